Context: an optimization exercise on an open-source flow, tuned for small area. The choices shown serve that exercise and are no tape-out recipe.
The RTL was checked by simulation tests, not by an equivalence proof against the original design.
Runs are listed by start time; runs that overlapped did not see each other's results, and the first one shown may already differ from the original design.
Some runs may be left out. An edit can pass the tests and still lose a function that they never use.
Power and IR drop assume default switching activity.

## config.mk

```make
export PLATFORM = sky130hd
export DESIGN_NAME = multicycle_datapath
export DESIGN_NICKNAME = multicycle_datapath
export VERILOG_FILES = /design/flow/design.v
export SDC_FILE = /design/flow/constraint.sdc
export NUM_CORES = 4
export LEC_CHECK = 0
export CAP_MARGIN = 20
export CORE_MARGIN = 2
export CORE_UTILIZATION = 40
export SLEW_MARGIN = 20
```

## constraint.sdc

```tcl
create_clock -name core_clock -period 12.0 [get_ports {clk}]
set_input_delay 2.4000 -clock core_clock [delete_from_list [all_inputs] [get_ports {clk}]]
set_output_delay 2.4000 -clock core_clock [all_outputs]
set_load 0.01 [all_outputs]
```

## design.v

```verilog
module multicycle_datapath #(
  parameter logic [31:0] RESET_PC = 32'h0000_0000
) (
  input  logic        clk,
  input  logic        reset,
  input  logic        PCWriteCondition,
  input  logic        PCWrite,
  input  logic        IorD,
  input  logic        MemRead,
  input  logic        MemWrite,
  input  logic        MemtoReg,
  input  logic        IRWrite,
  input  logic        PCSource,
  input  logic [1:0]  ALUOp,
  input  logic        ALUSrcA,
  input  logic [1:0]  ALUSrcB,
  input  logic        RegWrite,
  input  logic [31:0] mem_rdata,
  output logic [31:0] instr,
  output logic        zero,
  output logic [31:0] mem_addr,
  output logic [31:0] mem_wdata,
  output logic        mem_read,
  output logic        mem_write,
  output logic [31:0] pc
);
  typedef enum logic [3:0] {
    ALU_ADD,
    ALU_SUB,
    ALU_SLL,
    ALU_SLT,
    ALU_SLTU,
    ALU_XOR,
    ALU_SRL,
    ALU_SRA,
    ALU_OR,
    ALU_AND
  } alu_op_e;
  localparam logic [6:0] OPC_LOAD   = 7'b0000011;
  localparam logic [6:0] OPC_STORE  = 7'b0100011;
  localparam logic [6:0] OPC_BRANCH = 7'b1100011;
  logic [31:0] old_pc;
  logic [31:0] ir;
  logic [31:0] mdr;
  logic [31:0] a_q;
  logic [31:0] b_q;
  logic [31:0] alu_out;
  logic [31:0] rf [32];
  logic [4:0]  rs1;
  logic [4:0]  rs2;
  logic [4:0]  rd;
  logic [31:0] rs1_data;
  logic [31:0] rs2_data;
  logic [31:0] wb_data;
  logic [31:0] imm;
  logic [31:0] op_a;
  logic [31:0] op_b;
  logic [31:0] alu_result;
  alu_op_e     alu_op;
  logic        pc_load;
  assign rs1 = ir[19:15];
  assign rs2 = ir[24:20];
  assign rd  = ir[11:7];
  assign rs1_data = (rs1 == 5'd0) ? 32'd0 : rf[rs1];
  assign rs2_data = (rs2 == 5'd0) ? 32'd0 : rf[rs2];
  assign wb_data  = MemtoReg ? mdr : alu_out;
  assign instr     = ir;
  assign mem_addr  = IorD ? alu_out : pc;
  assign mem_wdata = b_q;
  assign mem_read  = MemRead & ~reset;
  assign mem_write = MemWrite & ~reset;
  always_comb begin
    imm = {{20{ir[31]}}, ir[31:20]};
    case (ir[6:0])
      OPC_LOAD:   imm = {{20{ir[31]}}, ir[31:20]};
      OPC_STORE:  imm = {{20{ir[31]}}, ir[31:25], ir[11:7]};
      OPC_BRANCH: imm = {{19{ir[31]}}, ir[31], ir[7], ir[30:25], ir[11:8], 1'b0};
      default:    ;
    endcase
  end
  always_comb begin
    alu_op = ALU_ADD;
    case (ALUOp)
      2'b00: alu_op = ALU_ADD;
      2'b01: alu_op = ALU_SUB;
      2'b10: begin
        case (ir[14:12])
          3'b000: alu_op = ir[30] ? ALU_SUB : ALU_ADD;
          3'b001: alu_op = ALU_SLL;
          3'b010: alu_op = ALU_SLT;
          3'b011: alu_op = ALU_SLTU;
          3'b100: alu_op = ALU_XOR;
          3'b101: alu_op = ir[30] ? ALU_SRA : ALU_SRL;
          3'b110: alu_op = ALU_OR;
          default: alu_op = ALU_AND;
        endcase
      end
      default: alu_op = ALU_ADD;
    endcase
  end
  always_comb begin
    if (ALUSrcA)
      op_a = a_q;
    else if (ALUSrcB == 2'b10)
      op_a = old_pc;
    else
      op_a = pc;
  end
  always_comb begin
    case (ALUSrcB)
      2'b00:   op_b = b_q;
      2'b01:   op_b = 32'd4;
      default: op_b = imm;
    endcase
  end
  always_comb begin
    alu_result = 32'd0;
    case (alu_op)
      ALU_ADD:  alu_result = op_a + op_b;
      ALU_SUB:  alu_result = op_a - op_b;
      ALU_SLL:  alu_result = op_a << op_b[4:0];
      ALU_SLT:  alu_result = {31'd0, $signed(op_a) < $signed(op_b)};
      ALU_SLTU: alu_result = {31'd0, op_a < op_b};
      ALU_XOR:  alu_result = op_a ^ op_b;
      ALU_SRL:  alu_result = op_a >> op_b[4:0];
      ALU_SRA:  alu_result = $signed(op_a) >>> op_b[4:0];
      ALU_OR:   alu_result = op_a | op_b;
      ALU_AND:  alu_result = op_a & op_b;
      default:  alu_result = 32'd0;
    endcase
  end
  assign zero    = (alu_result == 32'd0);
  assign pc_load = PCWrite | (PCWriteCondition & zero);
  always_ff @(posedge clk) begin
    if (reset) begin
      pc      <= RESET_PC;
      old_pc  <= 32'd0;
      ir      <= 32'd0;
      mdr     <= 32'd0;
      a_q     <= 32'd0;
      b_q     <= 32'd0;
      alu_out <= 32'd0;
      for (int i = 0; i < 32; i++) begin
        rf[i] <= 32'd0;
      end
    end else begin
      mdr     <= mem_rdata;
      a_q     <= rs1_data;
      b_q     <= rs2_data;
      alu_out <= alu_result;
      if (IRWrite) begin
        ir     <= mem_rdata;
        old_pc <= pc;
      end
      if (pc_load) begin
        pc <= PCSource ? alu_out : alu_result;
      end
      if (RegWrite && (rd != 5'd0)) begin
        rf[rd] <= wb_data;
      end
    end
  end
endmodule
```

## run.sh

```bash
#!/bin/bash
# synth_recipe.tcl (not shown) runs the flow's synth.tcl, then flattens the netlist and writes it again
# the make line also repeats each setting of config.mk as NAME=value (left out here)
make -C /OpenROAD-flow-scripts/flow DESIGN_CONFIG=/design/flow/config.mk WORK_HOME=/design/flow/orfs CLKGATE_MAP_FILE= SYNTH_SCRIPT=/design/flow/synth_recipe.tcl finish
```

==> summary.txt, run 1 <==
Via Count=56,300; CTS tree=done; DR WL/cell=38.2 µm; drt first pass iters=5; worst vdd ir=0.000145 V; gpl congestion=1.11; synth unique cells=100; share of the synthesized area in the top cell type=0.434; Yosys warning count=1; Crit path required time=9600 ps; Routed Antenna Nets=0; status=finished clean; worst hold path class=reg2reg; Total Routing Usage GR=0.357; Site Rows=154; Max clock buf depth=3; RSZ-0062 raised after global routing=false; CTS Hold Bufs=0; crit-path cells=clkdlybuf4s50_1 > nor2b_1 > mux2i_1 > o21ai_0 > buf_4 > inv_1 > ha_1 > fa_1 > nor2_1 > o211ai_1 > a211oi_1 > nor3_1 > buf_4 > o221ai_1 > buf_4 > o211ai_1 > a211o_1 > a31oi_1 > nand4_1 > or2_2 > nor4_4 > and3_1 > buf_12 > clkdlybuf4s50_1; final core occ=0.464; fmax=85.0 MHz; global-route wire length before repair=448 mm; sequential cell area fraction in the yosys report=0.497; antenna violations before repair=13; P per Cell Area=146 nW/µm²; Die ar.=180,000 µm²; WL met3=31.4 mm; final setup vio count=0; setup TNS=0 ps; Slew headroom=0.156; crit path max-delay cell type=clkdlybuf4s50_1; Chip Width=425 µm; WL final=327 mm; Clk Latency, worst-skew pair=800 ps; M1 WL=119 mm; Leak=28.1 nW; post-synthesis register bit count=1,248; Mapped Area=70,800 µm²; Port Buffer Count=178; CP endpoint kind=primary output; routed vias/inst=6.57; synth top area cells=edfxtp_1, mux4_2, nor2_1, dfxtp_1, mux2i_1; synth cell count leaders=nor2_1, edfxtp_1, mux4_2; vias in the first global route=54,400; multi-input logic area=33,700 µm²; minimum clock period=11,770 ps; Tcrit/Tclk final=0.981; CTS root buf=clkbuf_16; CP Class=in2out; Startpoint Class=input port; Layout Area Growth over Synthesis=15.4%; Post-Syn Instances=6,005; peak fanout along the critical path=15; CTS buffer count=139; H-Tree Level Count=4; total power=11.9 mW; Worst Clk Skew=28.4 ps; FILL cells=15,900; Post-DP Area=77,000 µm²; Crit path largest cell delay=660 ps; Final Hold Viols=0; Initial Utilization=0.402; die height=425 µm; final hold slack=498 ps; most common cell in the netlist=nor2_1; Least-Margin Pin Slew=1230 ps; syn_area_per_cell=11.8 µm²; area leader, netlist=edfxtp_1; core area=176,000 µm²; max-slew violation count=0; Post-synth EDFFs=1,024; highest routed layer=met5; WL met2=152 mm; Sink Count=1,248; Max-Cap Viols=0; final instance area=81,800 µm²; CP dominant cell by count=buf_4; Reg area=35,300 µm²; Main synth FF type=edfxtp_1; DPL Wire Length=223 mm; largest net degree at the start of global routing=91; DRT iter0 DRCs=7,703; Synth async-reset ratio=0; Clock Pin Slew Worst Setup and Hold Paths=50 ps; layout net count=6,274; Top Ports=179; WP data arrival=9370 ps; share of layout cells above drive strength 1=0.215; DRC=0; GR Overflow Total=0
-- power by group --
group	switching [mW]	total (mW)	leakage [nW]	internal (mW)
Clock	1.83	4.30	2.18	2.48
Sequential	0.217	5.08	12.4	4.87
Combinational	1.65	2.56	13.4	0.906
Total	3.69	11.9	28.1	8.25
-- final timing paths --
kind              cells past startpoint       start    endpoint  slack [ps]
setup / recovery                     24  ALUSrcB[0]        zero         230
hold / removal                        2  old_pc[22]  old_pc[22]         500
setup reg to reg                     20       ir[2]       pc[3]        4730
hold reg to reg                       2  old_pc[22]  old_pc[22]         500
-- layer usage --
layer / up-vias / global-route usage
met3: 822 / 0.0733
met2: 3598 / 0.568
met1: 28900 / 0.446
li1: 23000 / -
met5: - / 0
met4: 10 / 0.225
-- stage by stage --
step / cells / setup slack, ps
finish: 8574 / 229
global route: 8571 / 18.8
CTS: 8557 / 224
detailed placement: 8311 / 260
global placement: 8301 / 236
floorplan: 6036 / 2240
-- layout make-up --
type | count | area share
Sequential cell | 1248 | 0.431
Multi-Input combinational cell | 4092 | 0.412
Clock buffer | 181 | 0.0464
Tap cell | 2340 | 0.0358
Clock inverter | 65 | 0.00869
Antenna cell | 5 | 0.000153
Timing Repair Buffer | 538 | 0.0609
Inverter | 105 | 0.00482
-- critical path: cells and delay by family --
| family | cells | cell delay (ps) |
|---|---|---|
| buffers and inverters | 7 | 2080 |
| adder cells (fa/ha/maj) | 2 | 770 |
| AND/OR/NAND/NOR | 7 | 1920 |
| multiplexers | 1 | 100 |
| AO/OA/AOI/OAI | 7 | 2100 |
-- flip-flops by register name, indices dropped and copies added, names as in the netlist --
register / cells
a_q: 32
alu_out: 32
b_q: 32
ir: 32
mdr: 32
old_pc: 32
pc: 32
rf: 1024
-- cell usage in the layout (no fill, tap or decap), drive strengths merged, types with 46 or more instances in the layout --
master and count:
o22ai 83, nor3 69, o211ai 66, o221ai 46
mux4 476, clkdlybuf4s50 171, clkbuf 184, a21oi 186
edfxtp 1024, inv 111, dfxtp 224, buf 364
a211oi 83, nand3 55, ha 100, a221oi 62
nor2b 83, nor2 1320, o21ai 121, mux2i 388
nand2 291, mux2 140
-- logic make-up (layout without fill, tap and decap cells) --
group                    Yosys count  count (layout)  share of synthesized area
AND/OR/NAND/NOR                 1967            1967                      0.117
other                              1              37                  0.0000529
adder cells (fa/ha/maj)          102             102                     0.0182
flip-flops                      1248            1248                      0.497
multiplexers                    1004            1004                      0.229
XOR/XNOR                          31              31                    0.00383
AO/OA/AOI/OAI                    956             956                     0.0956
buffers and inverters            696             889                     0.0387
-- repair_timing --
item | 4_1_cts | 5_1_grt
resized for setup | 0 | 5
setup endpoints to repair | 0 | 1
setup buffers | 0 | 0
==> inputs of run 2 (changes only) <==
==> design.v (replaced) <==
module multicycle_datapath #(
  parameter logic [31:0] RESET_PC = 32'h0000_0000
) (
  input  logic        clk,
  input  logic        reset,
  input  logic        PCWriteCondition,
  input  logic        PCWrite,
  input  logic        IorD,
  input  logic        MemRead,
  input  logic        MemWrite,
  input  logic        MemtoReg,
  input  logic        IRWrite,
  input  logic        PCSource,
  input  logic [1:0]  ALUOp,
  input  logic        ALUSrcA,
  input  logic [1:0]  ALUSrcB,
  input  logic        RegWrite,
  input  logic [31:0] mem_rdata,
  output logic [31:0] instr,
  output logic        zero,
  output logic [31:0] mem_addr,
  output logic [31:0] mem_wdata,
  output logic        mem_read,
  output logic        mem_write,
  output logic [31:0] pc
);
  localparam logic [6:0] OPC_STORE  = 7'b0100011;
  localparam logic [6:0] OPC_BRANCH = 7'b1100011;
  logic [31:0] old_pc;
  logic [31:0] ir;
  logic [31:0] mdr;
  logic [31:0] a_q;
  logic [31:0] b_q;
  logic [31:0] alu_out;
  logic [31:0] rf [1:31];
  logic [31:1] rf_valid;
  logic [4:0]  rs1;
  logic [4:0]  rs2;
  logic [4:0]  rd;
  logic [31:0] rs1_data;
  logic [31:0] rs2_data;
  logic [31:1] sel1;
  logic [31:1] sel2;
  logic [31:1] wsel;
  logic        wen;
  logic [31:0] wb_data;
  logic [31:0] imm;
  logic [31:0] op_a;
  logic [31:0] op_b;
  logic [31:0] alu_result;
  logic        pc_load;
  assign rs1 = ir[19:15];
  assign rs2 = ir[24:20];
  assign rd  = ir[11:7];
  always_comb begin
    for (int i = 1; i < 32; i++) begin
      sel1[i] = (rs1 == 5'(i)) & rf_valid[i] & ~reset;
      sel2[i] = (rs2 == 5'(i)) & rf_valid[i] & ~reset;
    end
    rs1_data = 32'd0;
    rs2_data = 32'd0;
    for (int i = 1; i < 32; i++) begin
      rs1_data = rs1_data | ({32{sel1[i]}} & rf[i]);
      rs2_data = rs2_data | ({32{sel2[i]}} & rf[i]);
    end
  end
  assign wen     = RegWrite & ~reset;
  always_comb begin
    for (int i = 1; i < 32; i++) wsel[i] = wen & (rd == 5'(i));
  end
  assign wb_data = MemtoReg ? mdr : alu_out;
  assign instr     = ir;
  assign mem_addr  = IorD ? alu_out : pc;
  assign mem_wdata = b_q;
  assign mem_read  = MemRead & ~reset;
  assign mem_write = MemWrite & ~reset;
  always_comb begin
    imm = {{20{ir[31]}}, ir[31:20]};
    if (ir[6:0] == OPC_STORE)
      imm = {{20{ir[31]}}, ir[31:25], ir[11:7]};
    else if (ir[6:0] == OPC_BRANCH)
      imm = {{19{ir[31]}}, ir[31], ir[7], ir[30:25], ir[11:8], 1'b0};
  end
  logic       f_dec;
  logic       do_sub, do_sll, do_slt, do_sltu, do_xor, do_sr, do_sra, do_or, do_and;
  logic       do_add;
  assign f_dec   = (ALUOp == 2'b10);
  assign do_sub  = (ALUOp == 2'b01) | (f_dec & (ir[14:12] == 3'b000) & ir[30]);
  assign do_add  = (ALUOp != 2'b01) & ~(f_dec & ((ir[14:12] != 3'b000) | ir[30]));
  assign do_sll  = f_dec & (ir[14:12] == 3'b001);
  assign do_slt  = f_dec & (ir[14:12] == 3'b010);
  assign do_sltu = f_dec & (ir[14:12] == 3'b011);
  assign do_xor  = f_dec & (ir[14:12] == 3'b100);
  assign do_sr   = f_dec & (ir[14:12] == 3'b101);
  assign do_sra  = do_sr & ir[30];
  assign do_or   = f_dec & (ir[14:12] == 3'b110);
  assign do_and  = f_dec & (ir[14:12] == 3'b111);
  always_comb begin
    if (ALUSrcA)
      op_a = a_q;
    else if (ALUSrcB == 2'b10)
      op_a = old_pc;
    else
      op_a = pc;
  end
  always_comb begin
    case (ALUSrcB)
      2'b00:   op_b = b_q;
      2'b01:   op_b = 32'd4;
      default: op_b = imm;
    endcase
  end
  logic        inv_b;
  logic [31:0] b_x;
  logic [32:0] sum;
  logic        lt_s, lt_u;
  assign inv_b = do_sub | do_slt | do_sltu;
  assign b_x   = op_b ^ {32{inv_b}};
  assign sum   = {1'b0, op_a} + {1'b0, b_x} + {32'd0, inv_b};
  assign lt_u  = ~sum[32];
  assign lt_s  = (op_a[31] ^ op_b[31]) ? op_a[31] : sum[31];
  logic [31:0] sh_in, sh_out, sh_rev;
  logic        sh_fill;
  always_comb begin
    for (int i = 0; i < 32; i++) sh_in[i] = do_sll ? op_a[31-i] : op_a[i];
  end
  assign sh_fill = do_sra & op_a[31];
  assign sh_out  = 32'($signed({sh_fill, sh_in}) >>> op_b[4:0]);
  always_comb begin
    for (int i = 0; i < 32; i++) sh_rev[i] = sh_out[31-i];
  end
  always_comb begin
    alu_result = ({32{do_add | do_sub}} & sum[31:0])
               | ({32{do_sll}} & sh_rev)
               | ({32{do_sr}}  & sh_out)
               | {31'd0, (do_slt & lt_s) | (do_sltu & lt_u)}
               | ({32{do_xor}} & (op_a ^ op_b))
               | ({32{do_or}}  & (op_a | op_b))
               | ({32{do_and}} & (op_a & op_b));
  end
  assign zero    = (alu_result == 32'd0);
  assign pc_load = PCWrite | (PCWriteCondition & zero);
  always_ff @(posedge clk) begin
    mdr <= mem_rdata;
    a_q <= rs1_data;
    b_q <= rs2_data;
  end
  always_ff @(posedge clk) begin
    if (reset) begin
      pc      <= RESET_PC;
      old_pc  <= 32'd0;
      ir      <= 32'd0;
      alu_out <= 32'd0;
    end else begin
      alu_out <= alu_result;
      if (IRWrite) begin
        ir     <= mem_rdata;
        old_pc <= pc;
      end
      if (pc_load) begin
        pc <= PCSource ? alu_out : alu_result;
      end
    end
  end
  always_ff @(posedge clk) begin
    if (reset) rf_valid <= '0;
    else rf_valid <= rf_valid | wsel;
  end
  always_ff @(posedge clk) begin
    for (int i = 1; i < 32; i++) begin
      if (wsel[i]) rf[i] <= wb_data;
    end
  end
endmodule
==> run 2 against run 1 <==
  * Critical path type unchanged
  * Highest routed layer unchanged
  * Clock skew increased by 38 ps
  * Core utilization down 0.30 points
  * Flip-flop and latch count down 1
  * Combinational power is 66% lower
  * Global-route usage grew 3.4 points
  * Clock-buffer cell count shrank 41
  * Total power decreased by 17%
==> summary.txt, run 2 <==
status=finished clean; Sink Count=1,247; Least-Margin Pin Slew=1200 ps; Yosys warning count=2; crit path max-delay cell type=a41oi_1; WP data arrival=8540 ps; final hold slack=487 ps; GR Overflow Total=0; Place WS=1120 ps; CTS buffer count=121; synth top area cells=edfxtp_1, dfxtp_1, a22oi_1, a221oi_1, mux2i_1; routed vias/inst=7.49; synth cell count leaders=edfxtp_1, a22oi_1, clkbuf_1; Post-synth EDFFs=992; vias in the first global route=47,700; Crit path largest cell delay=670 ps; worst setup margin=1060 ps; layout net count=4,954; number of setup buffers added after CTS=0; drt first pass iters=13; largest net degree at the start of global routing=76; Routed Antenna Nets=0; post_cts resized=0; core area=146,000 µm²; Port Buffer Count=178; most common cell in the netlist=edfxtp_1; Max clock buf depth=3; Post-Syn Instances=4,727; Synth async-reset ratio=0; post-synthesis register bit count=1,247; FILL cells=13,000; DRT iter0 DRCs=11,600; gpl congestion=1.09; Crit path required time=9600 ps; Reg area=34,900 µm²; sequential cell area fraction in the yosys report=0.596; multi-input logic area=22,000 µm²; RSZ-0062 raised after global routing=false; DPL Wire Length=176 mm; CP Class=in2out; Startpoint Class=input port; Mapped Area=58,600 µm²; CTS Hold Bufs=0; worst vdd ir=0.000136 V; total power=9.90 mW; most common cell after layout, fill and taps aside=edfxtp_1; Chip Width=387 µm; antenna violations before repair=23; area leader, netlist=edfxtp_1; global-route wire length before repair=404 mm; Main synth FF type=edfxtp_1; peak fanout along the critical path=19; share of the synthesized area in the top cell type=0.508; die height=387 µm; share of layout cells above drive strength 1=0.130; max-slew violation count=0; H-Tree Level Count=3; Leak=23.6 nW; setup TNS=0 ps; R2R setup slack=5040 ps; Max-Cap Viols=0; Die ar.=150,000 µm²; DR WL/cell=44.4 µm; Layout Area Growth over Synthesis=14.6%; Slew headroom=0.197; DRC=0; Clock Pin Slew Worst Setup and Hold Paths=60 ps; most frequent cells in the layout=edfxtp_1, a22oi_1, nor2_1, dfxtp_1, a221oi_1; largest register by flop count=rf; Via Count=51,300; Clk Latency, worst-skew pair=790 ps; fmax=91.4 MHz; Final Hold Viols=0; Largest register FFs=992; syn_area_per_cell=12.4 µm²; worst hold path class=reg2reg; Initial Utilization=0.403; synth unique cells=93; Total Routing Usage GR=0.391; CTS tree=done; minimum clock period=10,940 ps; crit-path cells=clkdlybuf4s50_1 > nor3b_2 > o21ai_0 > nand2_2 > buf_4 > xnor2_1 > ha_1 > a21oi_1 > a21boi_0 > o21ai_0 > a41oi_1 > o21a_1 > nor2_1 > nor4b_1 > nor3_1 > nor3_1 > and4bb_2 > and4_1 > clkdlybuf4s50_1; P per Cell Area=147 nW/µm²; final instance area=67,200 µm²; CP endpoint kind=primary output; WL final=304 mm; Worst Clk Skew=65.9 ps; CTS root buf=clkbuf_16; Post-DP Area=62,800 µm²; Site Rows=140; Top Ports=179; Tcrit/Tclk final=0.911; final setup vio count=0
==> run 2: metrics by stage <==
step | utilization | instances
global route | 0.461 | 6834
global placement | 0.431 | 6603
finish | 0.461 | 6852
floorplan | - | 4727
CTS | 0.461 | 6832
detailed placement | 0.431 | 6603
==> run 2: report_power, final <==
group          internal [mW]  switching (mW)
sequential              4.78          0.0826
combinational          0.273           0.596
clock                   2.39            1.78
total                   7.44            2.45
==> run 2: metal layers <==
metal / track usage / wire [µm]
met2: 0.561 / 125000
met1: 0.455 / 98700
met4: 0.312 / 30700
met5: 0 / 80
met3: 0.169 / 50300
==> run 2: worst paths after layout <==
kind / startpoint / end / cells past startpoint
max: ALUOp[1] / zero / 19
min reg2reg: rf_valid[31] / rf_valid[31] / 2
max reg2reg: ir[5] / pc[3] / 21
min: rf_valid[31] / rf_valid[31] / 2
==> run 2: kinds of logic (layout without fill, tap and decap cells) <==
group / count (synthesis) / in the layout / synth area share
compound gates: 1448 / 1448 / 0.189
flops: 1247 / 1247 / 0.596
fa+ha+maj: 96 / 96 / 0.0206
xor+xnor: 53 / 53 / 0.00792
mux: 295 / 295 / 0.0545
buf+inv: 489 / 678 / 0.0342
other cells: 0 / 19 / 0
simple gates: 1099 / 1099 / 0.0980
==> run 2: area by class of cell <==
class	instances	area share
inverters	84	0.00469
flip-flops and latches	1247	0.520
diodes	19	0.000708
well taps	1917	0.0357
clock inverters	89	0.0171
clock buffers	140	0.0471
repair buffers	365	0.0470
multi-input cells	2991	0.328
==> run 2: critical path, delay by kind of cell <==
| family | cells | cell delay, ps |
|---|---|---|
| xor gates and xnor gates | 1 | 130 |
| adders and majority gates | 1 | 430 |
| AOI/OAI and AO/OA | 6 | 1800 |
| and+or+nand+nor | 8 | 2260 |
| buffers and inverters | 3 | 1490 |
==> inputs of run 3 (changes only) <==
--- a/design.v
+++ b/design.v
@@ -54,2 +54,3 @@
   assign rd  = ir[11:7];
+  logic z1, z2;
   always_comb begin
@@ -59,7 +60,9 @@
     end
-    rs1_data = 32'd0;
-    rs2_data = 32'd0;
+    z1 = ~|sel1;
+    z2 = ~|sel2;
+    rs1_data = {32{~z1}};
+    rs2_data = {32{~z2}};
     for (int i = 1; i < 32; i++) begin
-      rs1_data = rs1_data | ({32{sel1[i]}} & rf[i]);
-      rs2_data = rs2_data | ({32{sel2[i]}} & rf[i]);
+      rs1_data = rs1_data & ({32{~sel1[i]}} | rf[i]);
+      rs2_data = rs2_data & ({32{~sel2[i]}} | rf[i]);
     end
--- a/config.mk
+++ b/config.mk
@@ -10,2 +10,4 @@
 export CORE_UTILIZATION = 40
+export CTS_CLUSTER_DIAMETER = 100
+export CTS_CLUSTER_SIZE = 24
 export SLEW_MARGIN = 20
==> run 3 against run 2 <==
  * Still clean on timing, DRC and antenna
  * Sequential share of layout area rose by 2.2 points
  * Routed wire length up 1.1%
  * Highest routed layer unchanged
  * Via count up 2.6%
  * Critical path type unchanged
==> summary.txt, run 3 <==
number of setup buffers added after CTS=0; Routed Antenna Nets=0; gpl congestion=1.06; Crit path required time=9600 ps; M1 WL=98.9 mm; crit-path cells=clkdlybuf4s50_1 > nor3b_2 > o21ai_0 > nand2_2 > buf_4 > xnor2_1 > ha_1 > a211o_1 > a21oi_1 > o211ai_1 > a211oi_1 > o21ai_0 > xnor2_1 > o21ai_0 > nor3_1 > nand4_1 > nor4_1 > buf_4 > and3_1 > clkdlybuf4s50_1; Max-Cap Viols=0; share of layout cells above drive strength 1=0.102; Clk Latency, worst-skew pair=780 ps; non-filler instance count after layout=7,029; fmax=86.8 MHz; Crit path largest cell delay=620 ps; Cells after DPL=6,909; syn_area_per_cell=11.6 µm²; Yosys warning count=2; synth cell count leaders=edfxtp_1, o22ai_1, nor2_1; Largest register FFs=992; Worst Clk Skew=43.5 ps; Startpoint Class=input port; post-synthesis register bit count=1,247; area leader, netlist=edfxtp_1; CTS root buf=clkbuf_16; WP data arrival=9120 ps; Crit path max-delay family=simple AND/OR/NAND/NOR gates; global-route wire length before repair=409 mm; highest routed layer=met5; die height=384 µm; largest net degree at the start of global routing=70; H-Tree Level Count=2; P per Cell Area=127 nW/µm²; CP dominant cell by count=o21ai_0; final setup vio count=0; vias in the first global route=48,300; drt first pass iters=10; Clock Pin Slew Worst Setup and Hold Paths=80 ps; most common cell in the netlist=edfxtp_1; Die ar.=147,000 µm²; routed vias/inst=7.50; Reg-to-Reg Start=ir[13]; Least-Margin Pin Slew=1350 ps; Worst Path Buf+Inv=4; Total Routing Usage GR=0.403; worst vdd ir=0.000150 V; CP endpoint kind=primary output; Worst R2R Path Depth=16; setup TNS=0 ps; minimum clock period=11,520 ps; Port Buffer Count=178; DRT iter0 DRCs=12,000; Chip Width=384 µm; Final Hold Viols=0; DPL Wire Length=188 mm; worst hold path class=reg2reg; RSZ-0062 raised after global routing=false; Mapped Area=57,700 µm²; CTS buffer count=60; largest register by flop count=rf; peak fanout along the critical path=28; Max clock buf depth=3; Tcrit/Tclk final=0.960; most common cell after layout, fill and taps aside=edfxtp_1; Initial Utilization=0.403; WL met2=128 mm; DRC=0; Slew headroom=0.0980; Layout Area Growth over Synthesis=11.6%; DR WL/cell=43.8 µm; status=finished clean; antenna violations before repair=19; most frequent cells in the layout=edfxtp_1, o22ai_1, nor2_1, dfxtp_1, buf_4; WL met3=48.9 mm; Via Count=52,700; sequential cell area fraction in the yosys report=0.605; R2R setup slack=4880 ps; Worst Hold Launch=old_pc[13]; critical path launch point=ALUOp[1]; Main synth FF type=edfxtp_1; Post-synth EDFFs=992; worst-case hold path end point=old_pc[13]; Top Ports=179; post_cts resized=0; WL final=308 mm; Synth async-reset ratio=0; core area=143,000 µm²; CTS tree=done; crit path max-delay cell type=nor3b_2; Hold Path Cell Cnt=2; synth top area cells=edfxtp_1, o22ai_1, dfxtp_1, mux2i_1, nor2_1; CP Class=in2out; layout net count=5,212; max-slew violation count=0; GR Overflow Total=0; Leak=22.0 nW; Post-Syn Instances=4,967; Sink Count=1,247; synth unique cells=93; reg-to-reg endpoint=pc[0]; CTS Hold Bufs=0; Site Rows=139; share of the synthesized area in the top cell type=0.516
[run 3: final cells by class]
class                           count  area [µm²]
Timing Repair Buffer              392        3360
Antenna cell                        9        22.5
Multi-Input combinational cell   3274       21600
Fill cell                       13200       78900
Tap cell                         1903        2380
Inverter                           93         352
Clock buffer                      102        1680
Clock inverter                      9         128
Sequential cell                  1247       34900
[run 3: tightest hold or removal path, stage by stage (launching register included)]
cell and delay [ps]:
dfxtp_1 330, mux2i_1 60, nor2_1 70
[run 3: worst max path at each step]
| stage | end | slack (ps) | depth (start not counted) |
|---|---|---|---|
| floorplan | zero | 2600 | 22 |
| global placement | zero | 790 | 19 |
| detailed placement | zero | 760 | 20 |
| CTS | zero | 740 | 20 |
| global route | zero | 180 | 20 |
| finish | zero | 480 | 20 |
[run 3: per-stage QoR]
step | worst slack (ps) | util | instance area (µm²) | hold slack, ps | power (mW)
floorplan | 2600 | - | 57700 | 452 | 5.37
global placement | 792 | 0.436 | 62600 | 466 | 5.82
detailed placement | 760 | 0.436 | 62600 | 479 | 5.81
CTS | 739 | 0.449 | 64400 | 497 | 8.13
global route | 177 | 0.449 | 64400 | 523 | 8.35
finish | 480 | 0.449 | 64400 | 491 | 8.19
[run 3: kinds of logic (layout without fill, tap and decap cells)]
| logic type | Yosys count | in the layout | share of synthesized area |
|---|---|---|---|
| muxes | 285 | 285 | 0.0519 |
| other | 0 | 9 | 0 |
| and+or+nand+nor | 1388 | 1388 | 0.117 |
| AOI/OAI and AO/OA | 1449 | 1449 | 0.166 |
| buffers and inverters | 446 | 596 | 0.0308 |
| xor gates and xnor gates | 56 | 56 | 0.00850 |
| DFF | 1247 | 1247 | 0.605 |
| adders and majority gates | 96 | 96 | 0.0210 |
[run 3: per-layer routing]
| layer | track usage | vias to the layer above |
|---|---|---|
| met5 | 0.000650 | - |
| met4 | 0.320 | 22 |
| met3 | 0.156 | 1800 |
| met2 | 0.589 | 5772 |
| met1 | 0.472 | 25200 |
| li1 | - | 19900 |
[run 3: where the power goes]
group	switching [mW]	internal, mW	leakage (nW)	total [mW]
sequential	0.0778	4.77	11.1	4.85
combinational	0.633	0.274	10.1	0.906
clock	1.46	0.978	0.858	2.43
==> inputs of run 4 (changes only) <==
==> flow/run.sh (new file) <==
#!/bin/bash
# The standard layout (standard.sh: the standard synthesis and ORFS
# flow), with two changes: the clock tree uses larger sink clusters and no
# dummy loads, and the port buffers are buf_1.
cp standard.sh standard_sh.log
export CTS_ARGS="-sink_clustering_enable -repair_clock_nets -dont_use_dummy_load -sink_clustering_size 24 -sink_clustering_max_diameter 100"
export BUFFER_PORTS_ARGS="-buffer_cell sky130_fd_sc_hd__buf_1"
bash standard.sh > standard.log 2>&1
==> standard.sh (new file) <==
#!/bin/bash
# synth_recipe.tcl (not shown) runs the flow's synth.tcl, then flattens the netlist and writes it again
# the make line also repeats each setting of config.mk as NAME=value (left out here)
make -C /OpenROAD-flow-scripts/flow DESIGN_CONFIG=/design/flow/config.mk WORK_HOME=/design/flow/orfs CLKGATE_MAP_FILE= SYNTH_SCRIPT=/design/flow/synth_recipe.tcl "${@:-finish}"
--- a/config.mk
+++ b/config.mk
@@ -10,4 +10,2 @@
 export CORE_UTILIZATION = 40
-export CTS_CLUSTER_DIAMETER = 100
-export CTS_CLUSTER_SIZE = 24
 export SLEW_MARGIN = 20
removed: run.sh
==> run 4 against run 3 <==
  * Worst hold slack gained 0.64 ps
  * Still clean on timing, DRC and antenna
  * Die area is the same
  * Via count grew 0.92%
  * Synthesized area is the same
  * Non-clock buffer count shrank 1
  * Sequential power is essentially flat
  * Combinational power shrank 6.1%
  * First-iteration DRC count grew 0.61%
  * Setup slack gained 700 ps
  * Maximum frequency grew 6.5%
  * Critical path depth shrank 2
  * Final cell count shrank 0.50%
==> summary.txt, run 4 <==
CTS Hold Bufs=0; drt first pass iters=10; Routed Antenna Nets=0; synth top area cells=edfxtp_1, o22ai_1, dfxtp_1, mux2i_1, nor2_1; CP Class=in2out; Worst R2R Path Depth=19; status=finished clean; post-synthesis register bit count=1,247; sequential cell area fraction in the yosys report=0.605; worst vdd ir=0.000116 V; Reg area=34,900 µm²; met2 Use GR=0.590; worst hold path class=reg2reg; vias in the first global route=48,600; Post-synth EDFFs=992; minimum clock period=10,820 ps; worst setup margin=1180 ps; Tcrit/Tclk final=0.902; max-slew violation count=0; worst-case hold path end point=old_pc[14]; WL final=313 mm; Port Buffer Count=178; final setup vio count=0; Cells after DPL=6,908; GR Overflow Total=0; Max-Cap Viols=0; synth unique cells=93; CTS tree=done; Least-Margin Pin Slew=1270 ps; Total Routing Usage GR=0.409; share of the synthesized area in the top cell type=0.516; P per Cell Area=128 nW/µm²; number of setup buffers added after CTS=0; Startpoint Class=input port; synth cell count leaders=edfxtp_1, o22ai_1, nor2_1; area leader, netlist=edfxtp_1; die height=384 µm; Top Ports=179; post_cts resized=0; Final Hold Viols=0; Max clock buf depth=3; Initial Utilization=0.403; layout net count=5,217; fmax=92.4 MHz; global-route wire length before repair=413 mm; multi-input logic area=21,600 µm²; DRC=0; Main synth FF type=edfxtp_1; R2R setup slack=4990 ps; Post-DP Area=61,500 µm²; H-Tree Level Count=3; CTS root buf=clkbuf_16; Worst Hold Launch=old_pc[14]; CTS buffer count=66; Clk Latency, worst-skew pair=740 ps; Slew headroom=0.146; FILL cells=13,300; Mapped Area=57,700 µm²; global route hottest layer=met2; DRT iter0 DRCs=12,100; setup TNS=0 ps; non-filler instance count after layout=6,994; Worst Clk Skew=126 ps; final instance area=63,200 µm²; Place WS=1440 ps; DPL Wire Length=191 mm; Hold Path Cell Cnt=2; reg-to-reg endpoint=pc[25]; Largest register FFs=992; Clock Pin Slew Worst Setup and Hold Paths=30 ps; antenna violations before repair=30; core area=143,000 µm²; Sink Count=1,247; gpl congestion=1.09; Post-Syn Instances=4,967; syn_area_per_cell=11.6 µm²; Leak=21.6 nW; CP endpoint kind=primary output; largest net degree at the start of global routing=67; Site Rows=139; most common cell after layout, fill and taps aside=edfxtp_1; largest register by flop count=rf; Synth async-reset ratio=0; Layout Area Growth over Synthesis=9.60%; Via Count=53,200; WP data arrival=8420 ps; share of layout cells above drive strength 1=0.101; RSZ-0062 raised after global routing=false; Die ar.=147,000 µm²; Crit path required time=9600 ps; Reg-to-Reg Start=ir[12]; met3 usage=0.158; met1 Use GR=0.482; Chip Width=384 µm; routed vias/inst=7.60; peak fanout along the critical path=29; most common cell in the netlist=edfxtp_1; Yosys warning count=2; most frequent cells in the layout=edfxtp_1, o22ai_1, nor2_1, dfxtp_1, buf_4; DR WL/cell=44.7 µm
run 4: cell counts after synthesis:
No cell type changed its count.
run 4: metrics by stage:
stage | util | total power, mW | hold WS, ps
floorplan | - | 5.37 | 452
global placement | 0.429 | 5.77 | 464
detailed placement | 0.429 | 5.76 | 476
CTS | 0.441 | 8.04 | 494
global route | 0.441 | 8.24 | 534
finish | 0.441 | 8.11 | 492
run 4: area by class of cell:
class / count / area share
flip-flops and latches: 1247 / 0.552
multi-input cells: 3274 / 0.341
well taps: 1903 / 0.0377
repair buffers: 391 / 0.0369
clock buffers: 66 / 0.0261
inverters: 93 / 0.00556
diodes: 20 / 0.000792
run 4: how the worst max path moves through the flow:
stage	startpoint	to	slack (ps)	cells past startpoint
floorplan	ALUSrcB[0]	zero	2600	22
global placement	ALUOp[1]	zero	1380	18
detailed placement	ALUOp[1]	zero	1440	18
CTS	ALUOp[1]	zero	1380	18
global route	ALUOp[1]	zero	900	19
finish	ALUOp[1]	zero	1180	18
run 4: logic make-up (layout without fill, tap and decap cells):
family                   count (synthesis)  count (layout)  synth area share
adder cells (fa/ha/maj)                 96              96            0.0210
multiplexers                           285             285            0.0519
flip-flops                            1247            1247             0.605
XOR/XNOR                                56              56           0.00850
AO/OA/AOI/OAI                         1449            1449             0.166
AND/OR/NAND/NOR                       1388            1388             0.117
other                                    0              20                 0
buffers and inverters                  446             550            0.0308
run 4: worst max-delay path, cell delays in order:
cell and delay, ps:
buf_1 170, nor3b_2 420, o21ai_0 380, nand2_2 290, buf_4 480, xnor2_1 150
ha_1 390, a21oi_1 330, nand3_1 180, a311oi_1 630, nor3b_1 190, xnor2_1 250
o221ai_1 160, a211oi_1 540, nand4_1 170, nor4_1 750, and3_1 310, buf_1 190
run 4: where the power goes:
group          switching [mW]  total [mW]  internal, mW  leakage (nW)
Clock                    1.41        2.40         0.986         0.813
Combinational           0.625       0.851         0.227          9.66
Sequential             0.0854        4.86          4.78          11.1
run 4: per-layer routing:
layer,up-vias,share of wire
li1,19800,-
met2,6060,0.41
met5,-,0.00065
met4,20,0.11
met1,25400,0.32
met3,1896,0.16
==> inputs of run 5 (changes only) <==
--- a/design.v
+++ b/design.v
@@ -116,3 +116,4 @@
   logic        inv_b;
-  logic [31:0] b_x;
+  logic [31:0] b_x, p, g;
+  logic [32:0] g0, p0, cy;
   logic [32:0] sum;
@@ -121,3 +122,300 @@
   assign b_x   = op_b ^ {32{inv_b}};
-  assign sum   = {1'b0, op_a} + {1'b0, b_x} + {32'd0, inv_b};
+  assign p     = op_a ^ b_x;
+  assign g     = op_a & b_x;
+  assign g0    = {g, inv_b};
+  assign p0    = {p, 1'b0};
+  logic cg0;
+  logic cg1;
+  logic cp1;
+  logic cg2;
+  logic cp2;
+  logic cg3;
+  logic cp3;
+  logic cg4;
+  logic cp4;
+  logic cg5;
+  logic cp5;
+  logic cg6;
+  logic cp6;
+  logic cg7;
+  logic cp7;
+  logic cg8;
+  logic cp8;
+  logic cg9;
+  logic cp9;
+  logic cg10;
+  logic cp10;
+  logic cg11;
+  logic cp11;
+  logic cg12;
+  logic cp12;
+  logic cg13;
+  logic cp13;
+  logic cg14;
+  logic cp14;
+  logic cg15;
+  logic cp15;
+  logic cg16;
+  logic cg17;
+  logic cg18;
+  logic cp18;
+  logic cg19;
+  logic cp19;
+  logic cg20;
+  logic cp20;
+  logic cg21;
+  logic cp21;
+  logic cg22;
+  logic cp22;
+  logic cg23;
+  logic cp23;
+  logic cg24;
+  logic cp24;
+  logic cg25;
+  logic cp25;
+  logic cg26;
+  logic cp26;
+  logic cg27;
+  logic cp27;
+  logic cg28;
+  logic cp28;
+  logic cg29;
+  logic cp29;
+  logic cg30;
+  logic cp30;
+  logic cg31;
+  logic cp31;
+  logic cg32;
+  logic cg33;
+  logic cg34;
+  logic cg35;
+  logic cg36;
+  logic cp36;
+  logic cg37;
+  logic cp37;
+  logic cg38;
+  logic cp38;
+  logic cg39;
+  logic cp39;
+  logic cg40;
+  logic cp40;
+  logic cg41;
+  logic cp41;
+  logic cg42;
+  logic cp42;
+  logic cg43;
+  logic cp43;
+  logic cg44;
+  logic cp44;
+  logic cg45;
+  logic cp45;
+  logic cg46;
+  logic cp46;
+  logic cg47;
+  logic cp47;
+  logic cg48;
+  logic cg49;
+  logic cg50;
+  logic cg51;
+  logic cg52;
+  logic cg53;
+  logic cg54;
+  logic cg55;
+  logic cg56;
+  logic cp56;
+  logic cg57;
+  logic cp57;
+  logic cg58;
+  logic cp58;
+  logic cg59;
+  logic cp59;
+  logic cg60;
+  logic cp60;
+  logic cg61;
+  logic cp61;
+  logic cg62;
+  logic cp62;
+  logic cg63;
+  logic cp63;
+  logic cg64;
+  logic cg65;
+  logic cg66;
+  logic cg67;
+  logic cg68;
+  logic cg69;
+  logic cg70;
+  logic cg71;
+  logic cg72;
+  logic cg73;
+  logic cg74;
+  logic cg75;
+  logic cg76;
+  logic cg77;
+  logic cg78;
+  logic cg79;
+  logic cg80;
+  assign cg0 = g0[1] | (p0[1] & g0[0]);
+  assign cg1 = g0[3] | (p0[3] & g0[2]);
+  assign cp1 = p0[3] & p0[2];
+  assign cg2 = g0[5] | (p0[5] & g0[4]);
+  assign cp2 = p0[5] & p0[4];
+  assign cg3 = g0[7] | (p0[7] & g0[6]);
+  assign cp3 = p0[7] & p0[6];
+  assign cg4 = g0[9] | (p0[9] & g0[8]);
+  assign cp4 = p0[9] & p0[8];
+  assign cg5 = g0[11] | (p0[11] & g0[10]);
+  assign cp5 = p0[11] & p0[10];
+  assign cg6 = g0[13] | (p0[13] & g0[12]);
+  assign cp6 = p0[13] & p0[12];
+  assign cg7 = g0[15] | (p0[15] & g0[14]);
+  assign cp7 = p0[15] & p0[14];
+  assign cg8 = g0[17] | (p0[17] & g0[16]);
+  assign cp8 = p0[17] & p0[16];
+  assign cg9 = g0[19] | (p0[19] & g0[18]);
+  assign cp9 = p0[19] & p0[18];
+  assign cg10 = g0[21] | (p0[21] & g0[20]);
+  assign cp10 = p0[21] & p0[20];
+  assign cg11 = g0[23] | (p0[23] & g0[22]);
+  assign cp11 = p0[23] & p0[22];
+  assign cg12 = g0[25] | (p0[25] & g0[24]);
+  assign cp12 = p0[25] & p0[24];
+  assign cg13 = g0[27] | (p0[27] & g0[26]);
+  assign cp13 = p0[27] & p0[26];
+  assign cg14 = g0[29] | (p0[29] & g0[28]);
+  assign cp14 = p0[29] & p0[28];
+  assign cg15 = g0[31] | (p0[31] & g0[30]);
+  assign cp15 = p0[31] & p0[30];
+  assign cg16 = g0[2] | (p0[2] & cg0);
+  assign cg17 = cg1 | (cp1 & cg0);
+  assign cg18 = g0[6] | (p0[6] & cg2);
+  assign cp18 = p0[6] & cp2;
+  assign cg19 = cg3 | (cp3 & cg2);
+  assign cp19 = cp3 & cp2;
+  assign cg20 = g0[10] | (p0[10] & cg4);
+  assign cp20 = p0[10] & cp4;
+  assign cg21 = cg5 | (cp5 & cg4);
+  assign cp21 = cp5 & cp4;
+  assign cg22 = g0[14] | (p0[14] & cg6);
+  assign cp22 = p0[14] & cp6;
+  assign cg23 = cg7 | (cp7 & cg6);
+  assign cp23 = cp7 & cp6;
+  assign cg24 = g0[18] | (p0[18] & cg8);
+  assign cp24 = p0[18] & cp8;
+  assign cg25 = cg9 | (cp9 & cg8);
+  assign cp25 = cp9 & cp8;
+  assign cg26 = g0[22] | (p0[22] & cg10);
+  assign cp26 = p0[22] & cp10;
+  assign cg27 = cg11 | (cp11 & cg10);
+  assign cp27 = cp11 & cp10;
+  assign cg28 = g0[26] | (p0[26] & cg12);
+  assign cp28 = p0[26] & cp12;
+  assign cg29 = cg13 | (cp13 & cg12);
+  assign cp29 = cp13 & cp12;
+  assign cg30 = g0[30] | (p0[30] & cg14);
+  assign cp30 = p0[30] & cp14;
+  assign cg31 = cg15 | (cp15 & cg14);
+  assign cp31 = cp15 & cp14;
+  assign cg32 = g0[4] | (p0[4] & cg17);
+  assign cg33 = cg2 | (cp2 & cg17);
+  assign cg34 = cg18 | (cp18 & cg17);
+  assign cg35 = cg19 | (cp19 & cg17);
+  assign cg36 = g0[12] | (p0[12] & cg21);
+  assign cp36 = p0[12] & cp21;
+  assign cg37 = cg6 | (cp6 & cg21);
+  assign cp37 = cp6 & cp21;
+  assign cg38 = cg22 | (cp22 & cg21);
+  assign cp38 = cp22 & cp21;
+  assign cg39 = cg23 | (cp23 & cg21);
+  assign cp39 = cp23 & cp21;
+  assign cg40 = g0[20] | (p0[20] & cg25);
+  assign cp40 = p0[20] & cp25;
+  assign cg41 = cg10 | (cp10 & cg25);
+  assign cp41 = cp10 & cp25;
+  assign cg42 = cg26 | (cp26 & cg25);
+  assign cp42 = cp26 & cp25;
+  assign cg43 = cg27 | (cp27 & cg25);
+  assign cp43 = cp27 & cp25;
+  assign cg44 = g0[28] | (p0[28] & cg29);
+  assign cp44 = p0[28] & cp29;
+  assign cg45 = cg14 | (cp14 & cg29);
+  assign cp45 = cp14 & cp29;
+  assign cg46 = cg30 | (cp30 & cg29);
+  assign cp46 = cp30 & cp29;
+  assign cg47 = cg31 | (cp31 & cg29);
+  assign cp47 = cp31 & cp29;
+  assign cg48 = g0[8] | (p0[8] & cg35);
+  assign cg49 = cg4 | (cp4 & cg35);
+  assign cg50 = cg20 | (cp20 & cg35);
+  assign cg51 = cg21 | (cp21 & cg35);
+  assign cg52 = cg36 | (cp36 & cg35);
+  assign cg53 = cg37 | (cp37 & cg35);
+  assign cg54 = cg38 | (cp38 & cg35);
+  assign cg55 = cg39 | (cp39 & cg35);
+  assign cg56 = g0[24] | (p0[24] & cg43);
+  assign cp56 = p0[24] & cp43;
+  assign cg57 = cg12 | (cp12 & cg43);
+  assign cp57 = cp12 & cp43;
+  assign cg58 = cg28 | (cp28 & cg43);
+  assign cp58 = cp28 & cp43;
+  assign cg59 = cg29 | (cp29 & cg43);
+  assign cp59 = cp29 & cp43;
+  assign cg60 = cg44 | (cp44 & cg43);
+  assign cp60 = cp44 & cp43;
+  assign cg61 = cg45 | (cp45 & cg43);
+  assign cp61 = cp45 & cp43;
+  assign cg62 = cg46 | (cp46 & cg43);
+  assign cp62 = cp46 & cp43;
+  assign cg63 = cg47 | (cp47 & cg43);
+  assign cp63 = cp47 & cp43;
+  assign cg64 = g0[16] | (p0[16] & cg55);
+  assign cg65 = cg8 | (cp8 & cg55);
+  assign cg66 = cg24 | (cp24 & cg55);
+  assign cg67 = cg25 | (cp25 & cg55);
+  assign cg68 = cg40 | (cp40 & cg55);
+  assign cg69 = cg41 | (cp41 & cg55);
+  assign cg70 = cg42 | (cp42 & cg55);
+  assign cg71 = cg43 | (cp43 & cg55);
+  assign cg72 = cg56 | (cp56 & cg55);
+  assign cg73 = cg57 | (cp57 & cg55);
+  assign cg74 = cg58 | (cp58 & cg55);
+  assign cg75 = cg59 | (cp59 & cg55);
+  assign cg76 = cg60 | (cp60 & cg55);
+  assign cg77 = cg61 | (cp61 & cg55);
+  assign cg78 = cg62 | (cp62 & cg55);
+  assign cg79 = cg63 | (cp63 & cg55);
+  assign cg80 = g0[32] | (p0[32] & cg79);
+  assign cy[0] = g0[0];
+  assign cy[1] = cg0;
+  assign cy[2] = cg16;
+  assign cy[3] = cg17;
+  assign cy[4] = cg32;
+  assign cy[5] = cg33;
+  assign cy[6] = cg34;
+  assign cy[7] = cg35;
+  assign cy[8] = cg48;
+  assign cy[9] = cg49;
+  assign cy[10] = cg50;
+  assign cy[11] = cg51;
+  assign cy[12] = cg52;
+  assign cy[13] = cg53;
+  assign cy[14] = cg54;
+  assign cy[15] = cg55;
+  assign cy[16] = cg64;
+  assign cy[17] = cg65;
+  assign cy[18] = cg66;
+  assign cy[19] = cg67;
+  assign cy[20] = cg68;
+  assign cy[21] = cg69;
+  assign cy[22] = cg70;
+  assign cy[23] = cg71;
+  assign cy[24] = cg72;
+  assign cy[25] = cg73;
+  assign cy[26] = cg74;
+  assign cy[27] = cg75;
+  assign cy[28] = cg76;
+  assign cy[29] = cg77;
+  assign cy[30] = cg78;
+  assign cy[31] = cg79;
+  assign cy[32] = cg80;
+  assign sum   = {cy[32], p ^ cy[31:0]};
   assign lt_u  = ~sum[32];
@@ -139,5 +437,5 @@
                | {31'd0, (do_slt & lt_s) | (do_sltu & lt_u)}
-               | ({32{do_xor}} & (op_a ^ op_b))
-               | ({32{do_or}}  & (op_a | op_b))
-               | ({32{do_and}} & (op_a & op_b));
+               | ({32{do_xor}} & p)
+               | ({32{do_or}}  & (p | g))
+               | ({32{do_and}} & g);
   end
==> flow/run.sh (replaced) <==
#!/bin/bash
# The standard layout (standard.sh: the standard synthesis and ORFS
# flow), with two changes: the clock tree uses clkbuf_8 sink buffers with
# larger clusters and no dummy loads, and the port buffers are buf_1.
cp standard.sh standard_sh.log
export CTS_ARGS="-sink_clustering_enable -repair_clock_nets -dont_use_dummy_load -sink_clustering_size 16 -sink_clustering_max_diameter 60 -buf_list sky130_fd_sc_hd__clkbuf_8"
export BUFFER_PORTS_ARGS="-buffer_cell sky130_fd_sc_hd__buf_1"
bash standard.sh > standard.log 2>&1
==> run 5 against run 4 <==
  * Core utilization down 0.26 points
  * Via count decreased by 2.8%
  * Register-to-register slack got worse by 1300 ps
  * Clock power fell by about 10%
  * Global-route usage is 1.5 points lower
  * Design area fell by 2.0%
  * Largest power group unchanged
==> summary.txt, run 5 <==
status=finished clean; core area=141,000 µm²; Post-Syn Instances=4,812; max-slew violation count=0; antenna violations before repair=18; CTS tree=done; Slew headroom=0.0732; worst setup margin=358 ps; Post-DP Area=60,500 µm²; Worst Hold Launch=old_pc[28]; P per Cell Area=127 nW/µm²; CTS root buf=clkbuf_8; largest register by flop count=rf; Net Switching=2.07 mW; H-Tree Level Count=3; Max-Cap Viols=0; DRC=0; minimum clock period=11,640 ps; Synth async-reset ratio=0; Post-synth EDFFs=992; syn_area_per_cell=11.8 µm²; Site Rows=138; Yosys warning count=2; Final Hold Viols=0; worst vdd ir=0.0000754 V; synth cell count leaders=edfxtp_1, o22ai_1, nor2_1; layout net count=5,066; Mapped Area=56,800 µm²; die height=381 µm; sequential cell area fraction in the yosys report=0.615; vias in the first global route=47,100; global-route wire length before repair=396 mm; Leak=20.6 nW; Chip Width=381 µm; Least-Margin Pin Slew=1380 ps; total power=7.84 mW; Clk pwr share=0.274; DPL Wire Length=174 mm; GR Overflow Total=0; most common cell in the netlist=edfxtp_1; Main synth FF type=edfxtp_1; CTS Hold Bufs=0; Place WS=380 ps; Crit path largest cell delay=450 ps; share of layout cells above drive strength 1=0.113; Total Routing Usage GR=0.394; Via Count=51,700; Tcrit/Tclk final=0.970; DR WL/cell=43.7 µm; peak fanout along the critical path=17; largest net degree at the start of global routing=121; WL final=299 mm; Reg-to-Reg Start=ir[5]; final instance area=61,900 µm²; Largest register FFs=992; RSZ-0062 raised after global routing=false; number of setup buffers added after CTS=0; CP Class=in2out; final setup vio count=0; combinational power share=0.107; switching fraction of total power=0.264; routed vias/inst=7.55; Port Buffer Count=178; synth top area cells=edfxtp_1, o22ai_1, dfxtp_1, nor2_1, mux2i_1; CP endpoint kind=primary output; Startpoint Class=input port; Layout Area Growth over Synthesis=9.07%; Die ar.=145,000 µm²; post-synthesis register bit count=1,247; share of the synthesized area in the top cell type=0.525; most frequent cells in the layout=edfxtp_1, o22ai_1, nor2_1, dfxtp_1, buf_4; worst hold path class=reg2reg; synth unique cells=109; Clk Latency, worst-skew pair=910 ps; most common cell after layout, fill and taps aside=edfxtp_1; Worst Clk Skew=131 ps; Top Ports=179; Initial Utilization=0.402; crit path max-delay cell type=xor2_1; critical path launch point=ALUOp[1]; WP data arrival=9240 ps; Clock Pin Slew Worst Setup and Hold Paths=70 ps; gpl congestion=1.03; DRT iter0 DRCs=12,000; fmax=85.9 MHz; total internal power=5.77 mW; CTS buffer count=102; setup TNS=0 ps; Crit path required time=9600 ps; area leader, netlist=edfxtp_1; drt first pass iters=17; Routed Antenna Nets=0; Sink Count=1,247; Max clock buf depth=3; Reg power frac=0.619
-- run 5: changes by cell type after synthesis, sizes merged, moves of 19 or more --
cell and delta:
a221o +29, a221oi -20, buf -19, ha -31, mux2i -44, nand2 -37, nand2b +25, nand3 -31
nor2b +22, nor4 +27, o21a -19, o21ai -33, xnor2 -19
-- run 5: cell type report --
cell class | instances | area (µm²)
clock buffer | 102 | 1400
inverter | 76 | 285
fill | 13200 | 79300
antenna | 10 | 25.0
multi-input combinational | 3149 | 20800
sequential | 1247 | 34900
tap | 1890 | 2360
timing repair buffer | 373 | 2170
-- run 5: final timing paths --
path           endpoint  slack [ps]  depth (start not counted)
max reg2reg      pc[12]        3730                         25
min reg2reg  old_pc[28]         490                          2
max                zero         360                         27
min          old_pc[28]         490                          2
-- run 5: through the flow --
stage	hold WS, ps	utilization	std cells
finish	491	0.439	6847
global route	525	0.438	6842
CTS	500	0.438	6837
detailed placement	480	0.428	6735
global placement	473	0.428	6735
floorplan	452	-	4812
-- run 5: kinds of logic (layout without fill, tap and decap cells) --
logic type	count (synthesis)	after routing	share of synthesized area
compound gates	1405	1405	0.163
xor+xnor	44	44	0.00679
fa+ha+maj	70	70	0.0160
buf+inv	416	551	0.0294
flops	1247	1247	0.615
mux	249	249	0.0483
other cells	0	10	0
simple gates	1381	1381	0.122
-- run 5: power groups by stage --
stage | Combinational [mW] | Clock, mW | Sequential, mW
floorplan | 0.463 | 0 | 4.91
global placement | 0.806 | 0 | 4.95
detailed placement | 0.806 | 0 | 4.95
CTS | 0.807 | 2.12 | 4.85
global route | 0.870 | 2.27 | 4.85
finish | 0.840 | 2.15 | 4.85
-- run 5: repair_timing --
action	CTS	global route
setup endpoints to repair	0	1
hold endpoints to repair	0	0
resized for setup	0	1
-- run 5: worst max-delay path, delay by kind of cell --
family                   cells  cell delay (ps)
buffers and inverters        5              970
XOR/XNOR                     1              450
AO/OA/AOI/OAI                9             2350
AND/OR/NAND/NOR             10             2350
adder cells (fa/ha/maj)      2              680
-- run 5: layer usage --
layer | global-route usage | up-vias | part of all wire
met2 | 0.555 | 5902 | 0.40
met1 | 0.479 | 24800 | 0.33
li1 | - | 19300 | -
met4 | 0.285 | 20 | 0.096
met5 | 0.00463 | - | 0.00076
met3 | 0.171 | 1723 | 0.17
==> inputs of run 6 (changes only) <==
==> flow/run.sh (replaced) <==
#!/bin/bash
# The standard layout (standard.sh) with three changes:
#  - synthesis is synth_recipe.tcl unchanged except that ABC maps with
#    flow/abc_map.script: ORFS's abc_speed.script with "&nf -R 100 -p"
#    (area recovery allowed to relax delay) in place of "&nf";
#  - the clock tree uses clkbuf_8 sink buffers, larger clusters and no dummy
#    loads;
#  - the port buffers are buf_1.
set -euo pipefail
W=$PWD
cp standard.sh standard_sh.log
{
  echo "set ::env(MY_ABC_SCRIPT) $W/flow/abc_map.script"
  echo 'proc abc {args} {'
  echo '  set i [lsearch $args -script]'
  echo '  if {$i >= 0} { set args [lreplace $args [expr {$i+1}] [expr {$i+1}] $::env(MY_ABC_SCRIPT)] }'
  echo '  yosys abc {*}$args'
  echo '}'
  cat synth_recipe.tcl
} > my_synth.tcl
sed "s|SYNTH_SCRIPT=[^ ]*synth_recipe.tcl|SYNTH_SCRIPT=$W/my_synth.tcl|" standard.sh > my_standard.sh
grep -q "SYNTH_SCRIPT=$W/my_synth.tcl" my_standard.sh
export CTS_ARGS="-sink_clustering_enable -repair_clock_nets -dont_use_dummy_load -sink_clustering_size 16 -sink_clustering_max_diameter 60 -buf_list sky130_fd_sc_hd__clkbuf_8"
export BUFFER_PORTS_ARGS="-buffer_cell sky130_fd_sc_hd__buf_1"
bash my_standard.sh > standard.log 2>&1
==> flow/abc_map.script (new file) <==
&get -n
&st
&dch
&nf -R 100 -p
&st
&syn2
&if -g -K 6
&synch2
&nf -R 100 -p
&st
&syn2
&if -g -K 6
&synch2
&nf -R 100 -p
&st
&syn2
&if -g -K 6
&synch2
&nf -R 100 -p
&st
&syn2
&if -g -K 6
&synch2
&nf -R 100 -p
&st
&syn2
&if -g -K 6
&synch2
&nf -R 100 -p
&put
buffer -c
topo
stime -c
upsize -c
dnsize -c
==> run 6 against run 5 <==
  * Still clean on timing, DRC and antenna
  * Setup slack improved by 76 ps
  * Clock power hardly changed
  * Sequential share of layout area up 0.94 points
  * Total power up 3.4%
  * Final cell count hardly changed
  * Critical path depth grew 5
  * Register-to-register slack lost 160 ps
  * First-iteration DRC count shrank 1.9%
  * Clock skew down 7.0 ps
  * Core utilization shrank 0.081 points
==> summary.txt, run 6 <==
Clock Pin Slew Worst Setup and Hold Paths=70 ps; Crit path largest cell delay=490 ps; Initial Utilization=0.402; Top Ports=179; DRC=0; synth unique cells=89; Mapped Area=55,900 µm²; final setup vio count=0; worst vdd ir=0.0000839 V; Yosys warning count=2; Port Buffer Count=178; synth cell count leaders=edfxtp_1, o22ai_1, nor2_1; Die ar.=143,000 µm²; DPL Wire Length=168 mm; total power=8.10 mW; Site Rows=137; DRT iter0 DRCs=11,800; Least-Margin Pin Slew=1330 ps; sequential cell area fraction in the yosys report=0.624; Worst Clk Skew=124 ps; most frequent cells in the layout=edfxtp_1, o22ai_1, nor2_1, dfxtp_1, nand2_1; Reg-to-Reg Start=ir[14]; Final Hold Viols=0; Max clock buf depth=3; share of the synthesized area in the top cell type=0.533; Layout Area Growth over Synthesis=8.98%; P per Cell Area=133 nW/µm²; gpl congestion=1.06; Routed Antenna Nets=0; Main synth FF type=edfxtp_1; Clk Latency, worst-skew pair=880 ps; global-route wire length before repair=390 mm; worst setup margin=435 ps; largest net degree at the start of global routing=73; drt first pass iters=12; GR Overflow Total=0; WP data arrival=9170 ps; Leak=20.4 nW; RSZ-0062 raised after global routing=false; worst hold path class=reg2reg; die height=378 µm; CP dominant cell by count=nand2_1; max-slew violation count=0; Chip Width=378 µm; Post-synth EDFFs=992; Crit path required time=9600 ps; minimum clock period=11,570 ps; Via Count=51,000; CTS root buf=clkbuf_8; setup TNS=0 ps; H-Tree Level Count=3; CP endpoint kind=primary output; Worst Hold Launch=old_pc[13]; Slew headroom=0.103; CTS Hold Bufs=0; Largest register FFs=992; number of setup buffers added after CTS=0; status=finished clean; Place WS=504 ps; post_cts resized=0; Tcrit/Tclk final=0.964; fmax=86.5 MHz; vias in the first global route=47,100; routed vias/inst=7.45; Sink Count=1,247; WL final=294 mm; most common cell in the netlist=edfxtp_1; syn_area_per_cell=11.6 µm²; Synth async-reset ratio=0; peak fanout along the critical path=16; largest register by flop count=rf; antenna violations before repair=12; share of layout cells above drive strength 1=0.109; post-synthesis register bit count=1,247; synth top area cells=edfxtp_1, o22ai_1, dfxtp_1, nor2_1, mux2i_1; Total Routing Usage GR=0.399; CP Class=in2out; crit path max-delay cell type=or4_1; core area=139,000 µm²; most common cell after layout, fill and taps aside=edfxtp_1; CTS tree=done; Post-Syn Instances=4,825; Max-Cap Viols=0; Startpoint Class=input port; critical path launch point=ALUOp[1]; CTS buffer count=103; layout net count=5,073; DR WL/cell=43.0 µm; area leader, netlist=edfxtp_1
## run 6: final timing paths
kind	to	slack (ps)	cells after the start
hold reg to reg	old_pc[13]	510	2
setup / recovery	zero	430	32
hold / removal	old_pc[13]	510	2
setup reg to reg	pc[26]	3570	32
## run 6: kinds of logic (layout without fill, tap and decap cells)
kind of cell,count (synthesis),in the layout,synth area share
AO/OA/AOI/OAI,1478,1478,0.168
AND/OR/NAND/NOR,1362,1362,0.113
flip-flops,1247,1247,0.624
buffers and inverters,410,539,0.0305
multiplexers,213,213,0.0403
adder cells (fa/ha/maj),70,70,0.0163
XOR/XNOR,45,45,0.00705
other,0,16,0
## run 6: final cells by class
| type | count | area [µm²] |
|---|---|---|
| antenna | 16 | 40.0 |
| multi-input combinational | 3168 | 19900 |
| clock buffer | 103 | 1420 |
| inverter | 77 | 289 |
| sequential | 1247 | 34900 |
| timing repair buffer | 359 | 2070 |
| tap | 1876 | 2350 |
| fill | 13000 | 78300 |
## run 6: power by group
part	internal, mW	total, mW	switching [mW]
combinational	0.276	1.03	0.756
clock	0.761	2.15	1.39
sequential	4.82	4.92	0.101
## run 6: through the flow
step	std cells	instance area (µm²)	util	hold slack (ps)
2_1_floorplan	4825	55900	-	460
3_3_place_gp	6727	59400	0.427	476
3_5_place_dp	6727	59400	0.427	482
4_1_cts	6830	60900	0.437	501
5_1_grt	6833	60900	0.437	536
6_report	6846	60900	0.438	507
## run 6: layer usage
metal  wire length, µm  GRT usage  up-vias
met5               217    0.00309        -
met4             28700      0.299       14
met3             51500      0.182     1751
met2            117000      0.555     5700
met1             97000      0.480    24400
li1                  -          -    19200
## run 6: critical path, delay by kind of cell
family                     cells  cell delay, ps
xor gates and xnor gates       1             130
AOI/OAI and AO/OA             11            2600
adders and majority gates      2             830
buffers and inverters          3             680
and+or+nand+nor               15            2480
==> inputs of run 7 (changes only) <==
--- a/flow/run.sh
+++ b/flow/run.sh
@@ -3,4 +3,5 @@
 #  - synthesis is synth_recipe.tcl unchanged except that ABC maps with
-#    flow/abc_map.script: ORFS's abc_speed.script with "&nf -R 100 -p"
-#    (area recovery allowed to relax delay) in place of "&nf";
+#    flow/abc_map.script: ORFS's abc_speed.script with its middle part
+#    replaced by three rounds of "&st; &dch; &nf -R 100 -p" (area recovery
+#    allowed to relax delay);
 #  - the clock tree uses clkbuf_8 sink buffers, larger clusters and no dummy
==> flow/abc_map.script (replaced) <==
strash
dch
map -B 0.9
topo
stime -c
buffer -c
upsize -c
dnsize -c
&get -n
&st
&dch
&nf -R 100 -p
&st
&dch
&nf -R 100 -p
&st
&dch
&nf -R 100 -p
&put
buffer -c
topo
stime -c
upsize -c
dnsize -c
==> run 7 against run 6 <==
  * Final cell count fell by 2.5%
  * Clock power about the same
  * Non-clock buffer count grew 37
  * Die area shrank 1.7%
  * Setup slack gained 58 ps
  * Critical path type unchanged
  * Critical path depth up 3
  * Still clean on timing, DRC and antenna
  * First-iteration DRC count down 1.6%
  * Total power shrank 0.56%
==> summary.txt, run 7 <==
status=finished clean; R2R setup slack=3890 ps; reg-to-reg endpoint=pc[16]; Via Count=49,900; Routed Antenna Nets=0; synth top area cells=edfxtp_1, o22ai_1, dfxtp_1, nor2_1, clkbuf_1; synth cell count leaders=edfxtp_1, o22ai_1, nor2_1; non-filler instance count after layout=6,678; CP endpoint kind=primary output; CTS root buf=clkbuf_8; Synth async-reset ratio=0; fmax=86.9 MHz; drt first pass iters=14; Total Routing Usage GR=0.398; DRT iter0 DRCs=11,600; Yosys warning count=2; Largest register FFs=992; Post-synth EDFFs=992; total power=8.06 mW; most common cell in the netlist=edfxtp_1; CTS tree=done; Hold Path Cell Cnt=2; gpl congestion=1.04; Site Rows=135; DR WL/cell=43.6 µm; Worst Hold Launch=old_pc[7]; DPL Wire Length=169 mm; Mapped Area=54,900 µm²; Least-Margin Pin Slew=1330 ps; Crit path largest cell delay=500 ps; crit path max-delay cell type=fa_1; Startpoint Class=input port; Tcrit/Tclk final=0.959; global-route wire length before repair=385 mm; final instance area=60,200 µm²; WL final=291 mm; syn_area_per_cell=11.7 µm²; post-synthesis register bit count=1,247; Setup crit end=zero; share of layout cells above drive strength 1=0.113; Crit path required time=9600 ps; Max-Cap Viols=0; GR Overflow Total=0; Top Ports=179; Die ar.=140,000 µm²; Place WS=430 ps; Layout Area Growth over Synthesis=9.52%; Worst Clk Skew=80.9 ps; vias in the first global route=45,900; largest net degree at the start of global routing=90; Chip Width=375 µm; Port Buffer Count=178; final hold slack=489 ps; final core occ=0.443; Clk Latency, worst-skew pair=880 ps; die height=375 µm; most common cell after layout, fill and taps aside=edfxtp_1; max-slew violation count=0; WP data arrival=9110 ps; synth unique cells=75; CP Class=in2out; Post-Syn Instances=4,712; peak fanout along the critical path=10; Sink Count=1,247; sequential cell area fraction in the yosys report=0.635; H-Tree Level Count=3; DRC=0; P per Cell Area=134 nW/µm²; CTS buffer count=98; worst hold path class=reg2reg; Worst R2R Path Depth=35; layout net count=4,996; Reg-to-Reg Start=ir[14]; CTS Hold Bufs=0; RSZ-0062 raised after global routing=false; minimum clock period=11,510 ps; share of the synthesized area in the top cell type=0.542; Cells after DPL=6,552; setup TNS=0 ps; Main synth FF type=edfxtp_1; Initial Utilization=0.404; Max clock buf depth=3; routed vias/inst=7.47; Clock Pin Slew Worst Setup and Hold Paths=60 ps; worst vdd ir=0.0000827 V; worst setup margin=492 ps; Leak=20.2 nW; final setup vio count=0; Post-DP Area=58,700 µm²; core area=136,000 µm²; Slew headroom=0.108; largest register by flop count=rf; critical path launch point=ALUOp[1]; antenna violations before repair=24; most frequent cells in the layout=edfxtp_1, o22ai_1, nor2_1, dfxtp_1, buf_4; area leader, netlist=edfxtp_1; Final Hold Viols=0
==> run 7: cell types whose count changed in the layout (fill, tap and decap cells not counted), sizes merged, moves of 17 or more <==
cell / before / now
nor2b: 21 / 86
a21oi: 166 / 107
o21ai: 155 / 99
mux2i: 145 / 95
nor3: 112 / 159
nand2: 228 / 182
buf: 354 / 390
o22ai: 985 / 951
xnor2: 36 / 10
nand3: 135 / 160
xor2: 9 / 34
a22oi: 4 / 21
nor4: 182 / 165
==> run 7: layout make-up <==
type | instances | area (µm²)
fillers | 12500 | 75800
flip-flops and latches | 1247 | 34900
multi-input cells | 3061 | 19000
repair buffers | 396 | 2370
well taps | 1781 | 2230
clock buffers | 98 | 1350
inverters | 75 | 282
diodes | 20 | 50.0
==> run 7: worst min path at each step <==
| stage | endpoint |
|---|---|
| 6_report | old_pc[7] |
| 4_1_cts | old_pc[6] |
| 2_1_floorplan | old_pc[0] |
| 3_5_place_dp | old_pc[6] |
| 3_3_place_gp | old_pc[6] |
| 5_1_grt | old_pc[7] |
==> run 7: logic make-up after synthesis <==
logic type | synth area share
simple gates | 0.124
compound gates | 0.157
mux | 0.0306
fa+ha+maj | 0.0166
flops | 0.635
xor+xnor | 0.00701
buf+inv | 0.0294
==> run 7: critical path, delay by kind of cell <==
| family | cells | cell delay (ps) |
|---|---|---|
| and+or+nand+nor | 15 | 2140 |
| AOI/OAI and AO/OA | 11 | 2370 |
| xor gates and xnor gates | 1 | 200 |
| adders and majority gates | 3 | 1100 |
| buffers and inverters | 5 | 850 |
==> run 7: power by group <==
group,switching [mW],leakage (nW),internal [mW]
Combinational,0.732,8.32,0.269
Sequential,0.0991,11.1,4.83
Clock,1.40,0.705,0.727
Total,2.23,20.2,5.83
==> run 7: metal layers <==
metal,part of all wire,up-vias,GRT usage,wire [µm]
li1,-,18700,-,-
met1,0.33,23900,0.483,96500
met2,0.40,5617,0.565,117000
met3,0.17,1655,0.161,48800
met4,0.097,24,0.295,28300
met5,0.0012,-,0.0237,361
==> run 7: timing repair <==
item                       in CTS  in global routing
setup endpoints to repair       0                  1
hold endpoints to repair        0                  0
setup buffers                   0                  7
gates resized for setup         0                  2

==> static timing again, ports no longer ideal <==
The results above use ideal ports. As a check the final layouts listed here were re-extracted and re-timed, cells and wires unchanged. Step 1: set_driving_cell puts a clkbuf_16 on clk and a buf_2 on each other input, an assumption about the parent block. Step 2 times the ports against the registers' clock, not the clock port: input delays grow and output delays shrink by t, the midpoint of the rising clock arrivals with the driver on. Slacks: ideal / step 1 / step 2; pairs: ideal / step 1.
run | t, ns | slack for setup (ns) | worst slew at a driven data input, ns
run 1 | 0.857 | 0.229 / 0.166 / 0.166 | 0.11
run 2 | 0.841 | 1.064 / 0.995 / 0.995 | 0.11
run 3 | 0.842 | 0.480 / 0.445 / 0.445 | 0.21
run 4 | 0.759 | 1.178 / 1.147 / 1.147 | 0.13
run 5 | 0.911 | 0.358 / 0.294 / 0.294 | 0.11
run 6 | 0.900 | 0.435 / 0.411 / 0.411 | 0.13
run 7 | 0.929 | 0.492 / 0.472 / 0.472 | 0.10
After both steps setup and hold are still met in every run listed. The setup slack of run 2, which loses most, moves by -0.069 ns with the drivers and by -0.069 ns with both steps.
